What follows belongs to an exercise in optimizing a design on an open flow for small area and a short achievable clock period; a production flow would make more cautious choices.
Function was checked by simulation only, so behaviour that the tests miss may differ from the original.
Order is by start time. A run may have started before the one above it ended, and the first run may already hold edits.
The series may have gaps, and a smaller design here may also do less where the tests do not look.
No activity file was given, so power comes from the tool's default toggle rates.

## flow/run.sh

```bash
#!/bin/bash
# synth_recipe.tcl (not shown) runs the flow's synth.tcl, then flattens the netlist and writes it again
# the make line also repeats each setting of config.mk as NAME=value (left out here)
make -C /OpenROAD-flow-scripts/flow DESIGN_CONFIG=/design/flow/config.mk WORK_HOME=/design/flow/orfs CLKGATE_MAP_FILE= SYNTH_SCRIPT=/design/flow/synth_recipe.tcl finish
```

## flow/config.mk

```make
export PLATFORM = sky130hd
export DESIGN_NAME = fetch_front
export DESIGN_NICKNAME = fetch_front
export VERILOG_FILES = /design/flow/design.v
export SDC_FILE = /design/flow/constraint.sdc
export NUM_CORES = 4
export LEC_CHECK = 0
export CAP_MARGIN = 20
export CORE_MARGIN = 2
export CORE_UTILIZATION = 35
export PLACE_DENSITY = 0.45
export SETUP_SLACK_MARGIN = 0.3
export SLEW_MARGIN = 20
```

## flow/constraint.sdc

```tcl
create_clock -name core_clock -period 5.0 [get_ports {clk}]
set_input_delay 1.0000 -clock core_clock [delete_from_list [all_inputs] [get_ports {clk}]]
set_output_delay 1.0000 -clock core_clock [all_outputs]
set_load 0.01 [all_outputs]
```

## flow/design.v

```verilog
package cpu_pkg;
    typedef logic [31:0] u32_t;                
    typedef logic [31:0] phy_t;                
    typedef logic [1:0]  mat_t;                
    typedef logic [1:0]  plv_t;                
    localparam u32_t RESET_PC = 32'h1c000000;
    localparam int unsigned BTB_IDX_W   = 6;   
    localparam int unsigned BTB_TAG_W   = 24;  
    localparam int unsigned BTB_ENTRIES = 1 << BTB_IDX_W;
    typedef logic [BTB_IDX_W-1:0] btb_idx_t;
    typedef logic [BTB_TAG_W-1:0] btb_tag_t;
    localparam plv_t PLV_KERNEL = 2'd0;
    localparam plv_t PLV_USER   = 2'd3;
    localparam mat_t MAT_SUC = 2'd0;           
    localparam mat_t MAT_CC  = 2'd1;           
    typedef enum logic [5:0] {
        ECODE_NONE = 6'h00,
        ECODE_ADEF = 6'h08,                    
        ECODE_TLBR = 6'h3f                     
    } ecode_e;
    typedef enum logic [2:0] {
        IC_NOP = 3'd0,
        IC_R   = 3'd1
    } ic_op_e;
    typedef enum logic {
        IDLE = 1'b0,
        FILL = 1'b1
    } btb_state_e;
    typedef struct packed {
        logic valid;
        u32_t pc;                              
        u32_t src_pc;                          
        logic taken;
    } wr_pc_req_t;
    typedef struct packed {
        logic valid;
        u32_t npc;
    } btb_predict_t;
    typedef struct packed {
        logic     plv0;
        logic     plv3;
        mat_t     mat;
        logic [2:0] pseg;
        logic [2:0] vseg;
    } dmw_t;
    typedef struct packed {
        logic crmd_da;
        logic crmd_pg;
        plv_t crmd_plv;
        mat_t crmd_datf;
        dmw_t dmw0;
        dmw_t dmw1;
        u32_t eentry;
    } csr_t;
    typedef struct packed {
        logic   valid;
        ecode_e ecode;
        u32_t   badv;
    } excp_pass_t;
    typedef struct packed {
        logic is_flush;
        u32_t pc;
        u32_t btb_pre;                         
    } fetch1_fetch2_pass_t;
    typedef struct packed {
        logic       valid;
        u32_t       pc;
        u32_t       inst;
        u32_t       pred_npc;
        excp_pass_t excp;
    } inst_packet_t;
endpackage
`timescale 1ns/1ps
module addr_trans (
    input  cpu_pkg::u32_t       va,
    input  cpu_pkg::csr_t       rd_csr,
    output cpu_pkg::phy_t       pa,
    output cpu_pkg::mat_t       mat,
    output cpu_pkg::excp_pass_t excp
);
    logic direct;
    logic dmw0_hit;
    logic dmw1_hit;
    logic misaligned;
    logic tlb_miss;
    assign direct   = rd_csr.crmd_da && !rd_csr.crmd_pg;
    assign dmw0_hit = ((rd_csr.crmd_plv == cpu_pkg::PLV_KERNEL && rd_csr.dmw0.plv0) ||
                       (rd_csr.crmd_plv == cpu_pkg::PLV_USER   && rd_csr.dmw0.plv3)) &&
                      (va[31:29] == rd_csr.dmw0.vseg);
    assign dmw1_hit = ((rd_csr.crmd_plv == cpu_pkg::PLV_KERNEL && rd_csr.dmw1.plv0) ||
                       (rd_csr.crmd_plv == cpu_pkg::PLV_USER   && rd_csr.dmw1.plv3)) &&
                      (va[31:29] == rd_csr.dmw1.vseg);
    assign misaligned = (va[1:0] != 2'b00);
    assign tlb_miss   = !direct && !dmw0_hit && !dmw1_hit;  
    always_comb begin
        pa  = va;
        mat = rd_csr.crmd_datf;
        if (!direct) begin
            if (dmw0_hit) begin                  
                pa  = {rd_csr.dmw0.pseg, va[28:0]};
                mat = rd_csr.dmw0.mat;
            end else if (dmw1_hit) begin
                pa  = {rd_csr.dmw1.pseg, va[28:0]};
                mat = rd_csr.dmw1.mat;
            end else begin
                mat = cpu_pkg::MAT_SUC;
            end
        end
    end
    always_comb begin
        excp.valid = misaligned || tlb_miss;
        excp.badv  = va;
        if (misaligned) begin
            excp.ecode = cpu_pkg::ECODE_ADEF;
        end else if (tlb_miss) begin
            excp.ecode = cpu_pkg::ECODE_TLBR;
        end else begin
            excp.ecode = cpu_pkg::ECODE_NONE;
        end
    end
endmodule
`timescale 1ns/1ps
module btb (
    input  logic                  clk,
    input  logic                  rst_n,
    input  cpu_pkg::u32_t         btb_pc,
    input  logic                  btb_is_stall,
    input  cpu_pkg::wr_pc_req_t   train,
    output cpu_pkg::btb_predict_t btb_predict
);
    logic                 valid_q  [0:cpu_pkg::BTB_ENTRIES-1];
    logic [cpu_pkg::BTB_TAG_W-1:0] tag_q    [0:cpu_pkg::BTB_ENTRIES-1];
    logic [31:0]          target_q [0:cpu_pkg::BTB_ENTRIES-1];
    cpu_pkg::btb_state_e state;
    cpu_pkg::btb_idx_t   fill_idx;
    cpu_pkg::btb_idx_t lk_idx;
    cpu_pkg::btb_idx_t tr_idx;
    cpu_pkg::btb_tag_t tr_tag;
    logic     tr_present;
    cpu_pkg::u32_t     look_pc_r;                        
    logic     hit_valid_r;
    cpu_pkg::btb_tag_t hit_tag_r;
    cpu_pkg::u32_t     hit_target_r;
    assign lk_idx     = btb_pc[cpu_pkg::BTB_IDX_W+1:2];
    assign tr_idx     = train.src_pc[cpu_pkg::BTB_IDX_W+1:2];
    assign tr_tag     = train.src_pc[31:cpu_pkg::BTB_IDX_W+2];
    assign tr_present = valid_q[tr_idx] && (tag_q[tr_idx] == tr_tag);
    always_ff @(posedge clk or negedge rst_n) begin
        if (!rst_n) begin
            state    <= cpu_pkg::FILL;
            fill_idx <= '0;
        end else if (state == cpu_pkg::FILL) begin
            fill_idx <= fill_idx + 1'b1;
            if (&fill_idx) begin
                state <= cpu_pkg::IDLE;
            end
        end
    end
    always_ff @(posedge clk) begin
        if (state == cpu_pkg::FILL) begin
            valid_q[fill_idx] <= 1'b0;
        end else if (train.valid && train.taken) begin
            valid_q[tr_idx]  <= 1'b1;
            tag_q[tr_idx]    <= tr_tag;
            target_q[tr_idx] <= train.pc;
        end else if (train.valid && tr_present) begin
            valid_q[tr_idx]  <= 1'b0;             
        end
    end
    always_ff @(posedge clk or negedge rst_n) begin
        if (!rst_n) begin
            hit_valid_r <= 1'b0;
        end else if (!btb_is_stall) begin
            hit_valid_r <= (state == cpu_pkg::IDLE) && valid_q[lk_idx];
        end
    end
    always_ff @(posedge clk) begin
        if (!btb_is_stall) begin
            look_pc_r    <= btb_pc;
            hit_tag_r    <= tag_q[lk_idx];
            hit_target_r <= target_q[lk_idx];
        end
    end
    assign btb_predict.valid = hit_valid_r && (hit_tag_r == look_pc_r[31:cpu_pkg::BTB_IDX_W+2]);
    assign btb_predict.npc   = hit_target_r;
endmodule
`timescale 1ns/1ps
module fetch1 (
    input  logic                         clk,
    input  logic                         rst_n,
    output logic                         btb_is_stall,
    output cpu_pkg::u32_t                btb_pc,
    input  cpu_pkg::btb_predict_t        btb_predict,
    input  cpu_pkg::wr_pc_req_t          ex_wr_pc_req,
    input  cpu_pkg::wr_pc_req_t          excp_wr_pc_req,
    input  cpu_pkg::csr_t                rd_csr,
    output logic [11:0]                  icache_idx,
    output cpu_pkg::ic_op_e              icache_op,
    output cpu_pkg::phy_t                icache_pa,
    output logic                         icache_is_cached,
    input  logic                         is_stall,
    input  logic                         is_flush,
    output cpu_pkg::fetch1_fetch2_pass_t pass_out,
    output cpu_pkg::excp_pass_t          excp_pass_out
);
    cpu_pkg::u32_t       pc_r;
    cpu_pkg::u32_t       npc;
    cpu_pkg::phy_t       pa;
    cpu_pkg::mat_t       mat;
    cpu_pkg::excp_pass_t addr_excp;
    addr_trans u_addr_trans (
        .va     (pc_r),
        .rd_csr (rd_csr),
        .pa     (pa),
        .mat    (mat),
        .excp   (addr_excp)
    );
    always_comb begin
        if (excp_wr_pc_req.valid) begin
            npc = excp_wr_pc_req.pc;
        end else if (ex_wr_pc_req.valid) begin
            npc = ex_wr_pc_req.pc;
        end else if (btb_predict.valid) begin
            npc = btb_predict.npc;               
        end else begin
            npc = pc_r + 32'd4;
        end
    end
    always_ff @(posedge clk or negedge rst_n) begin
        if (!rst_n) begin
            pc_r <= cpu_pkg::RESET_PC;
        end else if (!is_stall) begin
            pc_r <= npc;
        end
    end
    assign btb_pc       = npc;
    assign btb_is_stall = is_stall;
    assign icache_op        = is_flush ? cpu_pkg::IC_NOP : cpu_pkg::IC_R;
    assign icache_idx       = pc_r[11:0];
    assign icache_pa        = pa;
    assign icache_is_cached = mat[0];
    assign pass_out.is_flush = is_flush;
    assign pass_out.pc       = pc_r;
    assign pass_out.btb_pre  = npc;
    assign excp_pass_out     = addr_excp;
endmodule
`timescale 1ns/1ps
module fetch2 (
    input  logic                         clk,
    input  logic                         rst_n,
    input  cpu_pkg::fetch1_fetch2_pass_t pass_in,
    input  cpu_pkg::excp_pass_t          excp_in,
    input  cpu_pkg::u32_t                icache_rdata,
    input  logic                         is_stall,
    output cpu_pkg::inst_packet_t        inst_out
);
    logic                flush_r;
    logic                excp_valid_r;
    cpu_pkg::fetch1_fetch2_pass_t pass_r;
    cpu_pkg::excp_pass_t          excp_r;
    always_ff @(posedge clk or negedge rst_n) begin
        if (!rst_n) begin
            flush_r      <= 1'b1;
            excp_valid_r <= 1'b0;
        end else if (!is_stall) begin
            flush_r      <= pass_in.is_flush;
            excp_valid_r <= excp_in.valid;
        end
    end
    always_ff @(posedge clk) begin
        if (!is_stall) begin
            pass_r <= pass_in;
            excp_r <= excp_in;
        end
    end
    always_comb begin
        inst_out.valid      = !flush_r;
        inst_out.pc         = pass_r.pc;
        inst_out.pred_npc   = pass_r.btb_pre;
        inst_out.inst       = excp_valid_r ? '0 : icache_rdata;  
        inst_out.excp.valid = excp_valid_r;
        inst_out.excp.ecode = excp_r.ecode;
        inst_out.excp.badv  = excp_r.badv;
    end
endmodule
`timescale 1ns/1ps
module fetch_front (
    input  logic         clk,
    input  logic         rst_n,
    input  logic [65:0]  ex_wr_pc_req,        
    input  logic [65:0]  excp_wr_pc_req,      
    input  logic [57:0]  rd_csr,              
    input  logic         is_stall,
    input  logic         is_flush,
    output logic [2:0]   icache_op,           
    output logic [11:0]  icache_idx,
    output logic [31:0]  icache_pa,           
    output logic         icache_is_cached,
    input  logic [31:0]  icache_rdata,        
    output logic [135:0] inst_out             
);
    logic                btb_is_stall;
    cpu_pkg::u32_t                btb_pc;
    cpu_pkg::btb_predict_t        btb_predict;
    cpu_pkg::fetch1_fetch2_pass_t f1_pass;
    cpu_pkg::excp_pass_t          f1_excp;
    fetch1 u_fetch1 (
        .clk              (clk),
        .rst_n            (rst_n),
        .btb_is_stall     (btb_is_stall),
        .btb_pc           (btb_pc),
        .btb_predict      (btb_predict),
        .ex_wr_pc_req     (ex_wr_pc_req),
        .excp_wr_pc_req   (excp_wr_pc_req),
        .rd_csr           (rd_csr),
        .icache_idx       (icache_idx),
        .icache_op        (icache_op),
        .icache_pa        (icache_pa),
        .icache_is_cached (icache_is_cached),
        .is_stall         (is_stall),
        .is_flush         (is_flush),
        .pass_out         (f1_pass),
        .excp_pass_out    (f1_excp)
    );
    btb u_btb (
        .clk          (clk),
        .rst_n        (rst_n),
        .btb_pc       (btb_pc),
        .btb_is_stall (btb_is_stall),
        .train        (ex_wr_pc_req),           
        .btb_predict  (btb_predict)
    );
    fetch2 u_fetch2 (
        .clk          (clk),
        .rst_n        (rst_n),
        .pass_in      (f1_pass),
        .excp_in      (f1_excp),
        .icache_rdata (icache_rdata),
        .is_stall     (is_stall),
        .inst_out     (inst_out)
    );
endmodule
```

==> impl_metrics.py, run 1 <==
metrics = {
    "clocking": {
        "cts_tree": "done",
        "path_clk_slew_ps": 60,
        "clkLatencyLatePin_ps": 1050,
        "numCtsBuffers": 428,
        "clock_sinks": 3812,
        "cts_hold_buf": 0,
        "ctsRootBufferMaster": "clkbuf_16",
        "cts_max_level": 5,
        "clk_path_buf_depth": 4,
    },
    "synthesis": {
        "synth_comb_area_leader": "simple AND/OR/NAND/NOR gates",
        "ys_async_sr_fraction": 0.0110,
        "muxShareOfSynthArea": 0.0518,
        "synth_edf_count": 3770,
        "ys_top_cells_by_count": "edfxtp_1, nand2_1, nand3_1",
        "synth.most_common_cell": "edfxtp_1",
        "yosys_warnings": 4,
        "yosysSeqAreaShare": 0.691,
        "yosys_register_bits": 3812,
        "yosysUniqueCellTypes": 87,
        "synth_fa_ha_area_frac": 0.000151,
        "synth_top_cell_by_area": "edfxtp_1",
        "postSynthCellCount": 13100,
        "synth_flop_cell": "edfxtp_1",
        "synth_top_area_frac": 0.685,
        "synth_xor_area_frac": 0.00456,
        "ys_top_cells_by_area": "edfxtp_1, nand2_1, nand3_1, mux2i_1, a21oi_1",
        "yosys.area_share.simple": 0.137,
        "synth_compound_area_frac": 0.0868,
        "syn_area_per_cell_um2": 12.7,
        "syn_area_mm2": 0.165,
    },
    "cells_and_area": {
        "drive_gt1_frac": 0.159,
        "area_delta_synth_final_pct": 21.1,
        "fill_cells": 43100,
        "final_cells": 20600,
        "nets": 14100,
        "fin_area_mm2": 0.200,
    },
    "job": {
        "drv_cap": 0,
    },
    "timing": {
        "finClkSkew_ps": 88.8,
        "setup_viol": 0,
        "slew_headroom": 0.189,
        "post-route-period-util": 0.935,
        "tightest_slew_ps": 1210,
        "fin_tns_setup_ps": 0,
        "clock.fmax_mhz": 214,
        "hold_viol": 0,
        "drv_slew": 0,
        "min_period_ps": 4670,
        "rsz0062_at_grt": "no",
        "fin_hold_ws_ps": 96.5,
    },
    "setup_path": {
        "crit_fanout": 14,
        "cp-end-kind": "flip-flop",
        "cp_data_arrival_time_ps": 5580,
        "r2r_cells": 13,
        "crit_required_ps": 5910,
        "critPathLaunchType": "flip-flop",
        "crit_type": "flip-flop to flip-flop",
    },
    "route": {
        "dr.pass1.iters": 7,
        "postRouteAntennaNets": 0,
        "route.detailed.drc": 0,
        "vias": 124000,
        "wirelength_um": 763000,
        "routed_via_density": 6.03,
        "wire_per_inst_um": 37.1,
        "first_iter_violations": 19200,
    },
    "place": {
        "io_buffers": 337,
        "dpl-instance-area_mm2": 0.186,
        "placed_cells": 19700,
        "gp_congestion": 0.910,
        "place_hpwl_um": 458000,
    },
    "global_routing": {
        "first_global_vias": 116000,
        "grt_overflow": 0,
        "grt_use_met1": 0.416,
        "grtUsageTotal": 0.308,
        "grt-busiest-layer": "met2",
        "grtUsageMet3": 0.0502,
        "antenna_found_initial": 90,
        "grt_use_met2": 0.477,
        "grt_pass1_wl_um": 1020000,
        "grt_max_degree": 114,
    },
    "run_status": {
        "status": "no timing/DRC/antenna violations",
    },
    "floorplan": {
        "core_mm2": 0.471,
        "start_util": 0.351,
        "die_width_um": 691,
        "dieHeight_um": 691,
        "dieArea_mm2": 0.478,
        "row_count": 252,
        "ios": 410,
    },
    "power": {
        "vdd_drop_max_mv": 0.303,
        "finalPower_mw": 77.2,
        "powerDensity_mw_per_mm2": 385,
        "cellLeakagePower_nw": 68.1,
    },
    "worst_hold_path": {
        "hold_class": "primary input to asynchronous set/reset pin",
    },
}
-- path summary, 6_finish.rpt --
kind	start	slack [ps]	end
worst max-delay path	u_fetch2.pass_r[17]$_DFFE_PN_	330	u_btb.hit_target_r[31]$_DFFE_PN_
worst min-delay path	rst_n	100	u_fetch1.pc_r[24]$_DFFE_PN0N_
worst max register to register	u_fetch2.pass_r[17]$_DFFE_PN_	330	u_btb.hit_target_r[31]$_DFFE_PN_
worst min register to register	u_fetch2.flush_r$_DFFE_PN1N_	490	u_fetch2.flush_r$_DFFE_PN1N_
max in group asynchronous	rst_n	4340	u_btb.fill_idx[3]$_DFFE_PN0P_
min in group core_clock	ex_wr_pc_req[25]	320	u_btb.tag_q[37][16]$_DFFE_PP_
-- layout by cell type (no fill, tap or decap), drive strengths merged, types with 50 or more instances in the layout --
master,count
diode,105
a21oi,790
clkinv,184
nand4,193
nand2,3157
xnor2,50
mux2i,400
a31oi,224
o21ai,219
a22oi,348
nand3,1363
clkdlybuf4s50,273
and4,63
clkbuf,557
a221o,83
nor2,135
buf,1214
a221oi,171
a211oi,62
o22ai,82
mux4,118
edfxtp,3770
mux2,169
-- area by class of cell --
cell class,instances,area (um^2),area share
timing repair buffer,1498,17400,0.0869
clock inverter,221,1710,0.00853
multi-input combinational,8150,47300,0.236
tap,6223,7790,0.0389
antenna,105,263,0.00131
inverter,16,134,0.000668
timing repair inverter,1,16.3,0.0000812
clock buffer,550,11400,0.0568
sequential,3812,114000,0.571
-- metal layers --
layer	vias up	share of wire
li1	51100	-
met5	-	0.00021
met4	22	0.060
met3	1521	0.088
met1	64000	0.40
met2	7384	0.45
-- timing repair --
item	CTS	global route
setup buffers	1	22
endpoints found under the setup margin	87	52
cloned	2	8
resized for setup	32	60
pin swaps	4	16
-- flip-flops by register name (all words and copies together), names as in the netlist --
signal	count
u_btb.target_q	2048
u_fetch1.pc_r	32
u_fetch2.excp_r	2
u_btb.fill_idx	6
u_btb.hit_valid_r	1
u_fetch2.flush_r	1
u_btb.tag_q	1536
u_btb.hit_tag_r	24
u_btb.hit_target_r	32
u_btb.state	1
u_fetch2.pass_r	64
u_btb.valid_q	64
u_fetch2.excp_valid_r	1
-- worst max-delay path, stage by stage (launching register included) --
cell and delay [ps]:
edfxtp_1 480, xor2_1 210, or4_1 530, or4_4 600, or3_1 380, and3_2 340, inv_6 200, and2_4 300
buf_12 230, buf_16 240, nand3_1 120, nand4_1 290, and4_1 320, buf_12 170
-- through the flow --
step           worst slack [ps]  utilization
6_report                    326        0.425
5_1_grt                     306        0.425
4_1_cts                     249        0.423
3_5_place_dp              -1040        0.395
3_3_place_gp              -1530        0.395
2_1_floorplan              -260            -
-- kinds of logic (layout without fill, tap and decap cells) --
| kind of cell | count (synthesis) | after routing |
|---|---|---|
| XOR/XNOR | 86 | 86 |
| AO/OA/AOI/OAI | 2206 | 2206 |
| multiplexers | 687 | 687 |
| buffers and inverters | 1094 | 2286 |
| flip-flops | 3812 | 3812 |
| AND/OR/NAND/NOR | 5167 | 5167 |
| other | 1 | 107 |
| adder cells (fa/ha/maj) | 2 | 2 |
-- report_power, final --
| part | internal [mW] | switching, mW | total, mW |
|---|---|---|---|
| logic | 3.82 | 7.38 | 11.2 |
| registers | 35.4 | 0.225 | 35.7 |
| clock network | 17.0 | 13.3 | 30.3 |
| total | 56.2 | 20.9 | 77.2 |
==> run 2: changes to the inputs <==
==> flow/design.v (replaced) <==
package cpu_pkg;
    typedef logic [31:0] u32_t;                
    typedef logic [31:0] phy_t;                
    typedef logic [1:0]  mat_t;                
    typedef logic [1:0]  plv_t;                
    localparam u32_t RESET_PC = 32'h1c000000;
    localparam int unsigned BTB_IDX_W   = 6;   
    localparam int unsigned BTB_TAG_W   = 24;  
    localparam int unsigned BTB_ENTRIES = 1 << BTB_IDX_W;
    typedef logic [BTB_IDX_W-1:0] btb_idx_t;
    typedef logic [BTB_TAG_W-1:0] btb_tag_t;
    localparam plv_t PLV_KERNEL = 2'd0;
    localparam plv_t PLV_USER   = 2'd3;
    localparam mat_t MAT_SUC = 2'd0;           
    localparam mat_t MAT_CC  = 2'd1;           
    typedef enum logic [5:0] {
        ECODE_NONE = 6'h00,
        ECODE_ADEF = 6'h08,                    
        ECODE_TLBR = 6'h3f                     
    } ecode_e;
    typedef enum logic [2:0] {
        IC_NOP = 3'd0,
        IC_R   = 3'd1
    } ic_op_e;
    typedef enum logic {
        IDLE = 1'b0,
        FILL = 1'b1
    } btb_state_e;
    typedef struct packed {
        logic valid;
        u32_t pc;                              
        u32_t src_pc;                          
        logic taken;
    } wr_pc_req_t;
    typedef struct packed {
        logic valid;
        u32_t npc;
    } btb_predict_t;
    typedef struct packed {
        logic     plv0;
        logic     plv3;
        mat_t     mat;
        logic [2:0] pseg;
        logic [2:0] vseg;
    } dmw_t;
    typedef struct packed {
        logic crmd_da;
        logic crmd_pg;
        plv_t crmd_plv;
        mat_t crmd_datf;
        dmw_t dmw0;
        dmw_t dmw1;
        u32_t eentry;
    } csr_t;
    typedef struct packed {
        logic   valid;
        ecode_e ecode;
        u32_t   badv;
    } excp_pass_t;
    typedef struct packed {
        logic is_flush;
        u32_t pc;
        u32_t btb_pre;                         
    } fetch1_fetch2_pass_t;
    typedef struct packed {
        logic       valid;
        u32_t       pc;
        u32_t       inst;
        u32_t       pred_npc;
        excp_pass_t excp;
    } inst_packet_t;
endpackage
`timescale 1ns/1ps
module addr_trans (
    input  cpu_pkg::u32_t       va,
    input  cpu_pkg::csr_t       rd_csr,
    output cpu_pkg::phy_t       pa,
    output cpu_pkg::mat_t       mat,
    output cpu_pkg::excp_pass_t excp
);
    logic direct;
    logic dmw0_hit;
    logic dmw1_hit;
    logic misaligned;
    logic tlb_miss;
    assign direct   = rd_csr.crmd_da && !rd_csr.crmd_pg;
    assign dmw0_hit = ((rd_csr.crmd_plv == cpu_pkg::PLV_KERNEL && rd_csr.dmw0.plv0) ||
                       (rd_csr.crmd_plv == cpu_pkg::PLV_USER   && rd_csr.dmw0.plv3)) &&
                      (va[31:29] == rd_csr.dmw0.vseg);
    assign dmw1_hit = ((rd_csr.crmd_plv == cpu_pkg::PLV_KERNEL && rd_csr.dmw1.plv0) ||
                       (rd_csr.crmd_plv == cpu_pkg::PLV_USER   && rd_csr.dmw1.plv3)) &&
                      (va[31:29] == rd_csr.dmw1.vseg);
    assign misaligned = (va[1:0] != 2'b00);
    assign tlb_miss   = !direct && !dmw0_hit && !dmw1_hit;  
    always_comb begin
        pa  = va;
        mat = rd_csr.crmd_datf;
        if (!direct) begin
            if (dmw0_hit) begin                  
                pa  = {rd_csr.dmw0.pseg, va[28:0]};
                mat = rd_csr.dmw0.mat;
            end else if (dmw1_hit) begin
                pa  = {rd_csr.dmw1.pseg, va[28:0]};
                mat = rd_csr.dmw1.mat;
            end else begin
                mat = cpu_pkg::MAT_SUC;
            end
        end
    end
    always_comb begin
        excp.valid = misaligned || tlb_miss;
        excp.badv  = va;
        if (misaligned) begin
            excp.ecode = cpu_pkg::ECODE_ADEF;
        end else if (tlb_miss) begin
            excp.ecode = cpu_pkg::ECODE_TLBR;
        end else begin
            excp.ecode = cpu_pkg::ECODE_NONE;
        end
    end
endmodule
`timescale 1ns/1ps
module btb (
    input  logic                clk,
    input  logic                rst_n,
    input  cpu_pkg::u32_t       npc,
    input  cpu_pkg::u32_t       pc_r,
    input  logic                is_stall,
    input  cpu_pkg::wr_pc_req_t train,
    output logic                pred_valid,
    output cpu_pkg::u32_t       pred_npc
);
    logic        valid_q  [0:63];
    logic [23:0] tag_q    [0:63];
    logic [31:0] target_q [0:63];
    logic       fill;
    logic [5:0] fill_idx;
    logic [5:0]  lk_idx;
    logic [5:0]  tr_idx;
    logic [23:0] tr_tag;
    logic        tr_present;
    logic        hit_valid_r;
    logic [23:0] hit_tag_r;
    logic [31:0] hit_target_r;
    assign lk_idx     = npc[7:2];
    assign tr_idx     = train.src_pc[7:2];
    assign tr_tag     = train.src_pc[31:8];
    assign tr_present = valid_q[tr_idx] && (tag_q[tr_idx] == tr_tag);
    always_ff @(posedge clk or negedge rst_n) begin
        if (!rst_n) begin
            fill     <= 1'b1;
            fill_idx <= '0;
        end else if (fill) begin
            fill_idx <= fill_idx + 1'b1;
            if (&fill_idx) begin
                fill <= 1'b0;
            end
        end
    end
    always_ff @(posedge clk) begin
        if (fill) begin
            valid_q[fill_idx] <= 1'b0;
        end else if (train.valid && train.taken) begin
            valid_q[tr_idx]  <= 1'b1;
            tag_q[tr_idx]    <= tr_tag;
            target_q[tr_idx] <= train.pc;
        end else if (train.valid && tr_present) begin
            valid_q[tr_idx]  <= 1'b0;
        end
    end
    always_ff @(posedge clk or negedge rst_n) begin
        if (!rst_n) begin
            hit_valid_r <= 1'b0;
        end else if (!is_stall) begin
            hit_valid_r <= !fill && valid_q[lk_idx];
        end
    end
    always_ff @(posedge clk) begin
        if (!is_stall) begin
            hit_tag_r    <= tag_q[lk_idx];
            hit_target_r <= target_q[lk_idx];
        end
    end
    assign pred_valid = hit_valid_r && (hit_tag_r == pc_r[31:8]);
    assign pred_npc   = hit_target_r;
endmodule
`timescale 1ns/1ps
module fetch1 (
    input  logic                clk,
    input  logic                rst_n,
    input  logic                is_stall,
    input  cpu_pkg::wr_pc_req_t ex_wr_pc_req,
    input  cpu_pkg::wr_pc_req_t excp_wr_pc_req,
    input  logic                pred_valid,
    input  cpu_pkg::u32_t       pred_npc,
    output cpu_pkg::u32_t       pc_r,
    output cpu_pkg::u32_t       npc
);
    always_comb begin
        if (excp_wr_pc_req.valid) begin
            npc = excp_wr_pc_req.pc;
        end else if (ex_wr_pc_req.valid) begin
            npc = ex_wr_pc_req.pc;
        end else if (pred_valid) begin
            npc = pred_npc;
        end else begin
            npc = pc_r + 32'd4;
        end
    end
    always_ff @(posedge clk or negedge rst_n) begin
        if (!rst_n) begin
            pc_r <= cpu_pkg::RESET_PC;
        end else if (!is_stall) begin
            pc_r <= npc;
        end
    end
endmodule
`timescale 1ns/1ps
module fetch2 (
    input  logic                clk,
    input  logic                rst_n,
    input  logic                is_stall,
    input  logic                is_flush,
    input  cpu_pkg::u32_t       pc_r,
    input  logic                excp_valid,
    input  logic                excp_adef,
    input  cpu_pkg::u32_t       icache_rdata,
    output logic [135:0]        inst_out
);
    logic        flush_r;
    logic        excp_valid_r;
    logic        adef_r;
    logic [31:0] pc2_r;
    always_ff @(posedge clk or negedge rst_n) begin
        if (!rst_n) begin
            flush_r      <= 1'b1;
            excp_valid_r <= 1'b0;
        end else if (!is_stall) begin
            flush_r      <= is_flush;
            excp_valid_r <= excp_valid;
        end
    end
    always_ff @(posedge clk) begin
        if (!is_stall) begin
            pc2_r  <= pc_r;
            adef_r <= excp_adef;
        end
    end
    logic [5:0] ecode;
    assign ecode = excp_valid_r ? (adef_r ? cpu_pkg::ECODE_ADEF : cpu_pkg::ECODE_TLBR)
                                : cpu_pkg::ECODE_NONE;
    assign inst_out = {!flush_r, pc2_r, (excp_valid_r ? 32'd0 : icache_rdata), pc_r,
                       excp_valid_r, ecode, pc2_r};
endmodule
`timescale 1ns/1ps
module fetch_front (
    input  logic         clk,
    input  logic         rst_n,
    input  logic [65:0]  ex_wr_pc_req,        
    input  logic [65:0]  excp_wr_pc_req,      
    input  logic [57:0]  rd_csr,              
    input  logic         is_stall,
    input  logic         is_flush,
    output logic [2:0]   icache_op,           
    output logic [11:0]  icache_idx,
    output logic [31:0]  icache_pa,           
    output logic         icache_is_cached,
    input  logic [31:0]  icache_rdata,        
    output logic [135:0] inst_out             
);
    cpu_pkg::u32_t       pc_r;
    cpu_pkg::u32_t       npc;
    logic                pred_valid;
    cpu_pkg::u32_t       pred_npc;
    cpu_pkg::phy_t       pa;
    cpu_pkg::mat_t       mat;
    cpu_pkg::excp_pass_t addr_excp;
    fetch1 u_fetch1 (
        .clk            (clk),
        .rst_n          (rst_n),
        .is_stall       (is_stall),
        .ex_wr_pc_req   (ex_wr_pc_req),
        .excp_wr_pc_req (excp_wr_pc_req),
        .pred_valid     (pred_valid),
        .pred_npc       (pred_npc),
        .pc_r           (pc_r),
        .npc            (npc)
    );
    btb u_btb (
        .clk        (clk),
        .rst_n      (rst_n),
        .npc        (npc),
        .pc_r       (pc_r),
        .is_stall   (is_stall),
        .train      (ex_wr_pc_req),
        .pred_valid (pred_valid),
        .pred_npc   (pred_npc)
    );
    addr_trans u_addr_trans (
        .va     (pc_r),
        .rd_csr (rd_csr),
        .pa     (pa),
        .mat    (mat),
        .excp   (addr_excp)
    );
    assign icache_op        = is_flush ? cpu_pkg::IC_NOP : cpu_pkg::IC_R;
    assign icache_idx       = pc_r[11:0];
    assign icache_pa        = pa;
    assign icache_is_cached = mat[0];
    fetch2 u_fetch2 (
        .clk          (clk),
        .rst_n        (rst_n),
        .is_stall     (is_stall),
        .is_flush     (is_flush),
        .pc_r         (pc_r),
        .excp_valid   (addr_excp.valid),
        .excp_adef    (pc_r[1:0] != 2'b00),
        .icache_rdata (icache_rdata),
        .inst_out     (inst_out)
    );
endmodule
--- a/flow/config.mk
+++ b/flow/config.mk
@@ -9,5 +9,5 @@
 export CORE_MARGIN = 2
-export CORE_UTILIZATION = 35
-export PLACE_DENSITY = 0.45
-export SETUP_SLACK_MARGIN = 0.3
+export CORE_UTILIZATION = 55
+export PLACE_DENSITY = 0.65
+export SETUP_SLACK_MARGIN = 2.0
 export SLEW_MARGIN = 20
==> run 2 against run 1 <==
Still clean. Fmax increased by 1.7%. Final cell count is 11% lower. Combinational power rose by 18%. Flip-flop and latch count down 33. Via count up 3.4%. Clock power fell by 5%. Clock-buffer cell count fell by 52.
==> impl_metrics.py, run 2 <==
metrics = {
    "setup_path": {
        "rr_startpoint": "u_btb.hit_tag_r[19]$_DFFE_PN_",
        "path_delay_family": "buffers and inverters",
        "cp_cell_sequence": "xnor2_2 > nand4_1 > nor4_2 > buf_4 > buf_4 > nand2_8 > mux2i_4 > a21o_1 > buf_4 > nor2_4 > buf_12 > buf_6 > buf_16 > a32o_1 > a221oi_2 > o22ai_2 > or3_4 > buf_8",
        "rrSetupSlack_ps": 400,
        "critPathLaunch": "u_btb.hit_tag_r[19]$_DFFE_PN_",
        "critPathLaunchType": "flip-flop",
        "crit_fanout": 19,
        "reg2reg_to": "u_btb.hit_tag_r[15]$_DFFE_PN_",
        "max_stage_delay_ps": 570,
        "cp_data_arrival_time_ps": 5330,
        "cp-end-kind": "flip-flop",
        "cp-endpoint": "u_btb.hit_tag_r[15]$_DFFE_PN_",
        "r2r_cells": 18,
        "crit_required_ps": 5730,
        "slowest_stage": "edfxtp_1",
        "cp.depth": 18,
        "crit_buf_inv": 7,
        "crit_type": "flip-flop to flip-flop",
        "crit_top_cell": "buf_4",
    },
    "global_routing": {
        "first_global_vias": 117000,
        "antenna_found_initial": 47,
        "grtUsageTotal": 0.434,
        "grt_max_degree": 87,
        "grt_overflow": 0,
        "grt_pass1_wl_um": 913000,
    },
    "power": {
        "power_frac_comb": 0.170,
        "cellLeakagePower_nw": 73.1,
        "clockPowerShare": 0.372,
        "finalPower_mw": 77.3,
        "p_int_mw": 56.4,
        "vdd_drop_max_mv": 0.345,
        "p_switching_mw": 20.9,
        "swShare": 0.271,
        "powerDensity_mw_per_mm2": 382,
        "p_seq_frac": 0.457,
    },
    "timing": {
        "slew_headroom": 0.253,
        "hold_viol": 0,
        "post-route-period-util": 0.919,
        "fin_tns_setup_ps": 0,
        "tightest_slew_ps": 1120,
        "setup_viol": 0,
        "rsz0062_at_grt": "yes",
        "finClkSkew_ps": 67.8,
        "drv_slew": 0,
        "min_period_ps": 4600,
        "fin_hold_ws_ps": 137,
        "clock.fmax_mhz": 218,
    },
    "synthesis": {
        "yosys_warnings": 4,
        "ys_async_sr_fraction": 0.0111,
        "syn_area_per_cell_um2": 12.8,
        "synth_comb_area_leader": "simple AND/OR/NAND/NOR gates",
        "synth_compound_area_frac": 0.0751,
        "synth_top_area_frac": 0.684,
        "muxShareOfSynthArea": 0.0570,
        "synth_fa_ha_area_frac": 0.000153,
        "syn_area_mm2": 0.164,
        "yosys.area_share.simple": 0.143,
        "postSynthCellCount": 12800,
        "synth_edf_count": 3737,
        "synth_top_cell_by_area": "edfxtp_1",
        "ys_top_cells_by_count": "edfxtp_1, nand2_1, nand3_1",
        "ys_top_cells_by_area": "edfxtp_1, nand2_1, nand3_1, mux2i_1, mux4_2",
        "yosysUniqueCellTypes": 79,
        "synth_xor_area_frac": 0.00449,
        "yosysSeqAreaShare": 0.691,
        "synth.most_common_cell": "edfxtp_1",
        "synth_flop_cell": "edfxtp_1",
        "yosys_register_bits": 3779,
    },
    "route": {
        "route.detailed.drc": 0,
        "wire_per_inst_um": 37.8,
        "dr.pass1.iters": 14,
        "vias": 128000,
        "wirelength_um": 689000,
        "postRouteAntennaNets": 0,
        "first_iter_violations": 25300,
        "routed_via_density": 7.04,
    },
    "clocking": {
        "numCtsBuffers": 388,
        "cts_tree": "done",
        "clock_sinks": 3779,
        "cts_max_level": 5,
        "clk_path_buf_depth": 4,
        "clkLatencyLatePin_ps": 1000,
        "cts_hold_buf": 0,
        "path_clk_slew_ps": 70,
        "ctsRootBufferMaster": "clkbuf_16",
    },
    "floorplan": {
        "ios": 410,
        "die_width_um": 550,
        "dieArea_mm2": 0.303,
        "dieHeight_um": 550,
        "row_count": 200,
        "start_util": 0.553,
        "core_mm2": 0.297,
    },
    "cells_and_area": {
        "regMostFlops": "u_btb.target_q",
        "area_delta_synth_final_pct": 23.3,
        "nets": 14200,
        "fill_cells": 20500,
        "layout_common_cells": "edfxtp_1, nand2_1, nand3_1",
        "largest_reg_flops": 2048,
        "drive_gt1_frac": 0.205,
        "utilization": 0.682,
        "final_common_cell": "edfxtp_1",
        "reg.largest.list": "u_btb.target_q x2048, u_btb.tag_q x1536, u_btb.valid_q x64",
    },
    "place": {
        "gp_congestion": 0.988,
        "io_buffers": 337,
        "place_hpwl_um": 384000,
    },
    "job": {
        "drv_cap": 0,
    },
    "run_status": {
        "status": "no timing/DRC/antenna violations",
    },
    "worst_hold_path": {
        "hold_class": "primary input to asynchronous set/reset pin",
    },
}
## run 2: through the flow
step / instance area [um^2] / setup slack, ps / instances
2_1_floorplan: 165000 / 723 / 12800
3_3_place_gp: 180000 / -1200 / 17100
3_5_place_dp: 180000 / -975 / 17100
4_1_cts: 197000 / 691 / 18000
5_1_grt: 202000 / 436 / 18200
6_report: 202000 / 403 / 18200
## run 2: power groups by stage
| stage | logic, mW | registers (mW) | clock network [mW] |
|---|---|---|---|
| 2_1_floorplan | 5.26 | 36.0 | 0 |
| 3_3_place_gp | 10.3 | 36.0 | 0 |
| 3_5_place_dp | 10.4 | 36.0 | 0 |
| 4_1_cts | 11.6 | 35.4 | 28.7 |
| 5_1_grt | 13.4 | 35.3 | 29.9 |
| 6_report | 13.2 | 35.4 | 28.8 |
## run 2: cells by family after synthesis
kind of cell,after synthesis
DFF,3779
muxes,748
xor gates and xnor gates,84
AOI/OAI and AO/OA,1669
other,1
buffers and inverters,1058
adders and majority gates,2
and+or+nand+nor,5435
## run 2: area by class of cell
type	instances	area [um^2]	share of cell area
Sequential cell	3779	113000	0.560
Clock inverter	214	2070	0.0102
Multi-Input combinational cell	7940	49900	0.247
Tap cell	3939	4930	0.0244
Timing Repair Buffer	1815	21700	0.107
Antenna cell	41	103	0.000507
Clock buffer	498	10300	0.0509
Inverter	12	62.6	0.000309
## run 2: worst min path at each step
stage / end / cells after the start
6_report: u_fetch1.pc_r[1]$_DFFE_PN0P_ / 2
2_1_floorplan: u_fetch2.flush_r$_DFFE_PN1N_ / 2
4_1_cts: u_fetch1.pc_r[1]$_DFFE_PN0P_ / 2
3_5_place_dp: u_fetch2.flush_r$_DFFE_PN1N_ / 2
3_3_place_gp: u_fetch2.flush_r$_DFFE_PN1N_ / 2
5_1_grt: u_fetch1.pc_r[0]$_DFFE_PN0P_ / 2
## run 2: repair_timing
action / CTS / global route
endpoints found under the setup margin: 875 / 747
pin swaps: 98 / 181
resized for setup: 379 / 710
setup buffers: 87 / 186
gates cloned: 43 / 43
## run 2: layer usage
| metal | GRT usage | part of all wire | vias to the layer above |
|---|---|---|---|
| met5 | 0 | 0.00021 | - |
| met4 | 0.291 | 0.083 | 22 |
| met3 | 0.132 | 0.16 | 2643 |
| met2 | 0.615 | 0.42 | 11900 |
| met1 | 0.578 | 0.34 | 63100 |
| li1 | - | - | 50600 |
==> run 3: changes to the inputs <==
--- a/flow/design.v
+++ b/flow/design.v
@@ -125,5 +125,6 @@
     input  logic                rst_n,
-    input  cpu_pkg::u32_t       npc,
     input  cpu_pkg::u32_t       pc_r,
     input  logic                is_stall,
+    input  logic                in_sel,      
+    input  logic [5:0]          in_idx,      
     input  cpu_pkg::wr_pc_req_t train,
@@ -137,6 +138,9 @@
     logic [5:0] fill_idx;
-    logic [5:0]  lk_idx;
     logic [5:0]  tr_idx;
     logic [23:0] tr_tag;
-    logic        tr_present;
+    logic        tr_write;
+    logic        inv_v;
+    logic [5:0]  inv_idx;
+    logic [23:0] inv_tag;
+    logic        inv_kill;
     logic        hit_valid_r;
@@ -144,6 +148,10 @@
     logic [31:0] hit_target_r;
-    assign lk_idx     = npc[7:2];
-    assign tr_idx     = train.src_pc[7:2];
-    assign tr_tag     = train.src_pc[31:8];
-    assign tr_present = valid_q[tr_idx] && (tag_q[tr_idx] == tr_tag);
+    logic [5:0]  seq_idx;
+    logic [63:0] row;
+    logic        rd_valid;
+    logic [23:0] rd_tag;
+    logic [31:0] rd_target;
+    assign tr_idx   = train.src_pc[7:2];
+    assign tr_tag   = train.src_pc[31:8];
+    assign tr_write = !fill && train.valid && train.taken;
     always_ff @(posedge clk or negedge rst_n) begin
@@ -159,11 +167,50 @@
     end
+    logic        inv_rd_valid;
+    logic [23:0] inv_rd_tag;
+    always_comb begin
+        inv_rd_valid = 1'b0;
+        inv_rd_tag   = '0;
+        for (int i = 0; i < 64; i++) begin
+            inv_rd_valid = inv_rd_valid | (valid_q[i] && inv_idx == 6'(i));
+            inv_rd_tag   = inv_rd_tag   | (tag_q[i] & {24{inv_idx == 6'(i)}});
+        end
+    end
+    assign inv_kill = inv_v && inv_rd_valid && (inv_rd_tag == inv_tag);
     always_ff @(posedge clk) begin
-        if (fill) begin
-            valid_q[fill_idx] <= 1'b0;
-        end else if (train.valid && train.taken) begin
-            valid_q[tr_idx]  <= 1'b1;
+        inv_v   <= !fill && train.valid && !train.taken;
+        inv_idx <= tr_idx;
+        inv_tag <= tr_tag;
+    end
+    always_ff @(posedge clk) begin
+        for (int i = 0; i < 64; i++) begin
+            if (fill && fill_idx == 6'(i)) begin
+                valid_q[i] <= 1'b0;
+            end else if (tr_write && tr_idx == 6'(i)) begin
+                valid_q[i] <= 1'b1;
+            end else if (inv_kill && inv_idx == 6'(i)) begin
+                valid_q[i] <= 1'b0;
+            end
+        end
+        if (tr_write) begin
             tag_q[tr_idx]    <= tr_tag;
             target_q[tr_idx] <= train.pc;
-        end else if (train.valid && tr_present) begin
-            valid_q[tr_idx]  <= 1'b0;
+        end
+    end
+    assign pred_valid = hit_valid_r && (hit_tag_r == pc_r[31:8]);
+    assign pred_npc   = hit_target_r;
+    assign seq_idx = pc_r[7:2] + 6'd1;
+    always_comb begin
+        for (int i = 0; i < 64; i++) begin
+            row[i] = in_sel     ? (in_idx == 6'(i)) :
+                     pred_valid ? (hit_target_r[7:2] == 6'(i)) : (seq_idx == 6'(i));
+        end
+    end
+    always_comb begin
+        rd_valid  = 1'b0;
+        rd_tag    = '0;
+        rd_target = '0;
+        for (int i = 0; i < 64; i++) begin
+            rd_valid  = rd_valid  | (row[i] && valid_q[i] && !(inv_kill && inv_idx == 6'(i)));
+            rd_tag    = rd_tag    | (tag_q[i]    & {24{row[i]}});
+            rd_target = rd_target | (target_q[i] & {32{row[i]}});
         end
@@ -173,4 +220,4 @@
             hit_valid_r <= 1'b0;
-        end else if (!is_stall) begin
-            hit_valid_r <= !fill && valid_q[lk_idx];
+        end else begin
+            hit_valid_r <= (!is_stall && !fill && rd_valid) || (is_stall && hit_valid_r);
         end
@@ -178,9 +225,5 @@
     always_ff @(posedge clk) begin
-        if (!is_stall) begin
-            hit_tag_r    <= tag_q[lk_idx];
-            hit_target_r <= target_q[lk_idx];
-        end
+        hit_tag_r    <= (rd_tag    & {24{!is_stall}}) | (hit_tag_r    & {24{is_stall}});
+        hit_target_r <= (rd_target & {32{!is_stall}}) | (hit_target_r & {32{is_stall}});
     end
-    assign pred_valid = hit_valid_r && (hit_tag_r == pc_r[31:8]);
-    assign pred_npc   = hit_target_r;
 endmodule
@@ -196,4 +239,6 @@
     output cpu_pkg::u32_t       pc_r,
-    output cpu_pkg::u32_t       npc
+    output logic                in_sel,
+    output logic [5:0]          in_idx
 );
+    cpu_pkg::u32_t npc;
     always_comb begin
@@ -209,2 +254,4 @@
     end
+    assign in_sel = excp_wr_pc_req.valid || ex_wr_pc_req.valid;
+    assign in_idx = excp_wr_pc_req.valid ? excp_wr_pc_req.pc[7:2] : ex_wr_pc_req.pc[7:2];
     always_ff @(posedge clk or negedge rst_n) begin
@@ -243,6 +290,4 @@
     always_ff @(posedge clk) begin
-        if (!is_stall) begin
-            pc2_r  <= pc_r;
-            adef_r <= excp_adef;
-        end
+        pc2_r  <= (pc_r & {32{!is_stall}}) | (pc2_r & {32{is_stall}});
+        adef_r <= (excp_adef && !is_stall) || (adef_r && is_stall);
     end
@@ -271,3 +316,4 @@
     cpu_pkg::u32_t       pc_r;
-    cpu_pkg::u32_t       npc;
+    logic                in_sel;
+    logic [5:0]          in_idx;
     logic                pred_valid;
@@ -286,3 +332,4 @@
         .pc_r           (pc_r),
-        .npc            (npc)
+        .in_sel         (in_sel),
+        .in_idx         (in_idx)
     );
@@ -291,5 +338,6 @@
         .rst_n      (rst_n),
-        .npc        (npc),
         .pc_r       (pc_r),
         .is_stall   (is_stall),
+        .in_sel     (in_sel),
+        .in_idx     (in_idx),
         .train      (ex_wr_pc_req),
--- a/flow/config.mk
+++ b/flow/config.mk
@@ -10,2 +10,5 @@
 export CORE_UTILIZATION = 55
+export CTS_BUF_LIST = sky130_fd_sc_hd__clkbuf_16
+export CTS_CLUSTER_DIAMETER = 100
+export CTS_CLUSTER_SIZE = 24
 export PLACE_DENSITY = 0.65
==> run 3 against run 2 <==
The run now fails in 5_1_grt. Synthesized area decreased by 7.2%. Synthesized cell count decreased by 22%.
==> impl_metrics.py, run 3 <==
metrics = {
    "floorplan": {
        "row_count": 193,
        "die_width_um": 530,
        "ios": 410,
        "start_util": 0.552,
        "dieHeight_um": 530,
    },
    "clocking": {
        "ctsRootBufferMaster": "clkbuf_16",
        "numCtsBuffers": 190,
        "clock_sinks": 3810,
        "cts_hold_buf": 0,
        "clk_path_buf_depth": 4,
        "cts_max_level": 4,
    },
    "global_routing": {
        "grt_overflow": 335,
        "grt_max_degree": 66,
        "grtUsageTotal": 0.736,
    },
    "synthesis": {
        "yosys_warnings": 5,
        "synth_edf_count": 3673,
        "syn_area_per_cell_um2": 15.2,
        "yosys_register_bits": 3810,
        "ys_top_cells_by_area": "edfxtp_1, nand3_1, a22oi_1, a22o_1, a221oi_1",
        "ys_async_sr_fraction": 0.0110,
        "yosysUniqueCellTypes": 75,
        "synth_top_area_frac": 0.725,
        "postSynthCellCount": 10000,
        "synth_flop_cell": "edfxtp_1",
        "synth_top_cell_by_area": "edfxtp_1",
        "yosysSeqAreaShare": 0.744,
        "syn_area_mm2": 0.152,
        "synth.most_common_cell": "edfxtp_1",
        "ys_top_cells_by_count": "edfxtp_1, nand3_1, a22oi_1",
    },
    "place": {
        "place_hpwl_um": 600000,
        "dpl-instance-area_mm2": 0.179,
        "io_buffers": 337,
        "gp_congestion": 1.10,
    },
    "run_status": {
        "status": "stopped before the end",
        "error": "[ERROR GRT-0232] Routing congestion too high. Check the congestion heatmap in the GUI.",
        "stop_stage": "5_1_grt",
    },
    "timing": {
        "worst-ep-kind": "sequential cell input",
        "crit_endpoint": "u_btb.hit_valid_r$_DFF_PN0_/D",
    },
}
## run 3: cell count changes after synthesis, sizes merged, moves of 275 or more
cell and delta:
a22oi +760, a221oi +284, a31oi -412, and3 -279, a22o +481, nand4 +560, nand2 -3146, buf -275
mux2i -449
## run 3: how the worst max path moves through the flow
stage | start | to | slack (ps) | cells after the start
2_1_floorplan | u_btb.inv_idx[5]$_DFF_P_ | u_btb.hit_valid_r$_DFF_PN0_ | 640 | 18
3_3_place_gp | u_btb.inv_idx[1]$_DFF_P_ | u_btb.hit_valid_r$_DFF_PN0_ | -1650 | 19
3_5_place_dp | u_btb.inv_idx[4]$_DFF_P_ | u_btb.hit_valid_r$_DFF_PN0_ | -1060 | 20
4_1_cts | u_btb.inv_idx[1]$_DFF_P_ | u_btb.hit_valid_r$_DFF_PN0_ | -490 | 20
## run 3: per-stage QoR
step / worst slack, ps / utilization / hold WS, ps / std cells
floorplan: 636 / - / 448 / 10000
global placement: -1650 / 0.647 / 493 / 14900
detailed placement: -1060 / 0.648 / 487 / 14900
CTS: -494 / 0.691 / 268 / 15500
## run 3: per-layer routing
metal  GRT usage  overflow
met4       0.675       135
met2       0.855       138
met3       0.610        22
met5       0.362         7
met1       0.773        33
## run 3: logic make-up after synthesis
kind of cell,synth area share
simple gates,0.100
xor+xnor,0.00472
mux,0.00379
other cells,0.0000246
flops,0.744
fa+ha+maj,0.000493
compound gates,0.121
buf+inv,0.0254
## run 3: repair_timing
item,CTS
setup endpoints to repair,911
gates cloned,12
setup buffers,223
resized for setup,666
pin swaps,270
## run 3: power by group through the flow
| stage | Sequential [mW] | Clock, mW | Combinational (mW) |
|---|---|---|---|
| 3_3_place_gp | 36.2 | 0 | 6.44 |
| 3_5_place_dp | 36.2 | 0 | 6.52 |
| 2_1_floorplan | 36.2 | 0 | 1.94 |
| 4_1_cts | 35.5 | 17.8 | 7.21 |
==> run 4: changes to the inputs <==
==> flow/design.v: back to that of run 2 <==
==> flow/flow/run.sh (new file) <==
#!/bin/bash
# The standard layout, with plain buffers (buf_2, resizable) on the ports in place of the
# delay cells buffer_ports picks by default.
set -euo pipefail
cd "$(dirname "$0")/.."
export BUFFER_PORTS_ARGS="-buffer_cell sky130_fd_sc_hd__buf_2"
bash standard.sh > standard.log 2>&1
==> flow/standard.sh (new file) <==
#!/bin/bash
# synth_recipe.tcl (not shown) runs the flow's synth.tcl, then flattens the netlist and writes it again
# the make line also repeats each setting of config.mk as NAME=value (left out here)
make -C /OpenROAD-flow-scripts/flow DESIGN_CONFIG=/design/flow/config.mk WORK_HOME=/design/flow/orfs CLKGATE_MAP_FILE= SYNTH_SCRIPT=/design/flow/synth_recipe.tcl "${@:-finish}"
--- a/flow/config.mk
+++ b/flow/config.mk
@@ -9,3 +9,3 @@
 export CORE_MARGIN = 2
-export CORE_UTILIZATION = 55
+export CORE_UTILIZATION = 35
 export CTS_BUF_LIST = sky130_fd_sc_hd__clkbuf_16
@@ -13,4 +13,4 @@
 export CTS_CLUSTER_SIZE = 24
-export PLACE_DENSITY = 0.65
-export SETUP_SLACK_MARGIN = 2.0
+export PLACE_DENSITY = 0.45
+export SETUP_SLACK_MARGIN = 0.5
 export SLEW_MARGIN = 20
removed: flow/run.sh
==> run 4 against run 3 <==
The run now finishes clean. Synthesized cell count grew 27%. Synthesized area grew 7.7%.
==> impl_metrics.py, run 4 <==
metrics = {
    "run_status": {
        "status": "no timing/DRC/antenna violations",
    },
    "timing": {
        "hold_viol": 0,
        "rsz0062_at_grt": "yes",
        "tightest_slew_ps": 1110,
        "setup_viol": 0,
        "post-route-period-util": 0.922,
        "fin_hold_ws_ps": 98.5,
        "fin_tns_setup_ps": 0,
        "clock.fmax_mhz": 217,
        "drv_slew": 0,
        "min_period_ps": 4610,
        "finClkSkew_ps": 75.0,
        "slew_headroom": 0.259,
    },
    "floorplan": {
        "core_mm2": 0.467,
        "start_util": 0.351,
        "ios": 410,
        "dieArea_mm2": 0.474,
        "die_width_um": 689,
        "row_count": 251,
        "dieHeight_um": 689,
    },
    "clocking": {
        "ctsRootBufferMaster": "clkbuf_16",
        "cts_tree": "done",
        "cts_max_level": 4,
        "path_clk_slew_ps": 100,
        "clkLatencyLatePin_ps": 1000,
        "numCtsBuffers": 187,
        "clk_path_buf_depth": 4,
        "clock_sinks": 3779,
    },
    "setup_path": {
        "r2r_cells": 17,
        "crit_type": "flip-flop to flip-flop",
        "crit_fanout": 25,
        "cp_data_arrival_time_ps": 5350,
        "critPathLaunchType": "flip-flop",
        "cp-end-kind": "flip-flop",
        "crit_required_ps": 5740,
    },
    "synthesis": {
        "ys_top_cells_by_area": "edfxtp_1, nand2_1, nand3_1, mux2i_1, mux4_2",
        "yosys_register_bits": 3779,
        "synth.most_common_cell": "edfxtp_1",
        "yosysSeqAreaShare": 0.691,
        "syn_area_mm2": 0.164,
        "postSynthCellCount": 12800,
        "syn_area_per_cell_um2": 12.8,
        "synth_top_cell_by_area": "edfxtp_1",
        "synth_flop_cell": "edfxtp_1",
        "yosys_warnings": 4,
        "synth_top_area_frac": 0.684,
        "yosysUniqueCellTypes": 79,
        "synth_edf_count": 3737,
        "ys_top_cells_by_count": "edfxtp_1, nand2_1, nand3_1",
        "ys_async_sr_fraction": 0.0111,
    },
    "global_routing": {
        "first_global_vias": 112000,
        "antenna_found_initial": 62,
        "grt_overflow": 0,
        "grt_max_degree": 141,
        "grtUsageTotal": 0.298,
        "grt_pass1_wl_um": 975000,
    },
    "cells_and_area": {
        "final_cells": 19800,
        "nets": 13800,
        "fin_area_mm2": 0.191,
        "area_delta_synth_final_pct": 16.2,
        "largest_reg_flops": 2048,
        "layout_common_cells": "edfxtp_1, nand2_1, nand3_1",
        "regMostFlops": "u_btb.target_q",
        "drive_gt1_frac": 0.176,
        "reg.largest.list": "u_btb.target_q x2048, u_btb.tag_q x1536, u_btb.valid_q x64",
        "final_common_cell": "edfxtp_1",
    },
    "route": {
        "postRouteAntennaNets": 0,
        "first_iter_violations": 18400,
        "route.detailed.drc": 0,
        "routed_via_density": 6.08,
        "dr.pass1.iters": 7,
        "vias": 121000,
        "wire_per_inst_um": 37.1,
        "wirelength_um": 737000,
    },
    "power": {
        "cellLeakagePower_nw": 66.4,
        "powerDensity_mw_per_mm2": 340,
        "vdd_drop_max_mv": 0.381,
        "finalPower_mw": 64.8,
    },
    "place": {
        "placed_cells": 19500,
        "io_buffers": 337,
        "dpl-instance-area_mm2": 0.183,
        "gp_congestion": 0.925,
        "place_hpwl_um": 439000,
    },
    "job": {
        "drv_cap": 0,
    },
    "worst_hold_path": {
        "hold_class": "primary input to asynchronous set/reset pin",
    },
}
[run 4: cell count changes after synthesis, sizes merged, moves of 275 or more]
cell / previous run / this run
buf: 254 / 529
nand2: 255 / 3401
nand4: 587 / 27
a31oi: 15 / 427
and3: 63 / 342
a22o: 534 / 53
a221oi: 522 / 238
a22oi: 846 / 86
mux2i: 34 / 483
[run 4: metal layers]
| layer | routed length (um) | global-route usage |
|---|---|---|
| met5 | 247 | 0.00163 |
| met4 | 41300 | 0.139 |
| met3 | 66500 | 0.0464 |
| met2 | 333000 | 0.468 |
| met1 | 296000 | 0.406 |
[run 4: final cells by class]
class | instances | area, um^2
Timing Repair Buffer | 1644 | 16500
Sequential cell | 3779 | 113000
Multi-Input combinational cell | 7940 | 47600
Inverter | 12 | 62.6
Clock buffer | 190 | 4750
Clock inverter | 62 | 534
Fill cell | 43200 | 276000
Tap cell | 6198 | 7750
Antenna cell | 18 | 45.0
[run 4: what timing repair did]
| item | in CTS | in global routing |
|---|---|---|
| resized for setup | 108 | 160 |
| cloned | 5 | 16 |
| hold buffers | 0 | 0 |
| pin swaps | 18 | 35 |
| setup buffers | 23 | 51 |
| endpoints found under the setup margin | 120 | 106 |
[run 4: power breakdown]
group,internal [mW],switching [mW],leakage (nW)
clock network,7.17,10.6,2.67
logic,4.08,7.58,29.6
registers,35.1,0.312,34.2
[run 4: critical path, stage by stage, from the launching register on]
cell and delay (ps):
edfxtp_1 640, xnor2_1 300, nand4_1 140, nor4_2 210, buf_4 200, nand2_2 180, mux2i_4 270, a21oi_4 230
nor2_4 110, buf_12 160, buf_4 150, buf_12 180, a32o_1 260, a221oi_1 230, buf_4 170, o22ai_1 130
or3_1 470, buf_4 230
[run 4: final timing paths]
kind	startpoint	endpoint	slack (ps)
max	u_btb.hit_tag_r[10]$_DFFE_PN_	u_btb.hit_tag_r[19]$_DFFE_PN_	390
min	rst_n	u_fetch2.excp_valid_r$_DFFE_PN0N_	100
max reg2reg	u_btb.hit_tag_r[10]$_DFFE_PN_	u_btb.hit_tag_r[19]$_DFFE_PN_	390
min reg2reg	u_fetch2.flush_r$_DFFE_PN1N_	u_fetch2.flush_r$_DFFE_PN1N_	500
max in group asynchronous	rst_n	u_fetch1.pc_r[31]$_DFFE_PN0N_	4440
min in group core_clock	is_flush	u_fetch2.flush_r$_DFFE_PN1N_	210
[run 4: cells by family (layout without fill, tap and decap cells)]
kind of cell             after synthesis  after routing  share of synthesized area
AND/OR/NAND/NOR                     5435           5435                      0.143
flip-flops                          3779           3779                      0.691
AO/OA/AOI/OAI                       1669           1669                     0.0751
buffers and inverters               1058           1908                     0.0292
multiplexers                         748            748                     0.0570
XOR/XNOR                              84             84                    0.00449
adder cells (fa/ha/maj)                2              2                   0.000153
other                                  1             20                  0.0000229
[run 4: per-stage QoR]
step / utilization / worst slack [ps]
2_1_floorplan: - / 619
5_1_grt: 0.408 / 333
3_3_place_gp: 0.391 / -1380
3_5_place_dp: 0.391 / -1120
4_1_cts: 0.404 / 393
6_report: 0.408 / 390
==> run 5: changes to the inputs <==
--- a/flow/design.v
+++ b/flow/design.v
@@ -75,2 +75,3 @@
     input  cpu_pkg::u32_t       va,
+    input  logic [2:0]          va_seg_n,    
     input  cpu_pkg::csr_t       rd_csr,
@@ -85,2 +86,4 @@
     logic tlb_miss;
+    logic [2:0] seg;
+    assign seg      = ~va_seg_n;
     assign direct   = rd_csr.crmd_da && !rd_csr.crmd_pg;
@@ -88,6 +91,6 @@
                        (rd_csr.crmd_plv == cpu_pkg::PLV_USER   && rd_csr.dmw0.plv3)) &&
-                      (va[31:29] == rd_csr.dmw0.vseg);
+                      (seg == rd_csr.dmw0.vseg);
     assign dmw1_hit = ((rd_csr.crmd_plv == cpu_pkg::PLV_KERNEL && rd_csr.dmw1.plv0) ||
                        (rd_csr.crmd_plv == cpu_pkg::PLV_USER   && rd_csr.dmw1.plv3)) &&
-                      (va[31:29] == rd_csr.dmw1.vseg);
+                      (seg == rd_csr.dmw1.vseg);
     assign misaligned = (va[1:0] != 2'b00);
@@ -95,3 +98,3 @@
     always_comb begin
-        pa  = va;
+        pa  = {seg, va[28:0]};
         mat = rd_csr.crmd_datf;
@@ -125,5 +128,6 @@
     input  logic                rst_n,
-    input  cpu_pkg::u32_t       npc,
     input  cpu_pkg::u32_t       pc_r,
     input  logic                is_stall,
+    input  logic                in_sel,      
+    input  logic [5:0]          in_idx,      
     input  cpu_pkg::wr_pc_req_t train,
@@ -137,13 +141,8 @@
     logic [5:0] fill_idx;
-    logic [5:0]  lk_idx;
     logic [5:0]  tr_idx;
     logic [23:0] tr_tag;
-    logic        tr_present;
-    logic        hit_valid_r;
-    logic [23:0] hit_tag_r;
-    logic [31:0] hit_target_r;
-    assign lk_idx     = npc[7:2];
-    assign tr_idx     = train.src_pc[7:2];
-    assign tr_tag     = train.src_pc[31:8];
-    assign tr_present = valid_q[tr_idx] && (tag_q[tr_idx] == tr_tag);
+    logic        tr_write;
+    assign tr_idx   = train.src_pc[7:2];
+    assign tr_tag   = train.src_pc[31:8];
+    assign tr_write = !fill && train.valid && train.taken;
     always_ff @(posedge clk or negedge rst_n) begin
@@ -159,13 +158,83 @@
     end
+    logic        inv_v;
+    logic [5:0]  inv_idx;
+    logic [23:0] inv_tag;
+    logic        inv2_raw;      
+    logic        inv2_ok;       
+    logic [5:0]  inv2_idx;
+    logic [23:0] inv2_tag;
+    logic        inv2_rvalid;
+    logic [23:0] inv2_rtag;
+    logic        m2;
+    logic        match2_raw;
+    logic        kill2;
+    assign m2         = inv2_rvalid && (inv2_rtag == inv2_tag);
+    assign match2_raw = inv2_raw && m2;
+    assign kill2      = inv2_ok && m2;
+    logic        s1_valid;
+    logic [23:0] s1_tag;
+    logic [7:0]  inv_hi;
+    logic [7:0]  inv_lo;
+    always_comb begin
+        s1_valid = 1'b0;
+        s1_tag   = '0;
+        for (int i = 0; i < 64; i++) begin
+            s1_valid = s1_valid | (valid_q[i] && inv_hi[i / 8] && inv_lo[i % 8]);
+            s1_tag   = s1_tag   | (tag_q[i] & {24{inv_hi[i / 8] && inv_lo[i % 8]}});
+        end
+    end
     always_ff @(posedge clk) begin
-        if (fill) begin
-            valid_q[fill_idx] <= 1'b0;
-        end else if (train.valid && train.taken) begin
-            valid_q[tr_idx]  <= 1'b1;
+        inv_v       <= !fill && train.valid && !train.taken;
+        inv_idx     <= tr_idx;
+        inv_hi      <= 8'(1) << tr_idx[5:3];
+        inv_lo      <= 8'(1) << tr_idx[2:0];
+        inv_tag     <= tr_tag;
+        inv2_raw    <= inv_v;
+        inv2_ok     <= inv_v && !(tr_write && tr_idx == inv_idx);
+        inv2_idx    <= inv_idx;
+        inv2_tag    <= inv_tag;
+        inv2_rvalid <= s1_valid && !(kill2 && inv2_idx == inv_idx);
+        inv2_rtag   <= s1_tag;
+    end
+    always_ff @(posedge clk) begin
+        for (int i = 0; i < 64; i++) begin
+            if (fill && fill_idx == 6'(i)) begin
+                valid_q[i] <= 1'b0;
+            end else if (tr_write && tr_idx == 6'(i)) begin
+                valid_q[i] <= 1'b1;
+            end else if (kill2 && inv2_idx == 6'(i)) begin
+                valid_q[i] <= 1'b0;
+            end
+        end
+        if (tr_write) begin
             tag_q[tr_idx]    <= tr_tag;
             target_q[tr_idx] <= train.pc;
-        end else if (train.valid && tr_present) begin
-            valid_q[tr_idx]  <= 1'b0;
         end
     end
+    logic        hit_valid_r;
+    logic        hit_f1_r;
+    logic [23:0] hit_tag_r;
+    logic [31:0] hit_target_r;
+    logic        hit_killed;
+    assign hit_killed = hit_f1_r && match2_raw;
+    assign pred_valid = hit_valid_r && !hit_killed && (hit_tag_r == pc_r[31:8]);
+    assign pred_npc   = hit_target_r;
+    logic [5:0]  seq_idx;      
+    logic [5:0]  other_idx;
+    logic        use_tgt;
+    logic [5:0]  lk_idx;
+    assign other_idx = in_sel ? in_idx : seq_idx;
+    assign use_tgt   = !in_sel && pred_valid;
+    assign lk_idx    = use_tgt ? hit_target_r[7:2] : other_idx;
+    always_ff @(posedge clk or negedge rst_n) begin
+        if (!rst_n) begin
+            seq_idx <= cpu_pkg::RESET_PC[7:2] + 6'd1;
+        end else if (!is_stall) begin
+            seq_idx <= lk_idx + 6'd1;
+        end
+    end
+    logic rd_valid;
+    logic rd_f1;
+    assign rd_valid = valid_q[lk_idx] && !(kill2 && lk_idx == inv2_idx);
+    assign rd_f1    = inv_v && (lk_idx == inv_idx);
     always_ff @(posedge clk or negedge rst_n) begin
@@ -174,3 +243,5 @@
         end else if (!is_stall) begin
-            hit_valid_r <= !fill && valid_q[lk_idx];
+            hit_valid_r <= !fill && rd_valid;
+        end else begin
+            hit_valid_r <= hit_valid_r && !hit_killed;
         end
@@ -178,2 +249,3 @@
     always_ff @(posedge clk) begin
+        hit_f1_r <= !is_stall && rd_f1;
         if (!is_stall) begin
@@ -183,4 +255,2 @@
     end
-    assign pred_valid = hit_valid_r && (hit_tag_r == pc_r[31:8]);
-    assign pred_npc   = hit_target_r;
 endmodule
@@ -196,4 +266,7 @@
     output cpu_pkg::u32_t       pc_r,
-    output cpu_pkg::u32_t       npc
+    output logic [2:0]          pc_seg_n,    
+    output logic                in_sel,
+    output logic [5:0]          in_idx
 );
+    cpu_pkg::u32_t npc;
     always_comb begin
@@ -209,7 +282,11 @@
     end
+    assign in_sel = excp_wr_pc_req.valid || ex_wr_pc_req.valid;
+    assign in_idx = excp_wr_pc_req.valid ? excp_wr_pc_req.pc[7:2] : ex_wr_pc_req.pc[7:2];
     always_ff @(posedge clk or negedge rst_n) begin
         if (!rst_n) begin
-            pc_r <= cpu_pkg::RESET_PC;
+            pc_r     <= cpu_pkg::RESET_PC;
+            pc_seg_n <= ~cpu_pkg::RESET_PC[31:29];
         end else if (!is_stall) begin
-            pc_r <= npc;
+            pc_r     <= npc;
+            pc_seg_n <= ~npc[31:29];
         end
@@ -231,2 +308,3 @@
     logic        excp_valid_r;
+    logic        inst_keep_r;     
     logic        adef_r;
@@ -237,2 +315,3 @@
             excp_valid_r <= 1'b0;
+            inst_keep_r  <= 1'b1;
         end else if (!is_stall) begin
@@ -240,2 +319,3 @@
             excp_valid_r <= excp_valid;
+            inst_keep_r  <= !excp_valid;
         end
@@ -243,6 +323,4 @@
     always_ff @(posedge clk) begin
-        if (!is_stall) begin
-            pc2_r  <= pc_r;
-            adef_r <= excp_adef;
-        end
+        pc2_r  <= (pc_r & {32{!is_stall}}) | (pc2_r & {32{is_stall}});
+        adef_r <= (excp_adef && !is_stall) || (adef_r && is_stall);
     end
@@ -251,3 +329,3 @@
                                 : cpu_pkg::ECODE_NONE;
-    assign inst_out = {!flush_r, pc2_r, (excp_valid_r ? 32'd0 : icache_rdata), pc_r,
+    assign inst_out = {!flush_r, pc2_r, (icache_rdata & {32{inst_keep_r}}), pc_r,
                        excp_valid_r, ecode, pc2_r};
@@ -271,3 +349,5 @@
     cpu_pkg::u32_t       pc_r;
-    cpu_pkg::u32_t       npc;
+    logic                in_sel;
+    logic [2:0]          pc_seg_n;
+    logic [5:0]          in_idx;
     logic                pred_valid;
@@ -286,3 +366,5 @@
         .pc_r           (pc_r),
-        .npc            (npc)
+        .pc_seg_n       (pc_seg_n),
+        .in_sel         (in_sel),
+        .in_idx         (in_idx)
     );
@@ -291,5 +373,6 @@
         .rst_n      (rst_n),
-        .npc        (npc),
         .pc_r       (pc_r),
         .is_stall   (is_stall),
+        .in_sel     (in_sel),
+        .in_idx     (in_idx),
         .train      (ex_wr_pc_req),
@@ -300,2 +383,3 @@
         .va     (pc_r),
+        .va_seg_n (pc_seg_n),
         .rd_csr (rd_csr),
--- a/flow/config.mk
+++ b/flow/config.mk
@@ -14,3 +14,3 @@
 export PLACE_DENSITY = 0.45
-export SETUP_SLACK_MARGIN = 0.5
+export SETUP_SLACK_MARGIN = 0.9
 export SLEW_MARGIN = 20
==> run 5 against run 4 <==
Critical path depth increased by 2. Clock power increased by 7%. Synthesized area is 0.44% higher. Fmax is 4.6% lower. Utilization is 0.57 points higher. Total power increased by 3.2%. Global-route usage rose by 4.3 points. Register-to-register slack lost 220 ps. Clock-buffer cell count increased by 11.
==> impl_metrics.py, run 5 <==
metrics = {
    "run_status": {
        "status": "no timing/DRC/antenna violations",
    },
    "setup_path": {
        "critPathLaunchType": "flip-flop",
        "path_delay_family": "buffers and inverters",
        "max_stage_delay_ps": 450,
        "crit_buf_inv": 9,
        "cp-end-kind": "flip-flop",
        "crit_fanout": 12,
        "reg2reg_to": "u_btb.hit_target_r[11]$_DFFE_PN_",
        "crit_required_ps": 5720,
        "cp_cell_sequence": "xnor2_4 > buf_6 > nand4_1 > or4_4 > buf_8 > o2111a_2 > mux2i_4 > buf_12 > inv_12 > buf_16 > bufbuf_16 > buf_4 > mux2i_1 > a211oi_1 > nor4_1 > buf_4 > o22ai_1 > or2_4 > buf_12",
        "slowest_stage": "or4_4",
        "rrSetupSlack_ps": 160,
        "crit_type": "flip-flop to flip-flop",
        "cp_data_arrival_time_ps": 5560,
        "rr_startpoint": "u_btb.inv2_rtag[22]$_DFF_P_",
        "r2r_cells": 19,
    },
    "global_routing": {
        "grt_use_met1": 0.444,
        "antenna_found_initial": 97,
        "grtUsageMet3": 0.0722,
        "grt_max_degree": 72,
        "first_global_vias": 114000,
        "grt_use_met2": 0.518,
        "grtUsageTotal": 0.341,
        "grt-busiest-layer": "met2",
        "grt_overflow": 0,
        "grt_pass1_wl_um": 1100000,
    },
    "cells_and_area": {
        "regMostFlops": "u_btb.target_q",
        "final_common_cell": "edfxtp_1",
        "nets": 13000,
        "fill_cells": 43100,
        "layout_common_cells": "edfxtp_1, nand2_1, mux2i_1",
        "reg.largest.list": "u_btb.target_q x2048, u_btb.tag_q x1536, u_btb.valid_q x64",
        "largest_reg_flops": 2048,
        "area_delta_synth_final_pct": 17.5,
        "final_cells": 19100,
        "drive_gt1_frac": 0.173,
    },
    "power": {
        "finalPower_mw": 66.9,
        "powerDensity_mw_per_mm2": 345,
        "vdd_drop_max_mv": 0.311,
        "cellLeakagePower_nw": 68.6,
    },
    "floorplan": {
        "start_util": 0.352,
        "row_count": 251,
        "ios": 410,
        "dieHeight_um": 690,
        "die_width_um": 690,
        "dieArea_mm2": 0.476,
        "core_mm2": 0.468,
    },
    "route": {
        "postRouteAntennaNets": 0,
        "routed_via_density": 6.48,
        "wirelength_um": 854000,
        "vias": 124000,
        "first_iter_violations": 20800,
        "route.detailed.drc": 0,
        "dr.pass1.iters": 9,
        "wire_per_inst_um": 44.7,
    },
    "synthesis": {
        "yosys_warnings": 5,
        "synth_edf_count": 3673,
        "postSynthCellCount": 11900,
        "syn_area_mm2": 0.165,
        "yosys_register_bits": 3894,
        "ys_top_cells_by_count": "edfxtp_1, nand2_1, mux2i_1",
        "synth_top_cell_by_area": "edfxtp_1",
        "ys_async_sr_fraction": 0.0134,
        "syn_area_per_cell_um2": 13.9,
        "synth_flop_cell": "edfxtp_1",
        "ys_top_cells_by_area": "edfxtp_1, mux2i_1, nand2_1, a211oi_1, and3_1",
        "yosysUniqueCellTypes": 78,
        "synth.most_common_cell": "edfxtp_1",
        "yosysSeqAreaShare": 0.698,
        "synth_top_area_frac": 0.669,
    },
    "timing": {
        "clock.fmax_mhz": 207,
        "drv_slew": 0,
        "fin_tns_setup_ps": 0,
        "tightest_slew_ps": 1310,
        "rsz0062_at_grt": "yes",
        "min_period_ps": 4840,
        "post-route-period-util": 0.967,
        "slew_headroom": 0.125,
        "setup_viol": 0,
        "finClkSkew_ps": 108,
        "fin_hold_ws_ps": 168,
        "hold_viol": 0,
    },
    "place": {
        "io_buffers": 337,
        "place_hpwl_um": 501000,
        "placed_cells": 18500,
        "gp_congestion": 0.956,
    },
    "clocking": {
        "numCtsBuffers": 195,
        "clock_sinks": 3894,
        "cts_tree": "done",
        "ctsRootBufferMaster": "clkbuf_16",
        "clk_path_buf_depth": 4,
        "clkLatencyLatePin_ps": 1020,
        "cts_hold_buf": 0,
        "cts_max_level": 4,
        "path_clk_slew_ps": 110,
    },
    "worst_hold_path": {
        "hold_class": "primary input to asynchronous set/reset pin",
    },
    "job": {
        "drv_cap": 0,
    },
}
## run 5: worst register-to-register path: stages, from the launching register on
cell and delay [ps]:
dfxtp_2 360, xnor2_4 310, buf_6 170, nand4_1 120, or4_4 450, buf_8 170, o2111a_2 360, mux2i_4 220
buf_12 160, inv_12 150, buf_16 240, bufbuf_16 350, buf_4 230, mux2i_1 220, a211oi_1 90, nor4_1 310
buf_4 160, o22ai_1 80, or2_4 300, buf_12 120
## run 5: where the power goes
group / leakage (nW) / switching (mW) / internal (mW)
registers: 35.1 / 0.374 / 36.0
logic: 30.4 / 6.96 / 4.58
clock network: 3.08 / 11.4 / 7.65
total: 68.6 / 18.7 / 48.2
## run 5: logic make-up after synthesis
kind of cell    Yosys count  synth area share
compound gates         2186             0.103
xor+xnor                 89           0.00473
fa+ha+maj                 9          0.000684
buf+inv                1080            0.0290
flops                  3894             0.698
mux                     932            0.0567
other cells               1         0.0000228
simple gates           3681             0.108
## run 5: stage by stage
stage,cell area (um^2),setup slack (ps),utilization
floorplan,165000,822,-
global placement,183000,-595,0.391
detailed placement,183000,-627,0.391
CTS,191000,220,0.408
global route,194000,190,0.414
finish,194000,165,0.414
## run 5: how the worst max path moves through the flow
stage               slack [ps]  cells past startpoint                          endpoint                     startpoint
floorplan                  820                     22       u_btb.hit_valid_r$_DFF_PN0_  u_fetch1.pc_r[23]$_DFFE_PN0N_
global placement          -590                     18      u_btb.hit_tag_r[1]$_DFFE_PN_     u_btb.inv2_tag[22]$_DFF_P_
detailed placement        -630                     18      u_btb.hit_tag_r[1]$_DFFE_PN_     u_btb.inv2_tag[22]$_DFF_P_
CTS                        220                     16   u_btb.hit_target_r[0]$_DFFE_PN_  u_btb.hit_tag_r[17]$_DFFE_PN_
global route               190                     20       u_btb.hit_valid_r$_DFF_PN0_  u_btb.hit_tag_r[11]$_DFFE_PN_
finish                     160                     19  u_btb.hit_target_r[11]$_DFFE_PN_    u_btb.inv2_rtag[22]$_DFF_P_
## run 5: layout make-up
| class | instances | area (um^2) | area share |
|---|---|---|---|
| well taps | 6198 | 7750 | 0.0400 |
| repair buffers | 1645 | 18000 | 0.0928 |
| inverters | 96 | 714 | 0.00369 |
| multi-input cells | 6899 | 46200 | 0.238 |
| clock buffers | 201 | 5030 | 0.0260 |
| diodes | 66 | 165 | 0.000853 |
| repair inverters | 2 | 46.3 | 0.000239 |
| flip-flops and latches | 3894 | 115000 | 0.594 |
| clock inverters | 112 | 813 | 0.00420 |
## run 5: layer usage
metal | wire [um] | vias up
met1 | 326000 | 64200
li1 | - | 47900
met5 | 230 | -
met4 | 63000 | 34
met3 | 88000 | 2361
met2 | 377000 | 9396
## run 5: repair_timing
item / in CTS / in global routing
setup buffers: 43 / 82
endpoints found under the setup margin: 63 / 62
gates cloned: 27 / 39
pin swaps: 47 / 113
gates resized for setup: 144 / 209

-- re-timing with driven ports --
The flow's constraints put no driver on any port. The routed layouts listed below were extracted and timed again, unchanged, in two steps. Step 1 (the two cells are an assumption about what drives the block):
set clk [get_ports {clk}]
set_driving_cell -lib_cell sky130_fd_sc_hd__clkbuf_16 $clk
set_driving_cell -lib_cell sky130_fd_sc_hd__buf_2 [delete_from_list [all_inputs] $clk]
Step 2, shift: input delay + t, output delay - t, t = (earliest + latest rising clock arrival at the registers) / 2. This alone moves slack from input paths to output paths. a / b / c = no drivers / after step 1 / after step 2; a / b = the first two.
| run | shift t [ns] | setup slack, ns | hold slack, ns | slew at the worst register clock pin (ns) |
|---|---|---|---|---|
| run 1 | 1.131 | 0.326 / 0.312 / -0.664 | 0.096 / -0.011 / 0.494 | 0.07 / 0.07 |
| run 2 | 1.075 | 0.403 / 0.321 / -0.754 | 0.137 / 0.048 / 0.495 | 0.07 / 0.07 |
| run 4 | 1.090 | 0.390 / 0.390 / -0.582 | 0.099 / 0.008 / 0.496 | 0.11 / 0.11 |
| run 5 | 1.078 | 0.165 / 0.165 / -0.004 | 0.168 / 0.069 / 0.314 | 0.12 / 0.12 |
With both steps, setup timing fails in every run listed, where it was met with ideal ports. For run 2, which loses most, drivers alone change the setup slack by -0.082 ns; drivers and shift together by -1.157 ns.
